This is an optimization exercise on Yosys and OpenROAD, whose aim is small area, a short achievable clock period and few clock cycles, not a production implementation.
The RTL was checked by simulation tests, not by an equivalence proof against the original design.
Runs are listed by start time; runs that overlapped did not see each other's results, and the first one shown may already differ from the original design.
The series may have gaps, and a smaller design here may also do less where the tests do not look.
Power and IR drop assume default switching activity.

### design/flow/design.v
`timescale 1ns / 1ps
`default_nettype none
package tcjq_pkg;
	localparam int QUEUE_DEPTH = 32;
	localparam int AW = $clog2(QUEUE_DEPTH);
	localparam int CW = $clog2(QUEUE_DEPTH + 1);
	localparam logic [2:0] CMD_ENQ    = 3'd0;
	localparam logic [2:0] CMD_DEQ    = 3'd1;
	localparam logic [2:0] CMD_PEEK   = 3'd2;
	localparam logic [2:0] CMD_SEARCH = 3'd3;
	localparam logic [2:0] CMD_CANCEL = 3'd4;
	localparam logic [2:0] ST_OK        = 3'd0;
	localparam logic [2:0] ST_BAD_ID    = 3'd1;
	localparam logic [2:0] ST_DUP       = 3'd2;
	localparam logic [2:0] ST_BAD_PAGES = 3'd3;
	localparam logic [2:0] ST_FULL      = 3'd4;
	localparam logic [2:0] ST_NONE      = 3'd5;
	typedef struct packed {
		logic [15:0] id;
		logic [15:0] pages;
	} entry_t;
	typedef struct packed {
		logic        we;
		logic [AW-1:0] waddr;
		entry_t      wdata;
		logic [AW-1:0] raddr;
	} mem_req_t;
endpackage
`default_nettype wire
`timescale 1ns / 1ps
`default_nettype none
module tcjq_store (
	input  wire                clk,
	input  tcjq_pkg::mem_req_t req,
	output tcjq_pkg::entry_t   rdata
);
	logic [31:0] mem_q [0:tcjq_pkg::QUEUE_DEPTH-1];
	always_ff @(posedge clk) begin
		if (req.we) begin
			mem_q[req.waddr] <= req.wdata;
		end
		rdata <= mem_q[req.raddr];
	end
endmodule
`default_nettype wire
`timescale 1ns / 1ps
`default_nettype none
module two_class_job_queue_top (
	input  wire         clk,
	input  wire         arst_n,
	input  wire         s_tvalid,
	output logic        s_tready,
	input  wire  [39:0] s_tdata,
	output logic        m_tvalid,
	input  wire         m_tready,
	output logic [71:0] m_tdata
);
	localparam int AW = tcjq_pkg::AW;
	localparam int CW = tcjq_pkg::CW;
	typedef enum logic [3:0] {
		S_IDLE, S_SP_RD, S_SP_CMP, S_SN_RD, S_SN_CMP, S_DECIDE,
		S_HEAD_RD, S_HEAD_WT, S_SH_RD, S_SH_WR, S_OUT
	} state_t;
	state_t state_q;
	logic [2:0]  cmd_q;
	logic [15:0] id_q, pages_q;
	logic        cls_q;
	logic [AW-1:0] ph_q, pt_q;
	logic [CW-1:0] pc_q, nc_q, idx_q;
	logic [15:0] done_q;
	logic        found_q, fcls_q, shq_q;
	logic [AW-1:0] fslot_q, p_q;
	tcjq_pkg::entry_t fent_q;
	logic [2:0]  st_q;
	logic        rep_q;
	tcjq_pkg::mem_req_t preq, nreq;
	tcjq_pkg::entry_t   prd, nrd;
	tcjq_store u_pstore (.clk(clk), .req(preq), .rdata(prd));
	tcjq_store u_nstore (.clk(clk), .req(nreq), .rdata(nrd));
	logic [AW-1:0] p_next, ring_addr;
	logic [CW:0]   ring_sum;
	logic hit;
	assign p_next = (p_q == AW'(tcjq_pkg::QUEUE_DEPTH - 1)) ? '0 : p_q + 1'b1;
	assign ring_sum = (CW+1)'(ph_q) + (CW+1)'(idx_q);
	assign ring_addr = (ring_sum >= (CW+1)'(tcjq_pkg::QUEUE_DEPTH)) ?
		AW'(ring_sum - (CW+1)'(tcjq_pkg::QUEUE_DEPTH)) : AW'(ring_sum);
	assign hit = ((state_q == S_SP_CMP) ? prd.id : nrd.id) == id_q;
	always_comb begin
		preq = '0;
		nreq = '0;
		case (state_q)
			S_SP_RD:   preq.raddr = ring_addr;
			S_SN_RD:   nreq.raddr = AW'(idx_q);
			S_HEAD_RD: begin
				preq.raddr = ph_q;
				nreq.raddr = '0;
			end
			S_SH_RD: begin
				preq.raddr = p_next;
				nreq.raddr = AW'(p_next);
			end
			S_SH_WR: begin
				preq.we = shq_q;
				preq.waddr = p_q;
				preq.wdata = prd;
				nreq.we = !shq_q;
				nreq.waddr = p_q;
				nreq.wdata = nrd;
			end
			S_DECIDE: begin
				if (cmd_q == tcjq_pkg::CMD_ENQ && id_q != '0 && !found_q &&
				    pages_q != '0) begin
					preq.we = cls_q && pc_q != CW'(tcjq_pkg::QUEUE_DEPTH);
					preq.waddr = pt_q;
					preq.wdata = {id_q, pages_q};
					nreq.we = !cls_q && nc_q != CW'(tcjq_pkg::QUEUE_DEPTH);
					nreq.waddr = AW'(nc_q);
					nreq.wdata = {id_q, pages_q};
				end
			end
			default: ;
		endcase
	end
	assign s_tready = (state_q == S_IDLE);
	always_ff @(posedge clk or negedge arst_n) begin
		if (!arst_n) begin
			state_q <= S_IDLE;
			ph_q <= '0; pt_q <= '0; pc_q <= '0; nc_q <= '0; done_q <= '0;
			m_tvalid <= 1'b0;
			idx_q <= '0; found_q <= 1'b0;
		end else begin
			if (m_tvalid && m_tready && state_q != S_OUT) m_tvalid <= 1'b0;
			case (state_q)
				S_IDLE: begin
					if (s_tvalid) begin
						cmd_q <= s_tdata[2:0];
						id_q <= s_tdata[18:3];
						pages_q <= s_tdata[34:19];
						cls_q <= s_tdata[35];
						idx_q <= '0;
						found_q <= 1'b0;
						st_q <= tcjq_pkg::ST_OK;
						rep_q <= 1'b0;
						fent_q <= '0;
						fcls_q <= 1'b0;
						case (s_tdata[2:0])
							tcjq_pkg::CMD_ENQ, tcjq_pkg::CMD_SEARCH,
							tcjq_pkg::CMD_CANCEL: state_q <= S_SP_RD;
							tcjq_pkg::CMD_DEQ, tcjq_pkg::CMD_PEEK: state_q <= S_HEAD_RD;
							default: state_q <= S_OUT;
						endcase
					end
				end
				S_SP_RD: begin
					if (idx_q == pc_q) begin
						idx_q <= '0;
						state_q <= S_SN_RD;
					end else begin
						fslot_q <= ring_addr;
						state_q <= S_SP_CMP;
					end
				end
				S_SP_CMP: begin
					if (hit) begin
						found_q <= 1'b1; fcls_q <= 1'b1; fent_q <= prd;
						state_q <= S_DECIDE;
					end else begin
						idx_q <= idx_q + 1'b1;
						state_q <= S_SP_RD;
					end
				end
				S_SN_RD: begin
					if (idx_q == nc_q) state_q <= S_DECIDE;
					else begin
						fslot_q <= AW'(idx_q);
						state_q <= S_SN_CMP;
					end
				end
				S_SN_CMP: begin
					if (hit) begin
						found_q <= 1'b1; fcls_q <= 1'b0; fent_q <= nrd;
						state_q <= S_DECIDE;
					end else begin
						idx_q <= idx_q + 1'b1;
						state_q <= S_SN_RD;
					end
				end
				S_DECIDE: begin
					state_q <= S_OUT;
					if (cmd_q == tcjq_pkg::CMD_ENQ) begin
						fent_q <= '0; fcls_q <= 1'b0;
						if (id_q == '0) st_q <= tcjq_pkg::ST_BAD_ID;
						else if (found_q) st_q <= tcjq_pkg::ST_DUP;
						else if (pages_q == '0) st_q <= tcjq_pkg::ST_BAD_PAGES;
						else if (cls_q) begin
							if (pc_q == CW'(tcjq_pkg::QUEUE_DEPTH)) st_q <= tcjq_pkg::ST_FULL;
							else begin
								pt_q <= (pt_q == AW'(tcjq_pkg::QUEUE_DEPTH - 1)) ?
									'0 : pt_q + 1'b1;
								pc_q <= pc_q + 1'b1;
							end
						end else begin
							if (nc_q == CW'(tcjq_pkg::QUEUE_DEPTH)) st_q <= tcjq_pkg::ST_FULL;
							else nc_q <= nc_q + 1'b1;
						end
					end else if (!found_q) begin
						st_q <= tcjq_pkg::ST_NONE;
					end else begin
						rep_q <= 1'b1;
						if (cmd_q == tcjq_pkg::CMD_CANCEL) begin
							shq_q <= fcls_q;
							p_q <= fslot_q;
							state_q <= S_SH_RD;
						end
					end
				end
				S_HEAD_RD: state_q <= S_HEAD_WT;
				S_HEAD_WT: begin
					state_q <= S_OUT;
					if (pc_q != '0) begin
						rep_q <= 1'b1; fcls_q <= 1'b1; fent_q <= prd;
						if (cmd_q == tcjq_pkg::CMD_DEQ) begin
							ph_q <= (ph_q == AW'(tcjq_pkg::QUEUE_DEPTH - 1)) ?
								'0 : ph_q + 1'b1;
							pc_q <= pc_q - 1'b1;
						end
					end else if (nc_q != '0) begin
						rep_q <= 1'b1; fcls_q <= 1'b0; fent_q <= nrd;
						if (cmd_q == tcjq_pkg::CMD_DEQ) begin
							shq_q <= 1'b0;
							p_q <= '0;
							state_q <= S_SH_RD;
						end
					end else st_q <= tcjq_pkg::ST_NONE;
					if ((pc_q != '0 || nc_q != '0) && cmd_q == tcjq_pkg::CMD_DEQ &&
					    done_q != 16'hFFFF)
						done_q <= done_q + 1'b1;
				end
				S_SH_RD: begin
					if (shq_q ? (p_next == pt_q) : ((CW)'(p_q) + 1'b1 >= nc_q)) begin
						if (shq_q) begin
							pt_q <= p_q;
							pc_q <= pc_q - 1'b1;
						end else nc_q <= nc_q - 1'b1;
						state_q <= S_OUT;
					end else state_q <= S_SH_WR;
				end
				S_SH_WR: begin
					p_q <= p_next;
					state_q <= S_SH_RD;
				end
				S_OUT: begin
					if (!m_tvalid || m_tready) begin
						m_tvalid <= 1'b1;
						m_tdata <= {4'd0, done_q, 8'(nc_q), 8'(pc_q),
							rep_q & fcls_q, rep_q ? fent_q.pages : 16'd0,
							rep_q ? fent_q.id : 16'd0, st_q};
						state_q <= S_IDLE;
					end
				end
				default: state_q <= S_IDLE;
			endcase
		end
	end
endmodule
`default_nettype wire
### design/flow/config.mk
export PLATFORM = sky130hd
export DESIGN_NAME = two_class_job_queue_top
export DESIGN_NICKNAME = two_class_job_queue_top
export VERILOG_FILES = /design/flow/design.v
export SDC_FILE = /design/flow/constraint.sdc
export NUM_CORES = 4
export LEC_CHECK = 0
export CAP_MARGIN = 20
export CORE_MARGIN = 2
export CORE_UTILIZATION = 40
export PLACE_DENSITY = 0.6
export SLEW_MARGIN = 20
### design/flow/run.sh
#!/bin/bash
# synth_recipe.tcl (not shown) runs the flow's synth.tcl, then flattens the netlist and writes it again
# the make line also repeats each setting of config.mk as NAME=value (left out here)
make -C /OpenROAD-flow-scripts/flow DESIGN_CONFIG=/design/flow/config.mk WORK_HOME=/design/flow/orfs CLKGATE_MAP_FILE= SYNTH_SCRIPT=/design/flow/synth_recipe.tcl finish
### design/flow/constraint.sdc
create_clock -name core_clock -period 8.0 [get_ports {clk}]
set_input_delay 1.6000 -clock core_clock [delete_from_list [all_inputs] [get_ports {clk}]]
set_output_delay 1.6000 -clock core_clock [all_outputs]
set_load 0.01 [all_outputs]
==> notes.md, run 1 <==
- Worst hold-check path type: flip-flop to flip-flop
- Final weighted congestion of routability-driven global placement: 0.845
- Synthesized area per cell: 14.0 µm²
- Setup Slack @ Placement: 2.38 ns
- Longest Clk Path Bufs: 3
- Number of top-level pins: 118
- Post-Route Setup TNS: 0 ns
- Category of the most critical setup path: flip-flop to flip-flop
- Count of distinct cell types in the synthesized netlist: 88
- Library cell occupying the most area in the post-synthesis netlist: sky130_fd_sc_hd__edfxtp_1
- Port Buffer Count: 105
- First DRT Iteration DRCs: 7,287
- Number of resized instances in the post-cts repair step: 0
- Post-DR vias/cell: 5.84
- Setup violations, final: 0
- Largest net degree at the start of global routing: 194
- Xor/xnor cell area share of the yosys netlist: 0.632%
- Insertion delay of the later-clocked pin in the worst-skew pair: 0.86 ns
- Post-route antenna net violation count: 0
- Number of buffers created by CTS: 222
- Warning count from the yosys run: 2
- Signal arrival time at the worst endpoint: 6.29 ns
- Core outline area: 230,000 µm²
- Worst supply voltage drop on vdd: 199 µV
- Adder and majority cell fraction of the synthesized area: 0.415%
- Width of the die: 486 µm
- Floorplan die area: 236,000 µm²
- Run status: timing/DRC/antenna clean
- Worst-margin pin slew: 1.21 ns
- Share of the synthesized area in the top cell type: 71.0%
- Number of instances in the synthesized netlist: 6,635
- TritonCTS clock tree: built
- P_leak: 36.1 nW
- Highest Clock Rate: 172 MHz
- Routed wire length per instance: 27.4 µm
- Area Overhead vs Synth: 12.9%
- GR Overflow Total: 0
- Sort of element at the end of the critical path: flip-flop
- Starting Density: 40.3%
- Quantity of hold-fixing buffers added after cts: 0
- Simple-gate area share of the yosys netlist: 12.3%
- Number of placement rows: 176
- Fraction of registers with async set/reset: 2.16%
- Largest family of logic cells by synthesized area: simple AND/OR/NAND/NOR gates
- Post-route clock period utilization: 72.6%
- GRT Overall Usage: 22.3%
- Drc violations: 0
- Vias: 57,700
- Final period demand of the worst path: 5.81 ns
- CTS root buffer: sky130_fd_sc_hd__clkbuf_16
- Number of clock sinks: 2,310
- Ratio of total power to cell area: 296 nW/µm²
- Total of max-cap violations: 0
- CP required: 8.48 ns
- Unrepaired setup endpoints after global routing: no
- Clock transition time at the flip-flop clock pins of the worst setup and hold paths: 0.06 ns
- Peak fanout along the critical path: 46
- Final net count: 6,706
- Headroom to the max-slew limit: 19.2%
- Post-DP HPWL: 150,000 µm
- Worst path setup slack after routing: 2.19 ns
- Post-synth top flop: sky130_fd_sc_hd__edfxtp_1
- Post-synthesis mux area share: 2.10%
- Dominant cells by area after synthesis: sky130_fd_sc_hd__edfxtp_1 (71%), sky130_fd_sc_hd__nand2_1 (6.1%), sky130_fd_sc_hd__nand3_1 (2.5%)
- Fraction of the mapped netlist area in compound gates: 8.43%
- # Post-CTS Setup Buffers: 0
- Aggregate routed wire length: 271,000 µm
- Number of search-and-repair iterations in the first detailed-routing pass: 6
- Final-report hold violation count: 0
- Wire length of the first global-routing pass: 386,000 µm
- Clk_skew: 0.0440 ns
- Sequential share of the synthesized area: 73.7%
- Cell types with the highest counts after synthesis: sky130_fd_sc_hd__edfxtp_1 (2,196), sky130_fd_sc_hd__nand2_1 (1,504), sky130_fd_sc_hd__nand3_1 (460)
- Share of post-route cells with drive strength above 1: 10.1%
- Total of flip-flops plus latches after synthesis: 2,310
- Die boundary height: 486 µm
- Number of global-route vias before repair: 54,700
- Number of filler instances in the final layout: 20,000
- Netlist area before placement: 92,900 µm²
- Count of H-tree levels built during CTS: 4
- Startpoint types: flip-flop
- Number of flops mapped to enable cells by yosys: 2,196
- Library cell with the highest instance count after synthesis: sky130_fd_sc_hd__edfxtp_1
- Initial antenna violation count: 14
- Final Slew Violations: 0
## worst max-delay path, stage by stage (launching register included)
cell                      delay (ns)
sky130_fd_sc_hd__dfrtp_1        0.81
sky130_fd_sc_hd__nor2b_1        0.36
sky130_fd_sc_hd__nand2_1        0.29
sky130_fd_sc_hd__and4b_4        0.94
sky130_fd_sc_hd__a21oi_1        0.14
sky130_fd_sc_hd__o21ai_0        0.62
sky130_fd_sc_hd__nand2_1        0.69
sky130_fd_sc_hd__nor2_4         1.01
sky130_fd_sc_hd__buf_4          0.53
## layout make-up
type / count / area [µm²] / area share (%)
Antenna cell: 10 / 25.0 / 0.0239
Clock buffer: 313 / 6210 / 5.93
Clock inverter: 108 / 975 / 0.930
Inverter: 24 / 95.1 / 0.0907
Multi-Input combinational cell: 3829 / 23000 / 21.9
Sequential cell: 2310 / 68500 / 65.3
Tap cell: 3026 / 3790 / 3.61
Timing Repair Buffer: 246 / 2300 / 2.19
## flip-flops by register name (all words and copies together), names as in the netlist, 16 cells and up
| name | count |
|---|---|
| done_q | 16 |
| fent_q | 32 |
| id_q | 16 |
| m_tdata | 64 |
| pages_q | 16 |
| u_nstore.mem_q | 1024 |
| u_nstore.rdata | 32 |
| u_pstore.mem_q | 1024 |
| u_pstore.rdata | 32 |
## metrics by stage
step                      instance area (µm²)  util, %  hold slack (ns)  total power, mW  instances
final                                  105000     45.5            0.491             31.0       9866
after global placement                  97500     42.3            0.472             20.7       9432
after global routing                   105000     45.5            0.501             32.1       9860
after CTS                              105000     45.5            0.501             31.1       9855
after floorplan                         92900        -            0.400             18.3       6642
after detailed placement                97600     42.4            0.485             20.8       9434
## layout by cell type (no fill, tap or decap), drive strengths merged, types with 99 or more instances in the layout
cell type,netlist,layout
and3,178,178
a211oi,169,169
buf,201,142
nand2,1505,1505
a311oi,194,194
nor2,116,116
mux2i,179,179
edfxtp,2196,2196
clkbuf,278,313
a22o,130,130
nand3,460,460
a31oi,99,99
clkdlybuf4s50,0,104
## cells by family (layout without fill, tap and decap cells)
logic type | after synthesis | after routing
AO/OA/AOI/OAI | 1000 | 1000
XOR/XNOR | 67 | 67
adder cells (fa/ha/maj) | 29 | 29
buffers and inverters | 503 | 691
flip-flops | 2310 | 2310
multiplexers | 192 | 192
other | 1 | 18
AND/OR/NAND/NOR | 2533 | 2533
## power by group
group | internal (mW) | switching (mW)
sequential | 13.9 | 0.583
clock | 5.86 | 4.54
combinational | 1.79 | 4.41
## metal layers
metal / up-vias / GRT usage, % / share of wire, %
met3: 451 / 3.95 / 8.3
met4: 2 / 8.07 / 3.5
met2: 2629 / 36.1 / 48
met5: - / 0 / 0.0070
met1: 29200 / 30.2 / 41
li1: 25400 / - / -
## path summary, 6_finish.rpt
check | from | slack (ns) | cells past startpoint | endpoint
worst max-delay path | state_q[0] | 2.19 | 8 | u_pstore.mem_q[7][23]
min in group asynchronous | arst_n | 0.84 | 2 | nc_q[4]
worst min register to register | st_q[0] | 0.49 | 0 | m_tdata[0]
worst max register to register | state_q[0] | 2.19 | 8 | u_pstore.mem_q[7][23]
worst min-delay path | st_q[0] | 0.49 | 0 | m_tdata[0]
max in group asynchronous | arst_n | 6.37 | 3 | done_q[5]
Testbench counts, summed over its fixed seeds: cycles 565,864.
==> run 2, diff against run 1 <==
==> design/flow/design.v (replaced) <==
`timescale 1ns / 1ps
`default_nettype none
package tcjq_pkg;
	localparam int QUEUE_DEPTH = 32;
	localparam int AW = $clog2(QUEUE_DEPTH);
	localparam int CW = $clog2(QUEUE_DEPTH + 1);
	localparam logic [2:0] CMD_ENQ    = 3'd0;
	localparam logic [2:0] CMD_DEQ    = 3'd1;
	localparam logic [2:0] CMD_PEEK   = 3'd2;
	localparam logic [2:0] CMD_SEARCH = 3'd3;
	localparam logic [2:0] CMD_CANCEL = 3'd4;
	localparam logic [2:0] ST_OK        = 3'd0;
	localparam logic [2:0] ST_BAD_ID    = 3'd1;
	localparam logic [2:0] ST_DUP       = 3'd2;
	localparam logic [2:0] ST_BAD_PAGES = 3'd3;
	localparam logic [2:0] ST_FULL      = 3'd4;
	localparam logic [2:0] ST_NONE      = 3'd5;
	typedef struct packed {
		logic [15:0] id;
		logic [15:0] pages;
	} entry_t;
	typedef struct packed {
		logic        we;
		logic [AW-1:0] waddr;
		entry_t      wdata;
		logic [AW-1:0] raddr;
	} mem_req_t;
endpackage
`default_nettype wire
`timescale 1ns / 1ps
`default_nettype none
module tcjq_store (
	input  wire                                  clk,
	input  wire                                  arst_n,
	input  wire  [15:0]                          key,    
	input  wire                                  ins,    
	input  wire                                  ins_ok,  
	input  wire  [31:0]                          wdata,
	input  wire  [tcjq_pkg::QUEUE_DEPTH-1:0]     clr,    
	input  wire  [tcjq_pkg::QUEUE_DEPTH-1:0]     sel,    
	output logic [tcjq_pkg::QUEUE_DEPTH-1:0]     valid,
	output logic [tcjq_pkg::QUEUE_DEPTH-1:0]     hit,    
	output logic [tcjq_pkg::QUEUE_DEPTH-1:0]     head,   
	output logic [31:0]                          rdata   
);
	localparam int D = tcjq_pkg::QUEUE_DEPTH;
	logic [31:0] mem_q [0:D-1];
	logic [D-1:0] below;    
	logic [D-1:0] shift;    
	logic [D-1:0] above;    
	always_comb begin
		below[0] = 1'b1;
		for (int j = 1; j < D; j++) below[j] = below[j-1] & valid[j-1];
		for (int j = 0; j < D; j++) shift[j] = ins & below[j];
		above[D-1] = 1'b0;
		for (int j = D - 2; j >= 0; j--) above[j] = above[j+1] | valid[j+1];
		for (int j = 0; j < D; j++) begin
			hit[j] = valid[j] && mem_q[j][31:16] == key;
			head[j] = valid[j] & ~above[j];
		end
		rdata = '0;
		for (int j = 0; j < D; j++) rdata = rdata | (mem_q[j] & {32{sel[j]}});
	end
	always_ff @(posedge clk) begin
		if (shift[0]) mem_q[0] <= wdata;
		for (int j = 1; j < D; j++)
			if (shift[j]) mem_q[j] <= mem_q[j-1];
	end
	always_ff @(posedge clk or negedge arst_n) begin
		if (!arst_n) valid <= '0;
		else begin
			valid[0] <= shift[0] ? ins_ok : valid[0] & ~clr[0];
			for (int j = 1; j < D; j++) valid[j] <= (valid[j] | shift[j]) & ~clr[j];
		end
	end
endmodule
`default_nettype wire
`timescale 1ns / 1ps
`default_nettype none
module two_class_job_queue_top (
	input  wire         clk,
	input  wire         arst_n,
	input  wire         s_tvalid,
	output logic        s_tready,
	input  wire  [39:0] s_tdata,
	output logic        m_tvalid,
	input  wire         m_tready,
	output logic [71:0] m_tdata
);
	localparam int D  = tcjq_pkg::QUEUE_DEPTH;
	localparam int CW = tcjq_pkg::CW;
	logic        c_v, k_v;        
	logic [35:0] c_q, k_q;
	logic [2:0]  cmd_q;
	logic [15:0] id_q, pages_q;
	logic        cls_q;
	assign {cls_q, pages_q, id_q, cmd_q} = c_q;
	logic [CW-1:0] pc_q, nc_q;
	logic [15:0]   done_q;
	logic          p_v;           
	logic [D-1:0]  psel_q, nsel_q;
	logic [2:0]    pst_q;
	logic          pcls_q;
	logic [67:0]   r0_q;
	logic adv, go, take;
	assign adv = ~m_tvalid | m_tready;    
	assign go = c_v & (~p_v | adv);
	assign take = s_tvalid & s_tready;
	assign s_tready = ~k_v;
	logic [D-1:0] p_valid, n_valid, p_hit, n_hit, p_head, n_head, p_clr, n_clr;
	logic [31:0]  p_rd, n_rd;
	logic         p_ins, n_ins, ins_ok;
	tcjq_store u_pstore (.clk(clk), .arst_n(arst_n), .key(id_q), .ins(p_ins), .ins_ok(ins_ok),
		.wdata({id_q, pages_q}), .clr(p_clr), .sel(psel_q),
		.valid(p_valid), .hit(p_hit), .head(p_head), .rdata(p_rd));
	tcjq_store u_nstore (.clk(clk), .arst_n(arst_n), .key(id_q), .ins(n_ins), .ins_ok(ins_ok),
		.wdata({id_q, pages_q}), .clr(n_clr), .sel(nsel_q),
		.valid(n_valid), .hit(n_hit), .head(n_head), .rdata(n_rd));
	logic is_enq, is_deq, is_peek, is_find, is_cancel, is_head;
	logic p_any, n_any, p_full, n_full, found, p_found, n_found, rep;
	logic [2:0] st;
	logic [D-1:0] p_sel, n_sel;
	logic [CW-1:0] pc_n, nc_n, pc_inc, nc_inc, pc_dec, nc_dec;
	logic [15:0] done_n;
	assign pc_inc = pc_q + 1'b1;
	assign nc_inc = nc_q + 1'b1;
	assign pc_dec = pc_q - 1'b1;
	assign nc_dec = nc_q - 1'b1;
	always_comb begin
		is_enq    = cmd_q == tcjq_pkg::CMD_ENQ;
		is_deq    = cmd_q == tcjq_pkg::CMD_DEQ;
		is_peek   = cmd_q == tcjq_pkg::CMD_PEEK;
		is_cancel = cmd_q == tcjq_pkg::CMD_CANCEL;
		is_find   = cmd_q == tcjq_pkg::CMD_SEARCH || is_cancel;
		is_head   = is_deq | is_peek;
		p_any   = pc_q != '0;
		n_any   = nc_q != '0;
		p_full  = pc_q == CW'(D);
		n_full  = nc_q == CW'(D);
		p_found = |p_hit;
		n_found = |n_hit;
		found   = p_found | n_found;
		p_ins  = go & is_enq & cls_q & ~p_full;
		n_ins  = go & is_enq & ~cls_q & ~n_full;
		ins_ok = id_q != '0 && pages_q != '0 && !found;
		p_sel = is_find ? p_hit : (is_head ? p_head : '0);
		n_sel = is_find ? n_hit : (is_head & ~p_any ? n_head : '0);
		rep  = is_find ? found : (is_head & (p_any | n_any));
		p_clr = '0;
		n_clr = '0;
		if (go & is_cancel) begin
			p_clr = p_hit;
			n_clr = n_hit;
		end
		if (go & is_deq) begin
			p_clr = p_head;
			n_clr = p_any ? '0 : n_head;
		end
		pc_n = pc_q;
		nc_n = nc_q;
		if (is_enq) begin
			if (cls_q & ~p_full & ins_ok) pc_n = pc_inc;
			if (~cls_q & ~n_full & ins_ok) nc_n = nc_inc;
		end
		if (is_cancel) begin
			if (p_found) pc_n = pc_dec;
			if (n_found) nc_n = nc_dec;
		end
		if (is_deq) begin
			if (p_any) pc_n = pc_dec;
			else if (n_any) nc_n = nc_dec;
		end
		done_n = (is_deq && (p_any || n_any) && done_q != 16'hFFFF) ? done_q + 1'b1 : done_q;
		st = tcjq_pkg::ST_OK;
		if (is_enq) begin
			if (id_q == '0) st = tcjq_pkg::ST_BAD_ID;
			else if (found) st = tcjq_pkg::ST_DUP;
			else if (pages_q == '0) st = tcjq_pkg::ST_BAD_PAGES;
			else if (cls_q ? p_full : n_full) st = tcjq_pkg::ST_FULL;
		end else if ((is_head | is_find) & ~rep) st = tcjq_pkg::ST_NONE;
	end
	always_ff @(posedge clk or negedge arst_n) begin
		if (!arst_n) begin
			c_v <= 1'b0;
			k_v <= 1'b0;
			p_v <= 1'b0;
			pc_q <= '0;
			nc_q <= '0;
			done_q <= '0;
			m_tvalid <= 1'b0;
		end else begin
			if (~c_v | go) begin
				c_v <= k_v | take;
				k_v <= 1'b0;
			end else if (take) begin
				k_v <= 1'b1;
			end
			if (go) begin
				pc_q <= pc_n;
				nc_q <= nc_n;
				done_q <= done_n;
			end
			if (go) p_v <= 1'b1;
			else if (adv) p_v <= 1'b0;
			if (adv) m_tvalid <= p_v;
		end
	end
	always_ff @(posedge clk) begin
		if (~c_v | go) c_q <= k_v ? k_q : s_tdata[35:0];
		if (take & c_v & ~go) k_q <= s_tdata[35:0];
		if (go) begin
			psel_q <= p_sel;
			nsel_q <= n_sel;
			pst_q <= st;
			pcls_q <= is_find ? p_found : (is_head & p_any);
		end
		if (adv) r0_q <= {done_q, 8'(nc_q), 8'(pc_q), pcls_q, p_rd[15:0] | n_rd[15:0],
			p_rd[31:16] | n_rd[31:16], pst_q};
	end
	assign m_tdata = {4'd0, r0_q};
endmodule
`default_nettype wire
--- a/design/flow/config.mk
+++ b/design/flow/config.mk
@@ -7,6 +7,8 @@
 export LEC_CHECK = 0
 export CAP_MARGIN = 20
 export CORE_MARGIN = 2
-export CORE_UTILIZATION = 40
-export PLACE_DENSITY = 0.6
+export CORE_UTILIZATION = 30
+export PLACE_DENSITY = 0.4
+export SETUP_SLACK_MARGIN = 4.8
 export SLEW_MARGIN = 20
+export TNS_END_PERCENT = 0
==> run 2 against run 1 <==
- worst hold slack got worse by 0.066 ns
- synthesized cell count fell by 8.2%
- synthesized area rose by 5.2%
- largest cell class unchanged
- sequential power fell by 5%
- combinational power fell by about 20%
- cell count rose by 14%
- fmax rose by 48%
- clock skew rose by 0.035 ns
==> notes.md, run 2 <==
- Initial antenna violation count: 102
- Area Overhead vs Synth: 23.6%
- Kind of cell adding the most delay to the critical path: simple AND/OR/NAND/NOR gates
- Worst supply voltage drop on vdd: 174 µV
- Number of buffers created by CTS: 278
- GRT Overall Usage: 40.6%
- Largest family of logic cells by synthesized area: compound AO/OA/AOI/OAI gates
- CP required: 8.80 ns
- Routed wire length per instance: 61.1 µm
- Library cell occupying the most area in the post-synthesis netlist: sky130_fd_sc_hd__edfxtp_1
- Port Buffer Count: 105
- Post-DP HPWL: 438,000 µm
- Post-DR vias/cell: 7.00
- Setup violations, final: 0
- Peak fanout along the critical path: 34
- Width of the die: 575 µm
- Clock transition time at the flip-flop clock pins of the worst setup and hold paths: 0.07 ns
- Starting Density: 30.1%
- Fraction of registers with async set/reset: 4.09%
- Final weighted congestion of routability-driven global placement: 1.12
- Floorplan die area: 330,000 µm²
- Wire length of the first global-routing pass: 843,000 µm
- Number of search-and-repair iterations in the first detailed-routing pass: 8
- Longest Clk Path Bufs: 4
- Largest net degree at the start of global routing: 62
- Reg-to-reg setup timing slack: 4.08 ns
- GR Overflow Total: 0
- Commonest cells after routing, fill and taps aside: sky130_fd_sc_hd__edfxtp_1 (2,252), sky130_fd_sc_hd__xor2_1 (786), sky130_fd_sc_hd__a22o_1 (523), sky130_fd_sc_hd__a221oi_1 (514), sky130_fd_sc_hd__buf_4 (380)
- Peak per-stage delay on the critical path: 0.64 ns
- Unrepaired setup endpoints after global routing: yes
- Worst hold-check path type: flip-flop to flip-flop
- Final-report hold violation count: 0
- Final net count: 6,717
- Placement Cell Area: 105,000 µm²
- Adder and majority cell fraction of the synthesized area: 0.0640%
- Dominant cells by area after synthesis: sky130_fd_sc_hd__edfxtp_1 (69%), sky130_fd_sc_hd__xor2_1 (8.7%), sky130_fd_sc_hd__a22o_1 (4.7%)
- Sort of element at the end of the critical path: flip-flop
- Netlist area before placement: 97,700 µm²
- Final Slew Violations: 0
- P_leak: 39.2 nW
- Total of max-cap violations: 0
- Total of flip-flops plus latches after synthesis: 2,348
- Setup Slack @ Placement: 0.942 ns
- First DRT Iteration DRCs: 18,400
- Fraction of the mapped netlist area in compound gates: 10.8%
- Category of the most critical setup path: flip-flop to flip-flop
- Final instance area: 121,000 µm²
- Count of distinct cell types in the synthesized netlist: 73
- Worst path setup slack after routing: 4.08 ns
- Number of top-level pins: 118
- Post-route antenna net violation count: 0
- Insertion delay of the later-clocked pin in the worst-skew pair: 0.99 ns
- Sequential share of the synthesized area: 71.7%
- Post-synthesis mux area share: 0.447%
- Xor/xnor cell area share of the yosys netlist: 9.40%
- Post-route clock period utilization: 49.0%
- Worst-margin pin slew: 1.34 ns
- Number of global-route vias before repair: 69,800
- Share of the synthesized area in the top cell type: 69.2%
- Library cell with the highest instance count after synthesis: sky130_fd_sc_hd__edfxtp_1
- CTS root buffer: sky130_fd_sc_hd__clkbuf_16
- Ratio of total power to cell area: 262 nW/µm²
- Post-Route Setup TNS: 0 ns
- Number of clock sinks: 2,348
- Top Registers: u_nstore.mem_q (1024), u_pstore.mem_q (1024), r0_q (64)
- TritonCTS clock tree: built
- Cell types with the highest counts after synthesis: sky130_fd_sc_hd__edfxtp_1 (2,252), sky130_fd_sc_hd__xor2_1 (968), sky130_fd_sc_hd__a22o_1 (523)
- Signal arrival time at the worst endpoint: 4.72 ns
- Crit-path slowest cell: sky130_fd_sc_hd__xor2_4
- Drc violations: 0
- Clk_skew: 0.0786 ns
- Number of filler instances in the final layout: 30,400
- Simple-gate area share of the yosys netlist: 5.75%
- Highest Clock Rate: 255 MHz
- Warning count from the yosys run: 3
- Post-synth top flop: sky130_fd_sc_hd__edfxtp_1
- Most common library cell in the layout ignoring fill and taps: sky130_fd_sc_hd__edfxtp_1
- Vias: 79,000
- Core outline area: 324,000 µm²
- Critical path buffer and inverter count: 5
- Number of flops mapped to enable cells by yosys: 2,252
- Headroom to the max-slew limit: 10.7%
- Number of instances in the synthesized netlist: 6,091
- Synthesized area per cell: 16.0 µm²
- Die boundary height: 575 µm
- Aggregate routed wire length: 690,000 µm
- Cell Chain, Critical Path: buf_16 -> xor2_4 -> nor3_2 -> nand4_1 -> buf_4 -> o22ai_1 -> nor4_2 -> nand4_1 -> buf_6 -> buf_12 -> nor2_4 -> buf_4 -> nand3_1 -> o311a_1
- Number of placement rows: 209
- Run status: timing/DRC/antenna clean
- Final period demand of the worst path: 3.92 ns
- Startpoint types: flip-flop
- Share of post-route cells with drive strength above 1: 19.8%
- Count of H-tree levels built during CTS: 5
[run 2: cell types whose count changed in the layout (fill, tap and decap cells not counted), moves of 126 or more]
cell / change
sky130_fd_sc_hd__xor2_1: +761
sky130_fd_sc_hd__a311oi_1: -193
sky130_fd_sc_hd__buf_4: +255
sky130_fd_sc_hd__a22o_1: +438
sky130_fd_sc_hd__nand2_1: -1360
sky130_fd_sc_hd__mux2i_1: -177
sky130_fd_sc_hd__and3_1: -162
sky130_fd_sc_hd__a221oi_1: +512
sky130_fd_sc_hd__nor4_1: +126
sky130_fd_sc_hd__a211oi_1: -149
sky130_fd_sc_hd__nand4_1: +137
sky130_fd_sc_hd__xor2_2: +137
sky130_fd_sc_hd__nand3_1: -414
[run 2: metal layers]
layer,vias up,routed length [µm],global-route usage [%]
met5,-,788,0.603
met4,54,63900,29.6
met3,2352,114000,20.8
met2,9319,263000,53.0
met1,41400,248000,50.7
li1,25900,-,-
[run 2: cells by family (layout without fill, tap and decap cells)]
| kind of cell | after synthesis | count (layout) |
|---|---|---|
| mux | 39 | 39 |
| xor+xnor | 1048 | 1048 |
| buf+inv | 386 | 1149 |
| fa+ha+maj | 5 | 5 |
| flops | 2348 | 2348 |
| compound gates | 1270 | 1270 |
| simple gates | 994 | 1016 |
| other cells | 1 | 85 |
[run 2: final timing paths]
check                                 startpoint               endpoint  cells after the start
max in group asynchronous                 arst_n                    k_v                      2
hold / removal             u_pstore.mem_q[2][15]  u_pstore.mem_q[3][15]                      0
min in group asynchronous                 arst_n                nc_q[4]                      1
hold reg to reg            u_pstore.mem_q[2][15]  u_pstore.mem_q[3][15]                      0
setup reg to reg                         c_q[11]                pc_q[1]                     14
setup / recovery                         c_q[11]                pc_q[1]                     14
[run 2: what timing repair did]
| item | 4_1_cts | 5_1_grt |
|---|---|---|
| pin swaps | 123 | 10 |
| cloned | 48 | 0 |
| gates resized for setup | 473 | 14 |
| setup endpoints to repair | 2197 | 1630 |
| hold endpoints to repair | 0 | 0 |
| setup buffers | 213 | 7 |
| hold buffers | 0 | 0 |
[run 2: through the flow]
stage | total power [mW] | util [%] | hold WS, ns | std cells
3_3_place_gp | 18.0 | 32.5 | 0.413 | 10400
4_1_cts | 31.1 | 37.1 | 0.428 | 11200
3_5_place_dp | 17.9 | 32.5 | 0.405 | 10400
2_1_floorplan | 15.5 | - | 0.400 | 6098
6_report | 31.6 | 37.3 | 0.424 | 11300
5_1_grt | 31.8 | 37.2 | 0.450 | 11200
[run 2: layout make-up]
class / instances / area (µm²) / area share [%]
diodes: 77 / 193 / 0.160
clock buffers: 338 / 7320 / 6.06
clock inverters: 157 / 1460 / 1.21
inverters: 26 / 133 / 0.110
multi-input cells: 3386 / 29300 / 24.3
flip-flops and latches: 2348 / 70000 / 58.0
well taps: 4325 / 5410 / 4.48
repair buffers: 626 / 6880 / 5.70
repair inverters: 2 / 17.5 / 0.0145
[run 2: power breakdown]
part	total, mW	leakage (nW)	switching, mW	internal, mW
Clock	12.9	4.27	5.73	7.19
Combinational	4.98	13.4	3.76	1.22
Sequential	13.7	21.6	0.204	13.5
Total	31.6	39.2	9.69	21.9
Testbench counts for the RTL of run 2, summed over its fixed seeds: cycles 16,024.
==> run 3, diff against run 2 <==
--- a/design/flow/design.v
+++ b/design/flow/design.v
@@ -100,7 +100,8 @@
 	logic          p_v;           
 	logic [D-1:0]  psel_q, nsel_q;
 	logic [2:0]    pst_q;
-	logic          pcls_q;
+	logic          pcls_q, pdeq_q;
+	logic [1:0]    pstep_q, nstep_q;    
 	logic [67:0]   r0_q;
 	logic adv, go, take;
 	assign adv = ~m_tvalid | m_tready;    
@@ -120,12 +121,7 @@
 	logic p_any, n_any, p_full, n_full, found, p_found, n_found, rep;
 	logic [2:0] st;
 	logic [D-1:0] p_sel, n_sel;
-	logic [CW-1:0] pc_n, nc_n, pc_inc, nc_inc, pc_dec, nc_dec;
-	logic [15:0] done_n;
-	assign pc_inc = pc_q + 1'b1;
-	assign nc_inc = nc_q + 1'b1;
-	assign pc_dec = pc_q - 1'b1;
-	assign nc_dec = nc_q - 1'b1;
+	logic [1:0] p_step, n_step;
 	always_comb begin
 		is_enq    = cmd_q == tcjq_pkg::CMD_ENQ;
 		is_deq    = cmd_q == tcjq_pkg::CMD_DEQ;
@@ -133,10 +129,10 @@
 		is_cancel = cmd_q == tcjq_pkg::CMD_CANCEL;
 		is_find   = cmd_q == tcjq_pkg::CMD_SEARCH || is_cancel;
 		is_head   = is_deq | is_peek;
-		p_any   = pc_q != '0;
-		n_any   = nc_q != '0;
-		p_full  = pc_q == CW'(D);
-		n_full  = nc_q == CW'(D);
+		p_any   = |p_valid;
+		n_any   = |n_valid;
+		p_full  = &p_valid;
+		n_full  = &n_valid;
 		p_found = |p_hit;
 		n_found = |n_hit;
 		found   = p_found | n_found;
@@ -156,21 +152,10 @@
 			p_clr = p_head;
 			n_clr = p_any ? '0 : n_head;
 		end
-		pc_n = pc_q;
-		nc_n = nc_q;
-		if (is_enq) begin
-			if (cls_q & ~p_full & ins_ok) pc_n = pc_inc;
-			if (~cls_q & ~n_full & ins_ok) nc_n = nc_inc;
-		end
-		if (is_cancel) begin
-			if (p_found) pc_n = pc_dec;
-			if (n_found) nc_n = nc_dec;
-		end
-		if (is_deq) begin
-			if (p_any) pc_n = pc_dec;
-			else if (n_any) nc_n = nc_dec;
-		end
-		done_n = (is_deq && (p_any || n_any) && done_q != 16'hFFFF) ? done_q + 1'b1 : done_q;
+		p_step[1] = is_enq & cls_q & ~p_full & ins_ok;
+		n_step[1] = is_enq & ~cls_q & ~n_full & ins_ok;
+		p_step[0] = (is_cancel & p_found) | (is_deq & p_any);
+		n_step[0] = (is_cancel & n_found) | (is_deq & ~p_any & n_any);
 		st = tcjq_pkg::ST_OK;
 		if (is_enq) begin
 			if (id_q == '0) st = tcjq_pkg::ST_BAD_ID;
@@ -178,6 +163,17 @@
 			else if (pages_q == '0) st = tcjq_pkg::ST_BAD_PAGES;
 			else if (cls_q ? p_full : n_full) st = tcjq_pkg::ST_FULL;
 		end else if ((is_head | is_find) & ~rep) st = tcjq_pkg::ST_NONE;
+	end
+	logic [CW-1:0] pc_n, nc_n;
+	logic [15:0]   done_n;
+	always_comb begin
+		pc_n = pc_q;
+		nc_n = nc_q;
+		if (pstep_q[1]) pc_n = pc_q + 1'b1;
+		if (pstep_q[0]) pc_n = pc_q - 1'b1;
+		if (nstep_q[1]) nc_n = nc_q + 1'b1;
+		if (nstep_q[0]) nc_n = nc_q - 1'b1;
+		done_n = (pdeq_q && done_q != 16'hFFFF) ? done_q + 1'b1 : done_q;
 	end
 	always_ff @(posedge clk or negedge arst_n) begin
 		if (!arst_n) begin
@@ -195,13 +191,13 @@
 			end else if (take) begin
 				k_v <= 1'b1;
 			end
-			if (go) begin
+			if (go) p_v <= 1'b1;
+			else if (adv) p_v <= 1'b0;
+			if (adv & p_v) begin
 				pc_q <= pc_n;
 				nc_q <= nc_n;
 				done_q <= done_n;
 			end
-			if (go) p_v <= 1'b1;
-			else if (adv) p_v <= 1'b0;
 			if (adv) m_tvalid <= p_v;
 		end
 	end
@@ -213,8 +209,11 @@
 			nsel_q <= n_sel;
 			pst_q <= st;
 			pcls_q <= is_find ? p_found : (is_head & p_any);
-		end
-		if (adv) r0_q <= {done_q, 8'(nc_q), 8'(pc_q), pcls_q, p_rd[15:0] | n_rd[15:0],
+			pdeq_q <= is_deq & (p_any | n_any);
+			pstep_q <= p_step;
+			nstep_q <= n_step;
+		end
+		if (adv) r0_q <= {done_n, 8'(nc_n), 8'(pc_n), pcls_q, p_rd[15:0] | n_rd[15:0],
 			p_rd[31:16] | n_rd[31:16], pst_q};
 	end
 	assign m_tdata = {4'd0, r0_q};
==> run 3 against run 2 <==
- still clean
- critical path depth is 5 lower
- cell count grew 0.20%
- non-clock buffer count is 14 lower
- fmax fell by 4.7%
- synthesized cell count increased by 0.94%
- wire length down 4.9%
- critical path type unchanged
- critical endpoint is now pst_q[0]
==> notes.md, run 3 <==
- Number of search-and-repair iterations in the first detailed-routing pass: 8
- Routed wire length per instance: 58.0 µm
- Setup violations, final: 0
- Post-DR vias/cell: 6.75
- CP required: 8.70 ns
- Number of buffers created by CTS: 277
- TritonCTS clock tree: built
- Ratio of total power to cell area: 261 nW/µm²
- CTS root buffer: sky130_fd_sc_hd__clkbuf_16
- Number of global-route vias before repair: 69,000
- Core outline area: 327,000 µm²
- Count of H-tree levels built during CTS: 5
- Commonest cells after routing, fill and taps aside: sky130_fd_sc_hd__edfxtp_1 (2,257), sky130_fd_sc_hd__xor2_1 (551), sky130_fd_sc_hd__a22o_1 (520), sky130_fd_sc_hd__a221oi_1 (509), sky130_fd_sc_hd__xnor2_1 (383)
- Largest family of logic cells by synthesized area: compound AO/OA/AOI/OAI gates
- Count of cells along the worst hold path: 0
- Largest net degree at the start of global routing: 59
- Final Slew Violations: 0
- Cell types with the highest counts after synthesis: sky130_fd_sc_hd__edfxtp_1 (2,257), sky130_fd_sc_hd__xor2_1 (588), sky130_fd_sc_hd__a22o_1 (521)
- Simple-gate area share of the yosys netlist: 5.87%
- Number of clock sinks: 2,353
- Vias: 76,400
- Clk_skew: 0.0682 ns
- First DRT Iteration DRCs: 16,200
- Total of flip-flops plus latches after synthesis: 2,353
- Library cell occupying the most area in the post-synthesis netlist: sky130_fd_sc_hd__edfxtp_1
- Final instance area: 120,000 µm²
- Kind of cell adding the most delay to the critical path: simple AND/OR/NAND/NOR gates
- Longest Clk Path Bufs: 4
- Floorplan die area: 332,000 µm²
- Post-synth top flop: sky130_fd_sc_hd__edfxtp_1
- Highest Clock Rate: 243 MHz
- Post-DP HPWL: 424,000 µm
- Headroom to the max-slew limit: 5.09%
- Cell count along the critical path: 9
- Xor/xnor cell area share of the yosys netlist: 9.56%
- Footprint of the multi-input gates: 29,100 µm²
- Number of top-level pins: 118
- Final net count: 6,746
- Signal arrival time at the worst endpoint: 4.81 ns
- Starting Density: 30.1%
- Fraction of the mapped netlist area in compound gates: 10.6%
- Total of max-cap violations: 0
- Number of instances in the synthesized netlist: 6,148
- Placement Cell Area: 106,000 µm²
- Post-synthesis mux area share: 0.525%
- Clock transition time at the flip-flop clock pins of the worst setup and hold paths: 0.06 ns
- Number of filler instances in the final layout: 30,700
- Worst hold-check path type: flip-flop to flip-flop
- Share of post-route cells with drive strength above 1: 18.5%
- GRT Overall Usage: 38.5%
- Area taken by flip-flops and latches: 70,200 µm²
- Peak per-stage delay on the critical path: 0.91 ns
- Sequential share of the synthesized area: 71.4%
- P_leak: 39.1 nW
- Wire length of the first global-routing pass: 806,000 µm
- Count of distinct cell types in the synthesized netlist: 75
- Adder and majority cell fraction of the synthesized area: 0.0636%
- Final weighted congestion of routability-driven global placement: 1.08
- Worst supply voltage drop on vdd: 153 µV
- Number of flops mapped to enable cells by yosys: 2,257
- Top Registers: u_nstore.mem_q (1024), u_pstore.mem_q (1024), r0_q (64)
- Critical path buffer and inverter count: 1
- Sort of element at the end of the critical path: flip-flop
- Peak fanout along the critical path: 7
- Crit-path slowest cell: sky130_fd_sc_hd__nor4_4
- Insertion delay of the later-clocked pin in the worst-skew pair: 0.99 ns
- Run status: timing/DRC/antenna clean
- Number of placement rows: 210
- Depth of the most critical reg-to-reg path: 9
- Share of the synthesized area in the top cell type: 68.9%
- Most common library cell in the layout ignoring fill and taps: sky130_fd_sc_hd__edfxtp_1
- Post-route clock period utilization: 51.4%
- Port Buffer Count: 105
- Aggregate routed wire length: 655,000 µm
- Initial antenna violation count: 86
- Quantity of hold-fixing buffers added after cts: 0
- Cell Chain, Critical Path: clkbuf_16 -> xnor2_4 -> nand4_1 -> nor4_4 -> and3_4 -> nor4_1 -> and4_4 -> and4b_2 -> a221o_1
- Warning count from the yosys run: 3
- Post-route antenna net violation count: 0
- Worst-margin pin slew: 1.41 ns
- Synthesized area per cell: 16.0 µm²
- Final-report hold violation count: 0
- Dominant cells by area after synthesis: sky130_fd_sc_hd__edfxtp_1 (69%), sky130_fd_sc_hd__xor2_1 (5.2%), sky130_fd_sc_hd__a22o_1 (4.6%)
- Startpoint types: flip-flop
- Die boundary height: 577 µm
- Area Overhead vs Synth: 22.5%
- Library cell with the highest instance count after synthesis: sky130_fd_sc_hd__edfxtp_1
- GR Overflow Total: 0
- Unrepaired setup endpoints after global routing: yes
- Final period demand of the worst path: 4.11 ns
- Width of the die: 577 µm
- Fraction of registers with async set/reset: 4.08%
- Drc violations: 0
- Category of the most critical setup path: flip-flop to flip-flop
- Netlist area before placement: 98,300 µm²
- Post-Route Setup TNS: 0 ns
run 3: changes by cell type after synthesis, moves of 25 or more:
cell and change:
sky130_fd_sc_hd__xnor2_1 +405, sky130_fd_sc_hd__xor2_1 -380, sky130_fd_sc_hd__nand4_1 +54, sky130_fd_sc_hd__nor4_1 -51
sky130_fd_sc_hd__o21ai_0 -33, sky130_fd_sc_hd__o22ai_1 -25
run 3: layout make-up:
type                    instances  area share, %
repair buffers                612           5.71
flip-flops and latches       2353           58.3
diodes                         56          0.116
repair inverters                1        0.00727
well taps                    4346           4.51
clock buffers                 360           6.26
inverters                      34          0.124
multi-input cells            3418           24.2
clock inverters               128          0.805
run 3: per-stage QoR:
step                      power [mW]  hold slack [ns]  setup slack, ns  std cells  utilization, %
after floorplan                 15.9            0.400             2.28       6155               -
after global placement          18.3            0.414             1.30      10500            32.3
after detailed placement        18.3            0.416             1.26      10500            32.3
after CTS                       31.0            0.430             4.47      11200            36.7
after global routing            31.7            0.439             4.09      11300            36.8
final                           31.4            0.428             3.89      11300            36.9
run 3: report_power, final:
part	switching, mW	internal, mW	total, mW
logic	3.63	1.35	4.99
registers	0.257	13.6	13.8
clock network	5.57	7.03	12.6
total	9.46	22.0	31.4
run 3: logic make-up (layout without fill, tap and decap cells):
group           Yosys count  after routing
buf+inv                 404           1135
compound gates         1244           1244
other cells               1             64
flops                  2353           2353
mux                      47             47
xor+xnor               1073           1073
simple gates           1021           1041
fa+ha+maj                 5              5
run 3: routing by layer:
layer	part of all wire (%)	track usage, %	wire [µm]	up-vias
li1	-	-	-	26100
met1	34	45.0	225000	40000
met2	41	53.6	267000	8052
met3	14	16.8	92400	2155
met4	11	33.5	70300	42
met5	0.11	0.947	690	-
run 3: worst paths after layout:
path	from	endpoint	slack, ns
worst max-delay path	c_q[16]	pst_q[0]	3.89
worst min-delay path	pst_q[2]	r0_q[2]	0.43
worst max register to register	c_q[16]	pst_q[0]	3.89
worst min register to register	pst_q[2]	r0_q[2]	0.43
max in group asynchronous	arst_n	u_nstore.valid[27]	5.82
min in group asynchronous	arst_n	u_pstore.valid[18]	0.68
run 3: what timing repair did:
action,4_1_cts,5_1_grt
setup endpoints to repair,2142,1815
hold endpoints to repair,0,0
cloned,43,3
gates resized for setup,444,10
pin swaps,122,11
setup buffers,215,14
Testbench counts for the RTL of run 3, summed over its fixed seeds: cycles 16,024.
==> run 4, diff against run 3 <==
--- a/design/flow/design.v
+++ b/design/flow/design.v
@@ -89,25 +89,41 @@
 );
 	localparam int D  = tcjq_pkg::QUEUE_DEPTH;
 	localparam int CW = tcjq_pkg::CW;
-	logic        c_v, k_v;        
-	logic [35:0] c_q, k_q;
+	logic        c_v;
+	logic [35:0] c_q;
 	logic [2:0]  cmd_q;
 	logic [15:0] id_q, pages_q;
 	logic        cls_q;
 	assign {cls_q, pages_q, id_q, cmd_q} = c_q;
+	logic          p_v;
+	logic [D-1:0]  psel_q, nsel_q;      
+	logic          e_enq_q, e_deq_q, e_head_q, e_find_q, e_cancel_q, e_cls_q;
+	logic          e_badid_q, e_badpg_q, e_full_q;    
+	logic          e_pf_q, e_nf_q, e_pany_q, e_nany_q;
+	logic          o_v1;                
+	logic [67:0]   r0_q, r1_q;
 	logic [CW-1:0] pc_q, nc_q;
 	logic [15:0]   done_q;
-	logic          p_v;           
-	logic [D-1:0]  psel_q, nsel_q;
-	logic [2:0]    pst_q;
-	logic          pcls_q, pdeq_q;
-	logic [1:0]    pstep_q, nstep_q;    
-	logic [67:0]   r0_q;
-	logic adv, go, take;
-	assign adv = ~m_tvalid | m_tready;    
-	assign go = c_v & (~p_v | adv);
+	logic room, go, push, pop, take;
+	assign room = ~(m_tvalid & o_v1);   
+	assign go   = c_v & (~p_v | room);
+	assign push = p_v & room;
+	assign pop  = m_tvalid & m_tready;
 	assign take = s_tvalid & s_tready;
-	assign s_tready = ~k_v;
+	logic c_v_n, p_v_n, o_v0_n, o_v1_n;
+	always_comb begin
+		c_v_n = take | (c_v & ~go);
+		p_v_n = go | (p_v & ~push);
+		o_v0_n = m_tvalid;
+		o_v1_n = o_v1;
+		if (pop) begin
+			o_v0_n = o_v1 | push;
+			o_v1_n = 1'b0;
+		end else if (push) begin
+			o_v0_n = 1'b1;
+			o_v1_n = m_tvalid;
+		end
+	end
 	logic [D-1:0] p_valid, n_valid, p_hit, n_hit, p_head, n_head, p_clr, n_clr;
 	logic [31:0]  p_rd, n_rd;
 	logic         p_ins, n_ins, ins_ok;
@@ -118,10 +134,7 @@
 		.wdata({id_q, pages_q}), .clr(n_clr), .sel(nsel_q),
 		.valid(n_valid), .hit(n_hit), .head(n_head), .rdata(n_rd));
 	logic is_enq, is_deq, is_peek, is_find, is_cancel, is_head;
-	logic p_any, n_any, p_full, n_full, found, p_found, n_found, rep;
-	logic [2:0] st;
-	logic [D-1:0] p_sel, n_sel;
-	logic [1:0] p_step, n_step;
+	logic p_any, n_any, p_full, n_full, p_found, n_found, id0, pg0;
 	always_comb begin
 		is_enq    = cmd_q == tcjq_pkg::CMD_ENQ;
 		is_deq    = cmd_q == tcjq_pkg::CMD_DEQ;
@@ -135,13 +148,11 @@
 		n_full  = &n_valid;
 		p_found = |p_hit;
 		n_found = |n_hit;
-		found   = p_found | n_found;
+		id0     = id_q == '0;
+		pg0     = pages_q == '0;
 		p_ins  = go & is_enq & cls_q & ~p_full;
 		n_ins  = go & is_enq & ~cls_q & ~n_full;
-		ins_ok = id_q != '0 && pages_q != '0 && !found;
-		p_sel = is_find ? p_hit : (is_head ? p_head : '0);
-		n_sel = is_find ? n_hit : (is_head & ~p_any ? n_head : '0);
-		rep  = is_find ? found : (is_head & (p_any | n_any));
+		ins_ok = ~id0 & ~pg0 & ~p_found & ~n_found;
 		p_clr = '0;
 		n_clr = '0;
 		if (go & is_cancel) begin
@@ -152,69 +163,82 @@
 			p_clr = p_head;
 			n_clr = p_any ? '0 : n_head;
 		end
-		p_step[1] = is_enq & cls_q & ~p_full & ins_ok;
-		n_step[1] = is_enq & ~cls_q & ~n_full & ins_ok;
-		p_step[0] = (is_cancel & p_found) | (is_deq & p_any);
-		n_step[0] = (is_cancel & n_found) | (is_deq & ~p_any & n_any);
-		st = tcjq_pkg::ST_OK;
-		if (is_enq) begin
-			if (id_q == '0) st = tcjq_pkg::ST_BAD_ID;
-			else if (found) st = tcjq_pkg::ST_DUP;
-			else if (pages_q == '0) st = tcjq_pkg::ST_BAD_PAGES;
-			else if (cls_q ? p_full : n_full) st = tcjq_pkg::ST_FULL;
-		end else if ((is_head | is_find) & ~rep) st = tcjq_pkg::ST_NONE;
-	end
+	end
+	logic [2:0]    st;
+	logic          rep, rcls, p_up, p_dn, n_up, n_dn, found;
 	logic [CW-1:0] pc_n, nc_n;
 	logic [15:0]   done_n;
-	always_comb begin
+	logic [67:0]   res;
+	always_comb begin
+		found = e_pf_q | e_nf_q;
+		rep  = e_find_q ? found : (e_head_q & (e_pany_q | e_nany_q));
+		rcls = e_find_q ? e_pf_q : (e_head_q & e_pany_q);
+		st = tcjq_pkg::ST_OK;
+		if (e_enq_q) begin
+			if (e_badid_q) st = tcjq_pkg::ST_BAD_ID;
+			else if (found) st = tcjq_pkg::ST_DUP;
+			else if (e_badpg_q) st = tcjq_pkg::ST_BAD_PAGES;
+			else if (e_full_q) st = tcjq_pkg::ST_FULL;
+		end else if ((e_head_q | e_find_q) & ~rep) st = tcjq_pkg::ST_NONE;
+		p_up = e_enq_q & e_cls_q & ~e_badid_q & ~found & ~e_badpg_q & ~e_full_q;
+		n_up = e_enq_q & ~e_cls_q & ~e_badid_q & ~found & ~e_badpg_q & ~e_full_q;
+		p_dn = (e_cancel_q & e_pf_q) | (e_deq_q & e_pany_q);
+		n_dn = (e_cancel_q & e_nf_q) | (e_deq_q & ~e_pany_q & e_nany_q);
 		pc_n = pc_q;
 		nc_n = nc_q;
-		if (pstep_q[1]) pc_n = pc_q + 1'b1;
-		if (pstep_q[0]) pc_n = pc_q - 1'b1;
-		if (nstep_q[1]) nc_n = nc_q + 1'b1;
-		if (nstep_q[0]) nc_n = nc_q - 1'b1;
-		done_n = (pdeq_q && done_q != 16'hFFFF) ? done_q + 1'b1 : done_q;
+		if (p_up) pc_n = pc_q + 1'b1;
+		if (p_dn) pc_n = pc_q - 1'b1;
+		if (n_up) nc_n = nc_q + 1'b1;
+		if (n_dn) nc_n = nc_q - 1'b1;
+		done_n = (e_deq_q && (e_pany_q || e_nany_q) && done_q != 16'hFFFF) ?
+			done_q + 1'b1 : done_q;
+		res = {done_n, 8'(nc_n), 8'(pc_n), rcls, p_rd[15:0] | n_rd[15:0],
+			p_rd[31:16] | n_rd[31:16], st};
 	end
 	always_ff @(posedge clk or negedge arst_n) begin
 		if (!arst_n) begin
 			c_v <= 1'b0;
-			k_v <= 1'b0;
+			s_tready <= 1'b0;
 			p_v <= 1'b0;
 			pc_q <= '0;
 			nc_q <= '0;
 			done_q <= '0;
 			m_tvalid <= 1'b0;
+			o_v1 <= 1'b0;
 		end else begin
-			if (~c_v | go) begin
-				c_v <= k_v | take;
-				k_v <= 1'b0;
-			end else if (take) begin
-				k_v <= 1'b1;
-			end
-			if (go) p_v <= 1'b1;
-			else if (adv) p_v <= 1'b0;
-			if (adv & p_v) begin
+			c_v <= c_v_n;
+			p_v <= p_v_n;
+			m_tvalid <= o_v0_n;
+			o_v1 <= o_v1_n;
+			s_tready <= ~c_v_n | ~p_v_n | ~(o_v0_n & o_v1_n);
+			if (push) begin
 				pc_q <= pc_n;
 				nc_q <= nc_n;
 				done_q <= done_n;
 			end
-			if (adv) m_tvalid <= p_v;
 		end
 	end
 	always_ff @(posedge clk) begin
-		if (~c_v | go) c_q <= k_v ? k_q : s_tdata[35:0];
-		if (take & c_v & ~go) k_q <= s_tdata[35:0];
+		if (take) c_q <= s_tdata[35:0];
 		if (go) begin
-			psel_q <= p_sel;
-			nsel_q <= n_sel;
-			pst_q <= st;
-			pcls_q <= is_find ? p_found : (is_head & p_any);
-			pdeq_q <= is_deq & (p_any | n_any);
-			pstep_q <= p_step;
-			nstep_q <= n_step;
-		end
-		if (adv) r0_q <= {done_n, 8'(nc_n), 8'(pc_n), pcls_q, p_rd[15:0] | n_rd[15:0],
-			p_rd[31:16] | n_rd[31:16], pst_q};
+			psel_q <= is_find ? p_hit : (is_head ? p_head : '0);
+			nsel_q <= is_find ? n_hit : (is_head & ~p_any ? n_head : '0);
+			e_enq_q <= is_enq;
+			e_deq_q <= is_deq;
+			e_head_q <= is_head;
+			e_find_q <= is_find;
+			e_cancel_q <= is_cancel;
+			e_cls_q <= cls_q;
+			e_badid_q <= id0;
+			e_badpg_q <= pg0;
+			e_full_q <= cls_q ? p_full : n_full;
+			e_pf_q <= p_found;
+			e_nf_q <= n_found;
+			e_pany_q <= p_any;
+			e_nany_q <= n_any;
+		end
+		if (pop | ~m_tvalid) r0_q <= o_v1 ? r1_q : res;
+		if (push & m_tvalid & ~pop) r1_q <= res;
 	end
 	assign m_tdata = {4'd0, r0_q};
 endmodule
==> run 4 against run 3 <==
- clock-buffer cell count is 8 lower
- die area is 0.72% higher
- largest cell class unchanged
- register-to-register slack better by 0.24 ns
- sequential share of layout area is 0.59 points higher
- non-clock buffer count is 62 lower
- worst hold slack better by 0.017 ns
- largest power group unchanged
- critical endpoint is now u_pstore.valid[0]
- synthesized area is 0.72% higher
==> notes.md, run 4 <==
- Share of the synthesized area in the top cell type: 69.4%
- Depth of the most critical reg-to-reg path: 11
- Wire length of the first global-routing pass: 845,000 µm
- Worst path setup slack after routing: 4.13 ns
- Warning count from the yosys run: 3
- TritonCTS clock tree: built
- Fraction of registers with async set/reset: 4.07%
- Post-route clock period utilization: 48.4%
- Adder and majority cell fraction of the synthesized area: 0.0632%
- Sequential share of the synthesized area: 71.8%
- Cell types with the highest counts after synthesis: sky130_fd_sc_hd__edfxtp_1 (2,289), sky130_fd_sc_hd__xnor2_1 (741), sky130_fd_sc_hd__a22o_1 (518)
- Number of global-route vias before repair: 69,300
- Simple-gate area share of the yosys netlist: 5.71%
- Area taken by flip-flops and latches: 71,200 µm²
- Placement Cell Area: 107,000 µm²
- Post-synth top flop: sky130_fd_sc_hd__edfxtp_1
- Crit path from: c_q[8]
- Reg-to-reg setup timing slack: 4.13 ns
- Highest Clock Rate: 258 MHz
- Library cell occupying the most area in the post-synthesis netlist: sky130_fd_sc_hd__edfxtp_1
- Floorplan die area: 335,000 µm²
- Clk_skew: 0.0523 ns
- Routed wire length per instance: 61.2 µm
- Cell Chain, Critical Path: clkbuf_16 -> buf_4 -> xnor2_2 -> nand4_1 -> nor4_2 -> and3_1 -> nor4_1 -> nand4_1 -> buf_4 -> nor4_4 -> a31o_2
- Total of flip-flops plus latches after synthesis: 2,386
- Dominant cells by area after synthesis: sky130_fd_sc_hd__edfxtp_1 (69%), sky130_fd_sc_hd__xnor2_1 (6.6%), sky130_fd_sc_hd__a22o_1 (4.6%)
- Hold path startpoint: u_nstore.mem_q[24][13]
- Largest family of logic cells by synthesized area: compound AO/OA/AOI/OAI gates
- Cell count along the critical path: 11
- Total of max-cap violations: 0
- Drc violations: 0
- Worst hold-check path type: flip-flop to flip-flop
- Critical path capture point: u_pstore.valid[0]
- Clock transition time at the flip-flop clock pins of the worst setup and hold paths: 0.06 ns
- Number of filler instances in the final layout: 31,000
- Setup Slack @ Placement: 2.72 ns
- Peak per-stage delay on the critical path: 0.88 ns
- Library cell with the highest instance count after synthesis: sky130_fd_sc_hd__edfxtp_1
- Fraction of the mapped netlist area in compound gates: 10.5%
- Crit-path slowest cell: sky130_fd_sc_hd__nor4_2
- Kind of cell adding the most delay to the critical path: simple AND/OR/NAND/NOR gates
- Initial antenna violation count: 110
- Xor/xnor cell area share of the yosys netlist: 9.47%
- First DRT Iteration DRCs: 17,400
- Post-synthesis mux area share: 0.743%
- GR Overflow Total: 0
- Footprint of the multi-input gates: 29,100 µm²
- Sort of element at the end of the critical path: flip-flop
- Final net count: 6,696
- Starting Density: 30.2%
- Setup violations, final: 0
- Core outline area: 328,000 µm²
- Longest Clk Path Bufs: 4
- Number of clock sinks: 2,386
- Number of flops mapped to enable cells by yosys: 2,289
- Final Slew Violations: 0
- Most common library cell in the layout ignoring fill and taps: sky130_fd_sc_hd__edfxtp_1
- Cell count after placement: 10,500
- Port Buffer Count: 105
- Top Registers: u_nstore.mem_q (1024), u_pstore.mem_q (1024)
- Ratio of total power to cell area: 297 nW/µm²
- Post-Route Setup TNS: 0 ns
- Unrepaired setup endpoints after global routing: yes
- Number of search-and-repair iterations in the first detailed-routing pass: 15
- Run status: timing/DRC/antenna clean
- Number of standard cells in the layout, taps in and fillers out: 11,300
- Headroom to the max-slew limit: 8.42%
- Count of H-tree levels built during CTS: 5
- Critical path buffer and inverter count: 3
- Final period demand of the worst path: 3.87 ns
- Category of the most critical setup path: flip-flop to flip-flop
- Synthesized area per cell: 16.1 µm²
- Source of the worst register-to-register timing path: c_q[8]
- Final instance area: 121,000 µm²
- Startpoint types: flip-flop
- Final-report hold violation count: 0
- Post-route antenna net violation count: 0
- Number of placement rows: 210
- Largest net degree at the start of global routing: 68
- Total Power Consumption: 35.9 mW
- Peak fanout along the critical path: 9
- Number of instances in the synthesized netlist: 6,160
- Worst-margin pin slew: 1.37 ns
- Signal arrival time at the worst endpoint: 4.71 ns
- Number of buffers created by CTS: 282
- Worst supply voltage drop on vdd: 149 µV
- Number of top-level pins: 118
- Commonest cells after routing, fill and taps aside: sky130_fd_sc_hd__edfxtp_1 (2,289), sky130_fd_sc_hd__xnor2_1 (669), sky130_fd_sc_hd__a22o_1 (518), sky130_fd_sc_hd__a221oi_1 (500), sky130_fd_sc_hd__nand4_1 (312)
- Insertion delay of the later-clocked pin in the worst-skew pair: 1.00 ns
- Vias: 79,800
- Post-DP HPWL: 460,000 µm
- Final weighted congestion of routability-driven global placement: 1.19
- Width of the die: 579 µm
- Share of post-route cells with drive strength above 1: 18.3%
- Aggregate routed wire length: 694,000 µm
- Count of distinct cell types in the synthesized netlist: 66
- Netlist area before placement: 99,000 µm²
- Area Overhead vs Synth: 22.1%
- CP required: 8.84 ns
- P_leak: 38.5 nW
- Reg-to-reg endpoint: u_pstore.valid[0]
- CTS root buffer: sky130_fd_sc_hd__clkbuf_16
- Die boundary height: 579 µm
- GRT Overall Usage: 40.3%
- Post-DR vias/cell: 7.04
[run 4: changes by cell type in the layout (fill, tap and decap cells not counted), sizes merged, moves of 32 or more]
cell	previous run	this run
buf	484	433
diode	56	112
edfxtp	2257	2289
nand4	262	312
nor2	124	79
xnor2	485	741
xor2	588	330
[run 4: metal layers]
layer  track usage, %  vias up  wire length, µm
met1             47.9    41800           249000
met4             29.0       90            61000
li1                 -    26200                -
met5             11.5        -             4380
met2             52.7     9309           267000
met3             23.2     2415           112000
[run 4: worst min-delay path by stage]
| stage | cells past startpoint | slack [ns] | endpoint |
|---|---|---|---|
| after floorplan | 0 | 0.43 | u_nstore.mem_q[11][15] |
| after global placement | 0 | 0.43 | u_nstore.mem_q[5][0] |
| after detailed placement | 0 | 0.43 | u_nstore.mem_q[25][13] |
| after CTS | 0 | 0.44 | u_nstore.mem_q[16][1] |
| after global routing | 0 | 0.45 | u_nstore.mem_q[16][1] |
| final | 0 | 0.45 | u_nstore.mem_q[25][13] |
[run 4: power by group]
group          switching [mW]  internal, mW
sequential              0.317          14.0
combinational            6.42          1.95
clock                    5.76          7.49
total                    12.5          23.4
[run 4: worst register-to-register path, delay by kind of cell (launching register included)]
kind | cells | cell delay, ns
and+or+nand+nor | 6 | 1.98
xor gates and xnor gates | 1 | 0.46
AOI/OAI and AO/OA | 1 | 0.23
buffers and inverters | 3 | 0.64
DFF | 1 | 0.43
[run 4: cell type report]
| type | instances | share of cell area [%] |
|---|---|---|
| timing repair buffer | 550 | 4.76 |
| clock inverter | 155 | 1.19 |
| multi-input combinational | 3396 | 24.1 |
| sequential | 2386 | 58.9 |
| tap | 4346 | 4.50 |
| antenna | 112 | 0.232 |
| inverter | 31 | 0.129 |
| clock buffer | 352 | 6.26 |
[run 4: what timing repair did]
item,in CTS,in global routing
gates cloned,15,5
pin swaps,63,28
hold buffers,0,0
gates resized for setup,402,74
setup endpoints to repair,2143,1588
setup buffers,106,31
[run 4: metrics by stage]
stage	util (%)	hold WS [ns]
2_1_floorplan	-	0.426
3_3_place_gp	32.6	0.428
3_5_place_dp	32.6	0.434
4_1_cts	36.5	0.441
5_1_grt	36.8	0.448
6_report	36.9	0.445
[run 4: kinds of logic (layout without fill, tap and decap cells)]
logic type	after synthesis	count (layout)
adder cells (fa/ha/maj)	5	5
AO/OA/AOI/OAI	1246	1246
multiplexers	66	66
XOR/XNOR	1071	1071
buffers and inverters	392	1088
flip-flops	2386	2386
other	1	120
AND/OR/NAND/NOR	993	1000
Testbench counts for the RTL of run 4, summed over its fixed seeds: cycles 16,024.
==> run 5, diff against run 4 <==
--- a/design/flow/design.v
+++ b/design/flow/design.v
@@ -32,7 +32,8 @@
 module tcjq_store (
 	input  wire                                  clk,
 	input  wire                                  arst_n,
-	input  wire  [15:0]                          key,    
+	input  wire  [15:0]                          nkey,   
+	input  wire                                  nload,  
 	input  wire                                  ins,    
 	input  wire                                  ins_ok,  
 	input  wire  [31:0]                          wdata,
@@ -45,9 +46,12 @@
 );
 	localparam int D = tcjq_pkg::QUEUE_DEPTH;
 	logic [31:0] mem_q [0:D-1];
+	logic [D-1:0] match_q;  
 	logic [D-1:0] below;    
 	logic [D-1:0] shift;    
 	logic [D-1:0] above;    
+	logic [D-1:0] eq;       
+	logic         eq_w;     
 	always_comb begin
 		below[0] = 1'b1;
 		for (int j = 1; j < D; j++) below[j] = below[j-1] & valid[j-1];
@@ -55,9 +59,11 @@
 		above[D-1] = 1'b0;
 		for (int j = D - 2; j >= 0; j--) above[j] = above[j+1] | valid[j+1];
 		for (int j = 0; j < D; j++) begin
-			hit[j] = valid[j] && mem_q[j][31:16] == key;
+			eq[j] = mem_q[j][31:16] == nkey;
+			hit[j] = valid[j] & match_q[j];
 			head[j] = valid[j] & ~above[j];
 		end
+		eq_w = wdata[31:16] == nkey;
 		rdata = '0;
 		for (int j = 0; j < D; j++) rdata = rdata | (mem_q[j] & {32{sel[j]}});
 	end
@@ -65,6 +71,10 @@
 		if (shift[0]) mem_q[0] <= wdata;
 		for (int j = 1; j < D; j++)
 			if (shift[j]) mem_q[j] <= mem_q[j-1];
+		if (nload) begin
+			match_q[0] <= shift[0] ? eq_w : eq[0];
+			for (int j = 1; j < D; j++) match_q[j] <= shift[j] ? eq[j-1] : eq[j];
+		end
 	end
 	always_ff @(posedge clk or negedge arst_n) begin
 		if (!arst_n) valid <= '0;
@@ -127,10 +137,10 @@
 	logic [D-1:0] p_valid, n_valid, p_hit, n_hit, p_head, n_head, p_clr, n_clr;
 	logic [31:0]  p_rd, n_rd;
 	logic         p_ins, n_ins, ins_ok;
-	tcjq_store u_pstore (.clk(clk), .arst_n(arst_n), .key(id_q), .ins(p_ins), .ins_ok(ins_ok),
+	tcjq_store u_pstore (.clk(clk), .arst_n(arst_n), .nkey(s_tdata[18:3]), .nload(take), .ins(p_ins), .ins_ok(ins_ok),
 		.wdata({id_q, pages_q}), .clr(p_clr), .sel(psel_q),
 		.valid(p_valid), .hit(p_hit), .head(p_head), .rdata(p_rd));
-	tcjq_store u_nstore (.clk(clk), .arst_n(arst_n), .key(id_q), .ins(n_ins), .ins_ok(ins_ok),
+	tcjq_store u_nstore (.clk(clk), .arst_n(arst_n), .nkey(s_tdata[18:3]), .nload(take), .ins(n_ins), .ins_ok(ins_ok),
 		.wdata({id_q, pages_q}), .clr(n_clr), .sel(nsel_q),
 		.valid(n_valid), .hit(n_hit), .head(n_head), .rdata(n_rd));
 	logic is_enq, is_deq, is_peek, is_find, is_cancel, is_head;
--- a/design/flow/config.mk
+++ b/design/flow/config.mk
@@ -8,6 +8,8 @@
 export CAP_MARGIN = 20
 export CORE_MARGIN = 2
 export CORE_UTILIZATION = 30
+export CTS_CLUSTER_DIAMETER = 100
+export CTS_CLUSTER_SIZE = 20
 export PLACE_DENSITY = 0.4
 export SETUP_SLACK_MARGIN = 4.8
 export SLEW_MARGIN = 20
==> run 5 against run 4 <==
- still clean on timing, DRC and antenna
- global-route usage shrank 3.2 points
- worst hold slack worse by 0.0092 ns
- final area down 2.8%
- critical path depth is 5 lower
- synthesized area rose by 3.7%
- wire length down 4.1%
- sequential power grew 3%
- die area grew 3.7%
- critical path type is now input port to flip-flop
==> notes.md, run 5 <==
- Die boundary height: 589 µm
- Width of the die: 589 µm
- Initial antenna violation count: 83
- Final weighted congestion of routability-driven global placement: 1.08
- GRT Overall Usage: 37.2%
- Final-report hold violation count: 0
- CTS root buffer: sky130_fd_sc_hd__clkbuf_16
- Netlist area before placement: 103,000 µm²
- Count of H-tree levels built during CTS: 4
- Peak fanout along the critical path: 29
- Vias: 78,000
- Cell Chain, Critical Path: clkbuf_8 -> buf_6 -> xor2_1 -> nor4_1 -> nand4_1 -> o21ai_0
- Number of flops mapped to enable cells by yosys: 2,353
- Category of the most critical setup path: input port to flip-flop
- Worst path setup slack after routing: 4.38 ns
- Worst hold-check path type: flip-flop to flip-flop
- GR Overflow Total: 0
- Cell count after placement: 11,000
- Worst-margin pin slew: 1.28 ns
- Startpoint types: input port
- Number of buffers created by CTS: 151
- TritonCTS clock tree: built
- Final period demand of the worst path: 3.62 ns
- P_leak: 36.5 nW
- Met2 Routed Length: 268,000 µm
- Clk_skew: 0.0659 ns
- Post-Route Setup TNS: 0 ns
- Warning count from the yosys run: 3
- Post-route clock period utilization: 45.3%
- First DRT Iteration DRCs: 17,000
- Commonest cells after routing, fill and taps aside: sky130_fd_sc_hd__edfxtp_1 (2,353), sky130_fd_sc_hd__xnor2_1 (600), sky130_fd_sc_hd__a22o_1 (517), sky130_fd_sc_hd__a221oi_1 (497), sky130_fd_sc_hd__xor2_1 (469)
- Number of standard cells in the layout, taps in and fillers out: 11,400
- Clock transition time at the flip-flop clock pins of the worst setup and hold paths: 0.09 ns
- Longest Clk Path Bufs: 4
- Port Buffer Count: 105
- Cell types with the highest counts after synthesis: sky130_fd_sc_hd__edfxtp_1 (2,353), sky130_fd_sc_hd__xnor2_1 (617), sky130_fd_sc_hd__a22o_1 (517)
- Number of search-and-repair iterations in the first detailed-routing pass: 9
- Share of post-route cells with drive strength above 1: 13.4%
- Sequential share of the synthesized area: 71.2%
- Crit path from: s_tdata[17]
- Share of the synthesized area in the top cell type: 68.8%
- Total Power Consumption: 30.6 mW
- Wire length of the first global-routing pass: 821,000 µm
- Number of clock sinks: 2,450
- Source of the worst register-to-register timing path: psel_q[18]
- Starting Density: 30.2%
- Largest net degree at the start of global routing: 67
- Aggregate routed wire length: 665,000 µm
- Max Used Layer: met5
- Area Overhead vs Synth: 14.5%
- Library cell with the highest instance count after synthesis: sky130_fd_sc_hd__edfxtp_1
- Post-synth top flop: sky130_fd_sc_hd__edfxtp_1
- Signal arrival time at the worst endpoint: 4.31 ns
- Final Slew Violations: 0
- Synthesized area per cell: 15.8 µm²
- Number of instances in the synthesized netlist: 6,485
- Quantity of hold-fixing buffers added after cts: 0
- Length of routed met3 wiring: 95,600 µm
- Highest Clock Rate: 276 MHz
- Routed wire length per instance: 58.5 µm
- Total of max-cap violations: 0
- Dominant cells by area after synthesis: sky130_fd_sc_hd__edfxtp_1 (69%), sky130_fd_sc_hd__xnor2_1 (5.3%), sky130_fd_sc_hd__a22o_1 (4.4%)
- Number of top-level pins: 118
- Drc violations: 0
- Number of global-route vias before repair: 69,500
- Floorplan die area: 347,000 µm²
- Met1 routed wirelength after detailed routing: 250,000 µm
- Setup violations, final: 0
- Setup Slack @ Placement: 2.63 ns
- Post-DP HPWL: 453,000 µm
- Core outline area: 340,000 µm²
- Final net count: 6,778
- CP required: 8.69 ns
- Fraction of registers with async set/reset: 3.96%
- Total of flip-flops plus latches after synthesis: 2,450
- Top Registers: u_nstore.mem_q (1024), u_pstore.mem_q (1024)
- Run status: timing/DRC/antenna clean
- Unrepaired setup endpoints after global routing: yes
- Peak per-stage delay on the critical path: 1.03 ns
- Hold path startpoint: u_nstore.mem_q[11][7]
- Worst supply voltage drop on vdd: 136 µV
- Ratio of total power to cell area: 260 nW/µm²
- Sort of element at the end of the critical path: flip-flop
- Library cell occupying the most area in the post-synthesis netlist: sky130_fd_sc_hd__edfxtp_1
- Crit-path slowest cell: sky130_fd_sc_hd__nor4_1
- Number of placement rows: 214
- Count of distinct cell types in the synthesized netlist: 70
- Post-route core utilization: 34.6%
- Headroom to the max-slew limit: 14.3%
- Post-route antenna net violation count: 0
- Most common library cell in the layout ignoring fill and taps: sky130_fd_sc_hd__edfxtp_1
- Post-DR vias/cell: 6.86
- Insertion delay of the later-clocked pin in the worst-skew pair: 0.91 ns
run 5: cell types whose count changed in the layout (fill, tap and decap cells not counted), moves of 42 or more:
cell,previous run,this run
sky130_fd_sc_hd__a22oi_1,2,64
sky130_fd_sc_hd__diode_2,112,45
sky130_fd_sc_hd__nand2_1,139,185
sky130_fd_sc_hd__clkbuf_16,295,157
sky130_fd_sc_hd__nor4_1,67,109
sky130_fd_sc_hd__a21oi_1,71,18
sky130_fd_sc_hd__xnor2_1,669,600
sky130_fd_sc_hd__xor2_1,293,469
sky130_fd_sc_hd__edfxtp_1,2289,2353
sky130_fd_sc_hd__clkinv_1,69,4
run 5: kinds of logic after synthesis:
group / synth area share [%]
flops: 71.2
compound gates: 10.5
simple gates: 6.13
xor+xnor: 9.29
buf+inv: 1.67
mux: 1.23
fa+ha+maj: 0.0609
other cells: 0.00365
run 5: worst max-delay path: cells and delay by family:
kind / cells / cell delay, ns
AOI/OAI and AO/OA: 1 / 0.25
xor gates and xnor gates: 1 / 0.34
buffers and inverters: 2 / 0.69
and+or+nand+nor: 2 / 1.37
run 5: worst paths after layout:
kind                                          to  slack (ns)  cells after the start
hold / removal             u_nstore.mem_q[12][7]        0.44                      0
hold reg to reg            u_nstore.mem_q[12][7]        0.44                      0
setup / recovery            u_nstore.match_q[10]        4.38                      6
min in group asynchronous                pc_q[5]        0.74                      1
setup reg to reg                        r0_q[13]        4.44                      7
max in group asynchronous                   o_v1        5.74                      2
run 5: per-stage QoR:
stage / hold slack (ns) / instance area [µm²]
3_5_place_dp: 0.435 / 111000
2_1_floorplan: 0.426 / 103000
5_1_grt: 0.452 / 118000
4_1_cts: 0.436 / 117000
6_report: 0.436 / 118000
3_3_place_gp: 0.429 / 111000
run 5: layer usage:
metal / up-vias / track usage, %
li1: 26600 / -
met1: 41500 / 47.8
met2: 8023 / 51.6
met3: 1826 / 15.1
met4: 22 / 23.3
met5: - / 0.301
run 5: timing repair:
item                                     CTS  global route
pin swaps                                 48            26
gates resized for setup                  305            99
gates cloned                               7             0
setup buffers                             65            22
endpoints found under the setup margin  2105          1434
run 5: cell type report:
| type | count | area, µm² |
|---|---|---|
| repair buffers | 471 | 4550 |
| inverters | 50 | 484 |
| well taps | 4536 | 5680 |
| diodes | 45 | 113 |
| clock buffers | 191 | 4040 |
| multi-input cells | 3604 | 29500 |
| repair inverters | 1 | 8.76 |
| clock inverters | 19 | 179 |
| fillers | 32600 | 223000 |
| flip-flops and latches | 2450 | 73100 |
run 5: power breakdown:
group | switching [mW] | internal [mW]
sequential | 0.365 | 14.4
clock | 4.74 | 3.65
combinational | 5.72 | 1.73
Testbench counts for the RTL of run 5, summed over its fixed seeds: cycles 16,024.
==> run 6, diff against run 5 <==
==> design/flow/design.v: back to that of run 4 <==
--- a/design/flow/config.mk
+++ b/design/flow/config.mk
@@ -5,12 +5,12 @@
 export SDC_FILE = /design/flow/constraint.sdc
 export NUM_CORES = 4
 export LEC_CHECK = 0
-export CAP_MARGIN = 20
+export CAP_MARGIN = 30
 export CORE_MARGIN = 2
 export CORE_UTILIZATION = 30
 export CTS_CLUSTER_DIAMETER = 100
-export CTS_CLUSTER_SIZE = 20
+export CTS_CLUSTER_SIZE = 24
 export PLACE_DENSITY = 0.4
 export SETUP_SLACK_MARGIN = 4.8
-export SLEW_MARGIN = 20
+export SLEW_MARGIN = 30
 export TNS_END_PERCENT = 0
==> run 6 against run 5 <==
- setup slack worse by 0.23 ns
- worst hold slack worse by 0.0028 ns
- core utilization increased by 0.93 points
- largest power group unchanged
==> notes.md, run 6 <==
- Run status: timing/DRC/antenna clean
- P_leak: 36.2 nW
- Peak fanout along the critical path: 3
- Fraction of power spent switching nets: 37.3%
- Setup violations, final: 0
- Power spent charging and discharging nets: 11.5 mW
- GRT Overall Usage: 39.8%
- Depth of the most critical reg-to-reg path: 10
- Routed wire length per instance: 62.4 µm
- Drc violations: 0
- Total of max-cap violations: 0
- Startpoint types: flip-flop
- Die boundary height: 579 µm
- Final net count: 6,568
- Final period demand of the worst path: 3.85 ns
- CTS root buffer: sky130_fd_sc_hd__clkbuf_16
- Source of the worst register-to-register timing path: c_q[15]
- Core outline area: 328,000 µm²
- Fraction of the mapped netlist area in compound gates: 10.5%
- Ratio of total power to cell area: 266 nW/µm²
- Largest net degree at the start of global routing: 68
- Floorplan die area: 335,000 µm²
- Fraction of registers with async set/reset: 4.07%
- Post-DR vias/cell: 7.13
- CP required: 8.79 ns
- Number of top-level pins: 118
- Clock transition time at the flip-flop clock pins of the worst setup and hold paths: 0.10 ns
- Xor/xnor cell area share of the yosys netlist: 9.47%
- Worst supply voltage drop on vdd: 177 µV
- Total of flip-flops plus latches after synthesis: 2,386
- Number of clock sinks: 2,386
- Sequential share of the synthesized area: 71.8%
- Top Registers: u_nstore.mem_q (1024), u_pstore.mem_q (1024)
- Share of the synthesized area in the top cell type: 69.4%
- Worst-margin pin slew: 1.26 ns
- Total Power Consumption: 30.9 mW
- Post-synthesis mux area share: 0.743%
- Number of buffers created by CTS: 139
- Largest family of logic cells by synthesized area: compound AO/OA/AOI/OAI gates
- Commonest cells after routing, fill and taps aside: sky130_fd_sc_hd__edfxtp_1 (2,289), sky130_fd_sc_hd__xnor2_1 (656), sky130_fd_sc_hd__a22o_1 (518), sky130_fd_sc_hd__a221oi_1 (500), sky130_fd_sc_hd__nand4_1 (312)
- Width of the die: 579 µm
- Sort of element at the end of the critical path: flip-flop
- Final-report hold violation count: 0
- Warning count from the yosys run: 3
- Area taken by flip-flops and latches: 71,200 µm²
- Quantity of hold-fixing buffers added after cts: 0
- Dominant cells by area after synthesis: sky130_fd_sc_hd__edfxtp_1 (69%), sky130_fd_sc_hd__xnor2_1 (6.6%), sky130_fd_sc_hd__a22o_1 (4.6%)
- Category of the most critical setup path: flip-flop to flip-flop
- Worst hold-check path type: flip-flop to flip-flop
- GR Overflow Total: 0
- Adder and majority cell fraction of the synthesized area: 0.0632%
- Post-route antenna net violation count: 0
- Post-route clock period utilization: 48.2%
- Cell internal pwr: 19.4 mW
- Library cell occupying the most area in the post-synthesis netlist: sky130_fd_sc_hd__edfxtp_1
- Number of filler instances in the final layout: 31,200
- Cell types with the highest counts after synthesis: sky130_fd_sc_hd__edfxtp_1 (2,289), sky130_fd_sc_hd__xnor2_1 (741), sky130_fd_sc_hd__a22o_1 (518)
- Footprint of the multi-input gates: 29,200 µm²
- Unrepaired setup endpoints after global routing: yes
- Number of instances in the synthesized netlist: 6,160
- Clock share of power: 26.6%
- Starting Density: 30.2%
- Number of global-route vias before repair: 67,500
- Wire length of the first global-routing pass: 833,000 µm
- Simple-gate area share of the yosys netlist: 5.71%
- Insertion delay of the later-clocked pin in the worst-skew pair: 0.94 ns
- First DRT Iteration DRCs: 18,400
- Crit path from: c_q[15]
- Count of distinct cell types in the synthesized netlist: 66
- Reg-to-reg endpoint: u_pstore.valid[0]
- Combinational share of power: 27.3%
- Synthesized area per cell: 16.1 µm²
- Area Overhead vs Synth: 17.5%
- Vias: 78,700
- Longest Clk Path Bufs: 4
- Clk_skew: 0.0812 ns
- Post-Route Setup TNS: 0 ns
- TritonCTS clock tree: built
- Reg-to-reg setup timing slack: 4.15 ns
- Port Buffer Count: 105
- Sequential group share of total power: 46.1%
- Aggregate routed wire length: 689,000 µm
- Number of placement rows: 210
- Number of search-and-repair iterations in the first detailed-routing pass: 10
- Count of H-tree levels built during CTS: 4
- Post-synth top flop: sky130_fd_sc_hd__edfxtp_1
- Library cell with the highest instance count after synthesis: sky130_fd_sc_hd__edfxtp_1
- Final Slew Violations: 0
- Critical path capture point: u_pstore.valid[0]
- Highest Clock Rate: 260 MHz
- Signal arrival time at the worst endpoint: 4.64 ns
- Final weighted congestion of routability-driven global placement: 1.19
- Netlist area before placement: 99,000 µm²
- Headroom to the max-slew limit: 16.0%
- Share of post-route cells with drive strength above 1: 16.6%
- Most common library cell in the layout ignoring fill and taps: sky130_fd_sc_hd__edfxtp_1
- Initial antenna violation count: 113
- Number of flops mapped to enable cells by yosys: 2,289
- Post-DP HPWL: 460,000 µm
==> run 6: changes by cell type in the layout (fill, tap and decap cells not counted), sizes merged, moves of 34 or more <==
cell	delta
xor2	-142
diode	+79
edfxtp	-64
a22oi	-62
clkdlybuf4s50	+50
a21oi	+52
mux2	-36
buf	+64
and3	+34
xnor2	+124
nand2	-46
==> run 6: repair_timing <==
action | 4_1_cts | 5_1_grt
setup endpoints to repair | 2166 | 1531
pin swaps | 56 | 45
gates resized for setup | 312 | 133
cloned | 12 | 11
hold endpoints to repair | 0 | 0
setup buffers | 94 | 49
==> run 6: routing by layer <==
metal  GRT usage, %  vias to the layer above  wire (µm)
met1           47.9                    41800     247000
met3           22.0                     2305     111000
met4           27.9                       80      60200
met5           9.42                        -       4580
met2           52.4                     8840     266000
li1               -                    25700          -
==> run 6: kinds of logic (layout without fill, tap and decap cells) <==
family          after synthesis  count (layout)
flops                      2386            2386
compound gates             1246            1246
mux                          66              66
simple gates                993             999
fa+ha+maj                     5               5
buf+inv                     392             795
other cells                   1             132
xor+xnor                   1071            1071
==> run 6: through the flow <==
step           utilization [%]  instance area [µm²]  cells  setup slack (ns)  hold slack [ns]
2_1_floorplan                -                99300   6167              3.59            0.426
3_3_place_gp              32.6               107000  10500              2.74            0.428
3_5_place_dp              32.7               107000  10600              2.69            0.432
4_1_cts                   34.9               114000  10900              4.50            0.440
5_1_grt                   35.4               116000  11000              4.45            0.457
6_report                  35.5               116000  11000              4.15            0.433
==> run 6: worst min path at each step <==
stage	cells past startpoint	endpoint	slack [ns]	from
global placement	0	u_nstore.mem_q[5][0]	0.43	u_nstore.mem_q[4][0]
global route	0	u_pstore.mem_q[20][7]	0.46	u_pstore.mem_q[19][7]
finish	0	u_pstore.mem_q[14][15]	0.43	u_pstore.mem_q[13][15]
CTS	0	u_pstore.mem_q[14][15]	0.44	u_pstore.mem_q[13][15]
detailed placement	0	u_pstore.mem_q[18][1]	0.43	u_pstore.mem_q[17][1]
floorplan	0	u_nstore.mem_q[11][15]	0.43	u_nstore.mem_q[10][15]
==> run 6: area by class of cell <==
type | instances | area share (%)
clock buffers | 154 | 3.11
repair buffers | 566 | 5.11
multi-input cells | 3395 | 25.1
diodes | 124 | 0.267
inverters | 31 | 0.135
well taps | 4346 | 4.67
clock inverters | 44 | 0.446
flip-flops and latches | 2386 | 61.2
==> run 6: critical path: stages, from the launching register on <==
cell and delay (ns):
sky130_fd_sc_hd__edfxtp_1 0.40, sky130_fd_sc_hd__buf_4 0.18, sky130_fd_sc_hd__xor2_2 0.25, sky130_fd_sc_hd__nor4_4 0.84, sky130_fd_sc_hd__nand4_1 0.73, sky130_fd_sc_hd__nor4_4 0.57
sky130_fd_sc_hd__nor4_2 0.09, sky130_fd_sc_hd__nand4_1 0.14, sky130_fd_sc_hd__buf_6 0.17, sky130_fd_sc_hd__nor4_4 0.07, sky130_fd_sc_hd__a31o_2 0.25
==> run 6: power groups by stage <==
stage / sequential [mW] / clock [mW] / combinational [mW]
after floorplan: 14.5 / 0 / 2.89
after global placement: 14.6 / 0 / 7.34
after detailed placement: 14.6 / 0 / 7.32
after CTS: 14.3 / 8.20 / 7.59
after global routing: 14.3 / 8.56 / 8.01
final: 14.3 / 8.23 / 8.43
Testbench counts for the RTL of run 6, summed over its fixed seeds: cycles 16,024.
==> run 7, diff against run 6 <==
==> design/flow/design.v: back to that of run 5 <==
==> run 7 against run 6 <==
- register-to-register slack improved by 0.17 ns
- cell count increased by 2.5%
- clock skew decreased by 0.029 ns
- first-iteration DRC count decreased by 6.6%
- synthesized area increased by 3.7%
- clock power increased by 0.6%
- via count decreased by 1.4%
- final area increased by 0.69%
- clock-buffer cell count increased by 7
==> notes.md, run 7 <==
- Run status: timing/DRC/antenna clean
- Final weighted congestion of routability-driven global placement: 1.08
- Longest Clk Path Bufs: 4
- Total Power Consumption: 30.5 mW
- Most common library cell in the layout ignoring fill and taps: sky130_fd_sc_hd__edfxtp_1
- Number of top-level pins: 118
- Setup violations, final: 0
- Share of post-route cells with drive strength above 1: 13.2%
- Highest Clock Rate: 265 MHz
- Final period demand of the worst path: 3.77 ns
- Unrepaired setup endpoints after global routing: yes
- Core outline area: 340,000 µm²
- Width of the die: 589 µm
- Sequential share of the synthesized area: 71.2%
- Headroom to the max-slew limit: 15.6%
- Final-report hold violation count: 0
- Aggregate routed wire length: 661,000 µm
- Top Registers: u_nstore.mem_q (1024), u_pstore.mem_q (1024)
- Wire length of the first global-routing pass: 816,000 µm
- Quantity of hold-fixing buffers added after cts: 0
- Die boundary height: 589 µm
- Library cell with the highest instance count after synthesis: sky130_fd_sc_hd__edfxtp_1
- Total of max-cap violations: 0
- Routed wire length per instance: 58.4 µm
- Number of placement rows: 214
- Post-DR vias/cell: 6.85
- First DRT Iteration DRCs: 17,200
- P_leak: 36.3 nW
- Total of flip-flops plus latches after synthesis: 2,450
- Signal arrival time at the worst endpoint: 4.48 ns
- TritonCTS clock tree: built
- Worst supply voltage drop on vdd: 148 µV
- Share of the synthesized area in the top cell type: 68.8%
- Startpoint types: input port
- Initial antenna violation count: 80
- Clk_skew: 0.0521 ns
- Post-Route Setup TNS: 0 ns
- Category of the most critical setup path: input port to flip-flop
- Starting Density: 30.2%
- Commonest cells after routing, fill and taps aside: sky130_fd_sc_hd__edfxtp_1 (2,353), sky130_fd_sc_hd__xnor2_1 (600), sky130_fd_sc_hd__a22o_1 (517), sky130_fd_sc_hd__a221oi_1 (501), sky130_fd_sc_hd__xor2_1 (463)
- Number of buffers created by CTS: 139
- GR Overflow Total: 0
- Area Overhead vs Synth: 14.1%
- Library cell occupying the most area in the post-synthesis netlist: sky130_fd_sc_hd__edfxtp_1
- Peak fanout along the critical path: 27
- CP required: 8.70 ns
- Clock transition time at the flip-flop clock pins of the worst setup and hold paths: 0.10 ns
- Port Buffer Count: 105
- Post-synth top flop: sky130_fd_sc_hd__edfxtp_1
- Largest net degree at the start of global routing: 67
- GRT Overall Usage: 37.0%
- Ratio of total power to cell area: 260 nW/µm²
- Post-DP HPWL: 452,000 µm
- Fraction of registers with async set/reset: 3.96%
- Floorplan die area: 347,000 µm²
- Drc violations: 0
- Area taken by flip-flops and latches: 73,100 µm²
- Count of distinct cell types in the synthesized netlist: 70
- Worst-margin pin slew: 1.26 ns
- Number of filler instances in the final layout: 32,400
- Sort of element at the end of the critical path: flip-flop
- Number of clock sinks: 2,450
- Count of H-tree levels built during CTS: 4
- Number of search-and-repair iterations in the first detailed-routing pass: 8
- Cell types with the highest counts after synthesis: sky130_fd_sc_hd__edfxtp_1 (2,353), sky130_fd_sc_hd__xnor2_1 (617), sky130_fd_sc_hd__a22o_1 (517)
- Post-route antenna net violation count: 0
- Final Slew Violations: 0
- Vias: 77,600
- Warning count from the yosys run: 3
- Post-route core utilization: 34.4%
- Number of flops mapped to enable cells by yosys: 2,353
- Number of global-route vias before repair: 69,500
- CTS root buffer: sky130_fd_sc_hd__clkbuf_16
- Netlist area before placement: 103,000 µm²
- Number of instances in the synthesized netlist: 6,485
- Insertion delay of the later-clocked pin in the worst-skew pair: 0.91 ns
- Post-route clock period utilization: 47.2%
- Worst hold-check path type: flip-flop to flip-flop
- Final net count: 6,743
- Dominant cells by area after synthesis: sky130_fd_sc_hd__edfxtp_1 (69%), sky130_fd_sc_hd__xnor2_1 (5.3%), sky130_fd_sc_hd__a22o_1 (4.4%)
- Synthesized area per cell: 15.8 µm²
- Footprint of the multi-input gates: 29,400 µm²
[run 7: what timing repair did]
item | 4_1_cts | 5_1_grt
setup buffers | 46 | 12
pin swaps | 28 | 19
setup endpoints to repair | 2100 | 1596
gates resized for setup | 198 | 63
cloned | 4 | 0
[run 7: final timing paths]
path / slack [ns] / depth (start not counted) / to / from
worst max register to register: 4.32 / 6 / r0_q[11] / nsel_q[23]
min in group asynchronous: 0.74 / 1 / pc_q[5] / arst_n
max in group asynchronous: 6.07 / 2 / u_pstore.valid[8] / arst_n
worst min-delay path: 0.43 / 0 / u_pstore.mem_q[12][9] / u_pstore.mem_q[11][9]
worst min register to register: 0.43 / 0 / u_pstore.mem_q[12][9] / u_pstore.mem_q[11][9]
worst max-delay path: 4.23 / 8 / u_nstore.match_q[28] / s_tdata[15]
[run 7: final cells by class]
| type | instances | share of cell area [%] |
|---|---|---|
| clock inverters | 40 | 0.388 |
| multi-input cells | 3602 | 25.1 |
| flip-flops and latches | 2450 | 62.4 |
| clock buffers | 161 | 3.15 |
| repair buffers | 451 | 3.70 |
| diodes | 34 | 0.0726 |
| inverters | 50 | 0.364 |
| well taps | 4536 | 4.84 |
[run 7: kinds of logic (layout without fill, tap and decap cells)]
logic type	count (synthesis)	in the layout	synth area share [%]
compound gates	1289	1289	10.5
buf+inv	443	702	1.67
mux	114	114	1.23
other cells	1	42	0.00365
flops	2450	2450	71.2
xor+xnor	1089	1089	9.29
fa+ha+maj	5	5	0.0609
simple gates	1094	1097	6.13
[run 7: critical path, stage by stage]
cell and delay, ns:
sky130_fd_sc_hd__buf_4 0.24, sky130_fd_sc_hd__buf_6 0.30, sky130_fd_sc_hd__xnor2_1 0.78, sky130_fd_sc_hd__nand4_1 0.74, sky130_fd_sc_hd__nor4_4 0.34, sky130_fd_sc_hd__buf_4 0.23
sky130_fd_sc_hd__nand2_1 0.06, sky130_fd_sc_hd__o21ai_0 0.09
[run 7: metal layers]
metal / track usage (%) / vias to the layer above / routed length (µm)
li1: - / 26500 / -
met1: 47.2 / 41100 / 245000
met5: 0.233 / - / 264
met3: 16.1 / 1843 / 99600
met4: 22.7 / 36 / 51700
met2: 51.1 / 8108 / 264000
[run 7: metrics by stage]
| step | cells | worst slack (ns) | cell area (µm²) | hold slack, ns |
|---|---|---|---|---|
| global placement | 11000 | 2.69 | 111000 | 0.429 |
| CTS | 11300 | 4.44 | 116000 | 0.427 |
| finish | 11300 | 4.23 | 117000 | 0.430 |
| floorplan | 6492 | 3.61 | 103000 | 0.426 |
| detailed placement | 11000 | 2.61 | 111000 | 0.434 |
| global route | 11300 | 4.45 | 117000 | 0.443 |
[run 7: power by group]
part	switching (mW)	internal [mW]	total, mW
Combinational	5.73	1.75	7.48
Sequential	0.378	14.4	14.8
Clock	4.77	3.51	8.28
Testbench counts for the RTL of run 7, summed over its fixed seeds: cycles 16,024.

==> separate check: timing with driven ports <==
The flow's constraints put no driver on any port. The routed layouts listed below were extracted and timed again, unchanged, in two steps.
Step 1 assumes that a clkbuf_16 drives the clock port and a buf_2 every other input.
Step 2 moves the port delays by t, midway between the first and last clock arrival at a register: inputs arrive t later, outputs are due t later. That takes back most of the time a late clock gives input paths.
a / b / c = ideal ports / drivers / drivers and shift; a / b = the first two.
run | shift t [ns] | setup slack, ns | worst setup path at the end | worst data-port slew with drivers (ns) | pins driven straight from the clock port
run 1 | 0.916 | 2.191 / 2.191 / 2.191 | register to register | 0.19 | 1
run 2 | 1.054 | 4.082 / 4.082 / 3.230 | input to register | 0.05 | 1
run 3 | 1.074 | 3.888 / 3.888 / 3.392 | input to register | 0.05 | 1
run 4 | 1.072 | 4.129 / 4.129 / 3.881 | input to register | 0.05 | 1
run 5 | 0.987 | 4.378 / 4.378 / 3.391 | input to register | 0.20 | 1
run 6 | 1.014 | 4.148 / 4.148 / 3.893 | input to register | 0.05 | 1
run 7 | 0.984 | 4.225 / 4.234 / 3.249 | input to register | 0.21 | 1
After both steps every run listed still meets setup and hold. For run 5, which loses most, drivers alone change the setup slack by 0.000 ns; drivers and shift together by -0.987 ns.
